What follows belongs to an exercise in optimizing a design on an open flow for small area; a production flow would make more cautious choices. Function was checked by simulation only, so behaviour that the tests miss may differ from the original. Order is by start time. A run may have started before the one above it ended, and the first run may already hold edits. The series may have gaps, and a smaller design here may also do less where the tests do not look. The clock port is modelled as an ideal driver; clocking choices that lean on that would not hold on a real chip.

$ cat config.mk
export PLATFORM = sky130hd
export DESIGN_NAME = bf_loader
export DESIGN_NICKNAME = bf_loader
export VERILOG_FILES = /design/flow/design.v
export SDC_FILE = /design/flow/constraint.sdc
export NUM_CORES = 4
export LEC_CHECK = 0
export CAP_MARGIN = 20
export CORE_MARGIN = 2
export CORE_UTILIZATION = 40
export SLEW_MARGIN = 20
$ cat constraint.sdc
create_clock -name core_clock -period 10.0 [get_ports {clk}]
set_input_delay 2.0000 -clock core_clock [delete_from_list [all_inputs] [get_ports {clk}]]
set_output_delay 2.0000 -clock core_clock [all_outputs]
set_load 0.01 [all_outputs]
$ cat design.v
`timescale 1ns/1ps
module bf_loader #(
    parameter int MAX_LEN = 255
) (
    input  logic       clk,
    input  logic       nrst,
    input  logic [7:0] h_data,
    input  logic       h_valid,
    input  logic       h_last,
    output logic       h_ready,
    output logic [7:0] p_data,
    output logic       p_valid,
    input  logic       p_ack,
    output logic       p_start,
    input  logic       p_ready,
    output logic       busy,
    output logic       err,
    output logic [1:0] err_code
);
    localparam int AW = (MAX_LEN > 1) ? $clog2(MAX_LEN) : 1;
    localparam logic [7:0] MAX_LEN_B = 8'(MAX_LEN);
    typedef enum logic [2:0] {
        S_CAPTURE, S_CHECK, S_WAIT_RDY, S_STREAM, S_TERM, S_START, S_RUN_WAIT, S_RUN
    } state_t;
    state_t     state_q, state_d;
    logic [7:0] len_q, len_d;
    logic [7:0] idx_q, idx_d;
    logic [7:0] depth_q, depth_d;
    logic       toolong_q, toolong_d;
    logic       unbal_q, unbal_d;
    logic       err_q, err_d;
    logic [1:0] err_code_q, err_code_d;
    logic [7:0] mem_q [0:MAX_LEN-1];
    logic [7:0] rd_data_q;
    logic       mem_we;
    logic       host_xfer, core_xfer, is_cmd, bad_prog;
    assign host_xfer = h_valid && h_ready;
    assign core_xfer = p_valid && p_ack;
    assign bad_prog  = toolong_q || unbal_q || (depth_q != 8'd0);
    always_comb begin
        case (h_data)
            8'h2B, 8'h2D, 8'h3C, 8'h3E, 8'h5B, 8'h5D, 8'h2E, 8'h2C: is_cmd = 1'b1;
            default:                                                 is_cmd = 1'b0;
        endcase
    end
    always_ff @(posedge clk) begin
        if (!nrst) begin
            state_q    <= S_CAPTURE;
            len_q      <= 8'd0;
            idx_q      <= 8'd0;
            depth_q    <= 8'd0;
            toolong_q  <= 1'b0;
            unbal_q    <= 1'b0;
            err_q      <= 1'b0;
            err_code_q <= 2'd0;
        end else begin
            state_q    <= state_d;
            len_q      <= len_d;
            idx_q      <= idx_d;
            depth_q    <= depth_d;
            toolong_q  <= toolong_d;
            unbal_q    <= unbal_d;
            err_q      <= err_d;
            err_code_q <= err_code_d;
        end
    end
    always_ff @(posedge clk) begin
        if (mem_we) begin
            mem_q[len_q[AW-1:0]] <= h_data;
        end
        rd_data_q <= mem_q[idx_d[AW-1:0]];
    end
    always_comb begin
        state_d = state_q;
        case (state_q)
            S_CAPTURE:  if (host_xfer && h_last) state_d = S_CHECK;
            S_CHECK:    state_d = bad_prog ? S_CAPTURE : S_WAIT_RDY;
            S_WAIT_RDY: if (p_ready) state_d = (len_q == 8'd0) ? S_TERM : S_STREAM;
            S_STREAM:   if (core_xfer && (idx_q == len_q - 8'd1)) state_d = S_TERM;
            S_TERM:     if (core_xfer) state_d = S_START;
            S_START:    state_d = S_RUN_WAIT;
            S_RUN_WAIT: if (!p_ready) state_d = S_RUN;
            S_RUN:      if (p_ready) state_d = S_CAPTURE;
            default:    state_d = S_CAPTURE;
        endcase
    end
    always_comb begin
        len_d      = len_q;
        idx_d      = idx_q;
        depth_d    = depth_q;
        toolong_d  = toolong_q;
        unbal_d    = unbal_q;
        err_d      = err_q;
        err_code_d = err_code_q;
        mem_we     = 1'b0;
        case (state_q)
            S_CAPTURE: begin
                if (host_xfer) begin
                    err_d      = 1'b0;
                    err_code_d = 2'd0;
                    if (is_cmd) begin
                        if (len_q < MAX_LEN_B) begin
                            mem_we = 1'b1;
                            len_d  = len_q + 8'd1;
                        end else begin
                            toolong_d = 1'b1;
                        end
                    end
                    if (h_data == 8'h5B && depth_q != 8'hFF) begin
                        depth_d = depth_q + 8'd1;
                    end else if (h_data == 8'h5D) begin
                        if (depth_q == 8'd0) unbal_d = 1'b1;
                        else                 depth_d = depth_q - 8'd1;
                    end
                end
            end
            S_CHECK: begin
                if (bad_prog) begin
                    err_d      = 1'b1;
                    err_code_d = toolong_q ? 2'd2 : 2'd1;
                    len_d      = 8'd0;
                    depth_d    = 8'd0;
                    toolong_d  = 1'b0;
                    unbal_d    = 1'b0;
                end
            end
            S_WAIT_RDY: idx_d = 8'd0;
            S_STREAM:   if (core_xfer) idx_d = idx_q + 8'd1;
            S_RUN: begin
                if (p_ready) begin
                    len_d     = 8'd0;
                    depth_d   = 8'd0;
                    toolong_d = 1'b0;
                    unbal_d   = 1'b0;
                end
            end
            default: ;
        endcase
    end
    always_comb begin
        h_ready  = 1'b0;
        p_data   = 8'h00;
        p_valid  = 1'b0;
        p_start  = 1'b0;
        busy     = 1'b0;
        err      = 1'b0;
        err_code = 2'd0;
        if (nrst) begin
            busy     = (state_q != S_CAPTURE);
            err      = err_q;
            err_code = err_code_q;
            case (state_q)
                S_CAPTURE: h_ready = 1'b1;
                S_STREAM: begin
                    p_valid = 1'b1;
                    p_data  = rd_data_q;
                end
                S_TERM:  p_valid = 1'b1;
                S_START: p_start = 1'b1;
                S_RUN: begin
                    p_data  = h_data;
                    p_valid = h_valid && !p_ready;
                    h_ready = p_ack && !p_ready;
                end
                default: ;
            endcase
        end
    end
endmodule
$ cat run.sh
#!/bin/bash
# synth_recipe.tcl (not shown) runs the flow's synth.tcl, then flattens the netlist and writes it again
# the make line also repeats each setting of config.mk as NAME=value (left out here)
make -C /OpenROAD-flow-scripts/flow DESIGN_CONFIG=/design/flow/config.mk WORK_HOME=/design/flow/orfs CLKGATE_MAP_FILE= SYNTH_SCRIPT=/design/flow/synth_recipe.tcl finish
==> reports/metrics.csv, run 1 <==
stage,metric,value,unit
critical_path,Startpoint Class,primary input,
place,Detailed Place HPWL,150900,um
grt,antenna violations before repair,8,
place,Port Buffers,28,
drt,drt total wl,253100,um
cts,clock latency (worst-skew pair),880,ps
logic_synthesis,#FFs+latches synth,2080,
sta,minimum clock period,6610,ps
logic_synthesis,Yosys top cell area share,0.7215,
floorplanning,io pins,29,
cts,Root Buffer,clkbuf_16,
critical_path,Setup crit end kind,output pin,
layout,final cell count without fillers,9372,
layout,final instance area,94630,um2
logic_synthesis,Syn Area/Cell,13.16,um2
place,Placer Congestion,0.8947,
logic_synthesis,Synth Net Count,6475,
critical_path,reg2reg start,state_q[1],
layout,Area Overhead vs Synth,11.47,%
drt,vias,54070,
layout,"commonest non-fill, non-tap cell in the layout",edfxtp_1,
layout,Util after Layout,0.4475,
drt,post-route ant nets,0,
grt,largest net degree at the start of global routing,191,
critical_path,critical path type,primary input to output pin,
grt,aggregate global-route resource usage,0.2290,
logic_synthesis,Ys Warns,1,
cts,post-CTS resize count,0,
cts,clock buffer count from CTS,207,
sta,final setup violation count,0,
floorplanning,initial core utilization,0.4015,
outcome,status,finished clean,
floorplanning,Die Area,216000,um2
layout,Fillers,18800,
place,Placed Area,87870,um2
grt,GRT overflow,0,
grt,vias in the first global route,50790,
worst_hold_path,Worst Hold Class,flop to flop,
sta,Max Slew Vio Count,0,
worst_hold_path,WHS Path Cells,2,
sta,RSZ-0062 raised after global routing,false,
floorplanning,row count,169,
flow_run,Max-cap violations,0,
critical_path,CP max stage cell,nor2_1,
cts,CTS tree,done,
drt,Pre-antenna DRT Iters,8,
critical_path,WP data required,8000,ps
critical_path,CP max FO,34,
sta,Max Clk Rate,151.3,MHz
worst_hold_path,HP Start,unbal_q,
drt,drt wl/cell,27.01,um
critical_path,max incr delay on CP,680,ps
logic_synthesis,top_reg_cell synth,edfxtp_1,
floorplanning,Die X-Extent,464.7,um
logic_synthesis,Area contributors post-synth,"edfxtp_1, nand2_1, nand3_1, mux2i_1, nor2_1",
logic_synthesis,cell accounting for the most synthesized area,edfxtp_1,
logic_synthesis,post-synth cell types,81,
critical_path,"Arr. time, crit path",4610,ps
logic_synthesis,async set or reset register ratio after synthesis,0,
sta,setup TNS,0,ps
drt,Via density,5.769,
cts,clock-pin transition on the worst setup and hold timing paths,60,ps
floorplanning,die height,464.7,um
cts,postcts setup bufs,0,
sta,Worst Clk Skew,54.68,ps
floorplanning,Core Area,211500,um2
sta,Max transition margin,0.1674,
critical_path,cell mode on critical path,clkdlybuf4s50_1,
critical_path,critical path cell sequence,"clkdlybuf4s50_1, buf_4, nand3_1, nor2_1, clkdlybuf4s50_1",
critical_path,reg2reg setup slack,4910,ps
cts,H-tree depth,4,
cts,CTS Hold Buffers Added,0,
layout,share of cells above drive strength 1,0.07038,
grt,first-pass GRT wire length,363700,um
sta,Final Hold Violating Endpoints,0,
worst_hold_path,Worst Hold End,unbal_q,
critical_path,Worst Reg-to-Reg Cells,10,
logic_synthesis,number of synthesized flops with an enable pin,2040,
logic_synthesis,Synth Instances,6449,
layout,# nets final,6401,
cts,Sink Count,2080,
sta,Worst Tran Pin Value,1246,ps
drt,DR iter-0 viols,7198,
critical_path,r2r endpoint,rd_data_q[6],
sta,Final period util,0.6610,
drt,DRC viols,0,
logic_synthesis,sequential area share after synthesis,0.7310,
cts,CTS max path bufs,3,
layout,"commonest non-fill, non-tap cells in the layout","edfxtp_1, nand2_1, nand3_1",
logic_synthesis,synthesized area,84900,um2
place,Post-Place Cells,8987,
state kept, by name, summed over array words and instances, names as in the netlist:
| signal | cells |
|---|---|
| state_q | 3 |
| toolong_q | 1 |
| err_q | 1 |
| mem_q | 2040 |
| err_code_q | 2 |
| idx_q | 8 |
| len_q | 8 |
| unbal_q | 1 |
| rd_data_q | 8 |
| depth_q | 8 |
through the flow:
step | setup WS (ps) | hold slack (ps)
2_1_floorplan | 5333 | 441.4
3_3_place_gp | 2751 | 456.7
3_5_place_dp | 2991 | 474.3
4_1_cts | 3419 | 489.5
5_1_grt | 3411 | 515.2
6_report | 3390 | 488.7
area by class of cell:
type,count,area [um2],area share
clock inverters,119,1234,0.01304
clock buffers,265,5522,0.05835
multi-input cells,3898,20720,0.2190
flip-flops and latches,2080,62060,0.6558
inverters,48,180.2,0.001904
well taps,2821,3530,0.03730
repair buffers,140,1383,0.01461
diodes,1,2.502,0.00002644
routing by layer:
metal  GRT usage  routed length, um  vias to the layer above
li1            -                  -                    23670
met1      0.3154             101900                    27170
met2      0.3538             116200                     2718
met3     0.04389              23430                      508
met4     0.09962              11600                        2
met5           0                 13                        -
worst max-delay path: cells and delay by family:
kind,cells,cell delay [ps]
AND/OR/NAND/NOR,2,1160
buffers and inverters,3,1430
worst max path at each step:
stage / startpoint / endpoint / cells after the start / slack [ps]
after global placement: nrst / rd_data_q[6] / 11 / 2750
after detailed placement: nrst / rd_data_q[6] / 12 / 2990
after CTS: nrst / p_data[0] / 5 / 3420
after global routing: nrst / p_data[0] / 5 / 3410
final: nrst / p_data[0] / 5 / 3390
after floorplan: nrst / p_valid / 3 / 5330
kinds of logic after synthesis:
logic type	count (synthesis)	share of synthesized area
adders and majority gates	12	0.001857
AOI/OAI and AO/OA	652	0.05641
buffers and inverters	471	0.02650
xor gates and xnor gates	21	0.002166
DFF	2080	0.7310
muxes	293	0.03525
and+or+nand+nor	2920	0.1468
cell usage after synthesis (6+ instances only):
cell type / instances
a211oi_1: 21
buf_2: 207
inv_1: 48
a21boi_0: 6
nand2b_1: 7
o21ai_0: 65
o22ai_1: 21
a311oi_1: 118
mux2i_1: 283
a22oi_1: 33
o211ai_1: 23
edfxtp_1: 2040
nor4_1: 12
nand4_1: 20
buf_1: 25
o211a_1: 44
xnor2_1: 10
o2111ai_1: 16
and3_1: 99
ha_1: 11
nor3_1: 37
clkbuf_1: 143
o31ai_1: 10
nor2_1: 330
xor2_1: 11
a311o_1: 14
nand2_1: 1677
or3_1: 6
a21oi_1: 80
a32oi_1: 24
a31oi_1: 122
nor2b_1: 10
buf_6: 12
nand3_1: 658
and2_1: 21
buf_4: 35
nor3b_1: 14
dfxtp_1: 40
Power of run 1 is not shown: the default activity estimate is doubtful for this run.
==> run 2, diff against run 1 <==
==> design.v (replaced) <==
`timescale 1ns/1ps
module bf_loader #(
    parameter int MAX_LEN = 255
) (
    input  logic       clk,
    input  logic       nrst,
    input  logic [7:0] h_data,
    input  logic       h_valid,
    input  logic       h_last,
    output logic       h_ready,
    output logic [7:0] p_data,
    output logic       p_valid,
    input  logic       p_ack,
    output logic       p_start,
    input  logic       p_ready,
    output logic       busy,
    output logic       err,
    output logic [1:0] err_code
);
    typedef enum logic [2:0] {
        S_CAPTURE, S_CHECK, S_WAIT_RDY, S_STREAM, S_TERM, S_START, S_RUN_WAIT, S_RUN
    } state_t;
    state_t     state_q, state_d;
    logic [7:0] ptr_q, ptr_d;
    logic [7:0] depth_q, depth_d;
    logic       toolong_q, toolong_d;
    logic       unbal_q, unbal_d;
    logic [1:0] err_code_q, err_code_d;
    logic [3*255-1:0] buf_q;
    logic [2:0]       rd_code;
    logic             buf_we;
    logic       is_cmd, bad_prog, core_xfer;
    assign bad_prog  = toolong_q || unbal_q || (depth_q != 8'd0);
    assign core_xfer = p_ack;
    always_comb begin
        case (h_data)
            8'h2B, 8'h2D, 8'h3C, 8'h3E, 8'h5B, 8'h5D, 8'h2E, 8'h2C: is_cmd = 1'b1;
            default:                                                 is_cmd = 1'b0;
        endcase
    end
    always_ff @(posedge clk) begin
        if (!nrst) begin
            state_q    <= S_CAPTURE;
            ptr_q      <= 8'd0;
            depth_q    <= 8'd0;
            toolong_q  <= 1'b0;
            unbal_q    <= 1'b0;
            err_code_q <= 2'd0;
        end else begin
            state_q    <= state_d;
            ptr_q      <= ptr_d;
            depth_q    <= depth_d;
            toolong_q  <= toolong_d;
            unbal_q    <= unbal_d;
            err_code_q <= err_code_d;
        end
    end
    always_ff @(posedge clk) begin
        if (buf_we) buf_q <= {h_data[4], h_data[1], h_data[0], buf_q[3*255-1:3]};
    end
    logic [7:0]  sel_lo;
    logic [2:0]  grp [0:31];
    always_comb begin
        sel_lo = 8'd0;
        sel_lo[ptr_q[2:0]] = 1'b1;
        for (int g = 0; g < 32; g++) begin
            grp[g] = 3'd0;
            for (int k = 0; k < 8; k++) begin
                if (8*g + k < 255) grp[g] = grp[g] | ({3{sel_lo[k]}} & buf_q[3*(8*g+k) +: 3]);
            end
        end
    end
    assign rd_code = grp[ptr_q[7:3]];
    always_comb begin
        state_d = state_q;
        case (state_q)
            S_CAPTURE:  if (h_valid && h_last) state_d = S_CHECK;
            S_CHECK:    state_d = bad_prog ? S_CAPTURE : S_WAIT_RDY;
            S_WAIT_RDY: if (p_ready) state_d = (ptr_q == 8'd0) ? S_TERM : S_STREAM;
            S_STREAM:   if (core_xfer && (ptr_q == 8'd254)) state_d = S_TERM;
            S_TERM:     if (core_xfer) state_d = S_START;
            S_START:    state_d = S_RUN_WAIT;
            S_RUN_WAIT: if (!p_ready) state_d = S_RUN;
            S_RUN:      if (p_ready) state_d = S_CAPTURE;
            default:    state_d = S_CAPTURE;
        endcase
    end
    always_comb begin
        ptr_d      = ptr_q;
        depth_d    = depth_q;
        toolong_d  = toolong_q;
        unbal_d    = unbal_q;
        err_code_d = err_code_q;
        buf_we     = 1'b0;
        case (state_q)
            S_CAPTURE: begin
                if (h_valid) begin
                    err_code_d = 2'd0;
                    if (is_cmd) begin
                        if (ptr_q != 8'd255) begin
                            buf_we = 1'b1;
                            ptr_d  = ptr_q + 8'd1;
                        end else begin
                            toolong_d = 1'b1;
                        end
                    end
                    if (h_data == 8'h5B) begin
                        depth_d = depth_q + 8'd1;
                    end else if (h_data == 8'h5D) begin
                        if (depth_q == 8'd0) unbal_d = 1'b1;
                        else                 depth_d = depth_q - 8'd1;
                    end
                end
            end
            S_CHECK: begin
                depth_d   = 8'd0;
                toolong_d = 1'b0;
                unbal_d   = 1'b0;
                if (bad_prog) begin
                    err_code_d = toolong_q ? 2'd2 : 2'd1;
                    ptr_d      = 8'd0;
                end
            end
            S_WAIT_RDY: if (p_ready) ptr_d = ~ptr_q;
            S_STREAM:   if (core_xfer) ptr_d = ptr_q + 8'd1;
            S_START:    ptr_d = 8'd0;
            default: ;
        endcase
    end
    always_comb begin
        h_ready  = 1'b0;
        p_data   = 8'h00;
        p_valid  = 1'b0;
        p_start  = 1'b0;
        busy     = 1'b0;
        err      = 1'b0;
        err_code = 2'd0;
        if (nrst) begin
            busy     = (state_q != S_CAPTURE);
            err      = |err_code_q;
            err_code = err_code_q;
            case (state_q)
                S_CAPTURE: h_ready = 1'b1;
                S_STREAM: begin
                    p_valid = 1'b1;
                    p_data  = {1'b0, rd_code[2] & rd_code[0], ~(rd_code[2] & rd_code[0]),
                               rd_code[2], 1'b1, ~(rd_code[1] & rd_code[0]),
                               rd_code[1], rd_code[0]};
                end
                S_TERM:  p_valid = 1'b1;
                S_START: p_start = 1'b1;
                S_RUN: begin
                    p_data  = h_data;
                    p_valid = h_valid && !p_ready;
                    h_ready = p_ack && !p_ready;
                end
                default: ;
            endcase
        end
    end
endmodule
==> run 2 against run 1 <==
Against the previous run:
- clock skew shrank 22 ps
- final cell count shrank 69%
- critical path depth grew 9
- fmax shrank 18%
- count of clock-buffer cells in the layout shrank 168
- worst setup slack lost 1400 ps
- die area shrank 64%
- global-route usage shrank 4.4 points
- non-clock buffer count shrank 74
- hold slack lost 62 ps
==> reports/metrics.csv, run 2 <==
stage,metric,value,unit,change
grt,GRT overflow,0,,unchanged
cts,post-CTS resize count,0,,unchanged
sta,Max Clk Rate,124.2,MHz,-18%
logic_synthesis,post-synth cell types,68,,-16%
floorplanning,Core Area,75570,um2,-64%
sta,Max transition margin,0.1588,,-0.008612
critical_path,reg2reg setup slack,6310,ps,+1400 ps
worst_hold_path,Worst Hold Class,flop to flop,,
layout,Largest regs,"buf_q (765), depth_q (8), ptr_q (8)",,
layout,# nets final,1916,,-70%
worst_hold_path,Worst Hold End,buf_q[648],,
sta,setup TNS,0,ps,unchanged
critical_path,reg2reg start,state_q[2],,
critical_path,critical path type,flop to output pin,,
drt,Pre-antenna DRT Iters,9,,+1
logic_synthesis,Yosys top cell area share,0.7561,,+0.03450
place,Post-Place Cells,2784,,-69%
floorplanning,initial core utilization,0.4021,,+0.0005633
grt,first-pass GRT wire length,111300,um,-69%
sta,Max Slew Vio Count,0,,unchanged
cts,Root Buffer,clkbuf_16,,
logic_synthesis,cell with the most instances after synthesis,edfxtp_1,,
floorplanning,Die Area,78180,um2,-64%
place,Port Buffers,28,,unchanged
floorplanning,die height,279.6,um,-40%
layout,Area Overhead vs Synth,13.28,%,
drt,drt total wl,73350,um,-71%
grt,met3 Resource Use GR,0.03753,,-0.006362
drt,vias,17830,,-67%
logic_synthesis,Area contributors post-synth,"edfxtp_1, a221oi_1, a222oi_1, nand2_1, a31oi_1",,
logic_synthesis,sequential area share after synthesis,0.7712,,+0.04023
place,Detailed Place HPWL,41680,um,-72%
cts,clock latency (worst-skew pair),620,ps,-260 ps
critical_path,Worst Reg-to-Reg Cells,6,,-4
drt,post-route ant nets,0,,unchanged
logic_synthesis,Syn Area/Cell,16.26,um2,+23%
drt,drt wl/cell,25.03,um,-7.3%
logic_synthesis,Ys Warns,2,,+1
grt,gr busiest metal,met2,,
critical_path,Startpoint Class,flop,,
critical_path,r2r endpoint,buf_q[281],,
grt,vias in the first global route,17710,,-65%
critical_path,WP data required,8000,ps,about the same
layout,footprint of the multi-input gates,6455,um2,-69%
logic_synthesis,synthesized area,30380,um2,-64%
sta,minimum clock period,8051,ps,+1441 ps
critical_path,"Arr. time, crit path",6050,ps,+1440 ps
cts,H-tree depth,3,,-1
critical_path,Setup crit end kind,output pin,,
floorplanning,io pins,29,,unchanged
layout,Register Area,23430,um2,-62%
outcome,status,finished clean,,
sta,Worst Tran Pin Value,1262,ps,+15.94 ps
logic_synthesis,synth cell count leaders,"edfxtp_1, nand2_1, a221oi_1, a31oi_1, clkbuf_1",,
grt,largest net degree at the start of global routing,204,,+6.8%
cts,CTS tree,done,,
logic_synthesis,async set or reset register ratio after synthesis,0,,unchanged
cts,clock buffer count from CTS,81,,-61%
worst_hold_path,HP Start,buf_q[651],,
layout,Fillers,6442,,-66%
logic_synthesis,Synth Instances,1869,,-71%
sta,Final period util,0.8051,,+0.1441
layout,"commonest non-fill, non-tap cell in the layout",edfxtp_1,,
layout,"commonest non-fill, non-tap cells in the layout","edfxtp_1, nand2_1, a221oi_1",,
logic_synthesis,Synth Net Count,1896,,-71%
place,Placer Congestion,0.7860,,-12%
logic_synthesis,number of synthesized flops with an enable pin,765,,-63%
layout,share of cells above drive strength 1,0.1097,,+0.03931
sta,RSZ-0062 raised after global routing,false,,
sta,final setup violation count,0,,unchanged
cts,clock-pin transition on the worst setup and hold timing paths,70,ps,about the same
sta,Final Hold Violating Endpoints,0,,unchanged
cts,postcts setup bufs,0,,unchanged
layout,max reg flops,765,,-63%
critical_path,CP max FO,54,,+59%
grt,antenna violations before repair,2,,-6
floorplanning,Die X-Extent,279.6,um,-40%
logic_synthesis,top_reg_cell synth,edfxtp_1,,
drt,Via density,6.086,,+5.5%
grt,aggregate global-route resource usage,0.1851,,-0.04388
cts,CTS max path bufs,3,,unchanged
cts,CTS Hold Buffers Added,0,,unchanged
sta,Worst Clk Skew,33.00,ps,-21.68 ps
logic_synthesis,#FFs+latches synth,788,,-62%
floorplanning,row count,101,,-40%
logic_synthesis,cell accounting for the most synthesized area,edfxtp_1,,
grt,met2 usage,0.2791,,-0.07472
drt,DRC viols,0,,unchanged
layout,final cell count without fillers,2930,,-69%
grt,met1 usage,0.2676,,-0.04771
worst_hold_path,WHS Path Cells,0,,-2
flow_run,Max-cap violations,0,,unchanged
cts,Sink Count,788,,-62%
drt,DR iter-0 viols,2417,,-66%
## run 2: worst max path at each step
stage | from | endpoint | slack [ps] | cells after the start
6_report | ptr_q[0] | p_data[6] | 1950 | 14
5_1_grt | ptr_q[0] | p_data[6] | 1650 | 14
4_1_cts | ptr_q[0] | p_data[6] | 1880 | 14
3_5_place_dp | ptr_q[0] | p_data[6] | 2530 | 14
3_3_place_gp | ptr_q[0] | p_data[6] | 2590 | 14
2_1_floorplan | h_data[6] | buf_q[0] | -4450 | 6
## run 2: final cells by class
class / count / area share
Sequential cell: 788 / 0.6808
Timing Repair Buffer: 66 / 0.01799
Antenna cell: 1 / 0.00007270
Tap cell: 978 / 0.03555
Clock buffer: 97 / 0.06183
Multi-Input combinational cell: 936 / 0.1875
Inverter: 16 / 0.001745
Clock inverter: 48 / 0.01450
## run 2: kinds of logic (layout without fill, tap and decap cells)
group | after synthesis | after routing | synth area share
xor gates and xnor gates | 8 | 8 | 0.002306
muxes | 43 | 43 | 0.01569
other | 0 | 1 | 0
adders and majority gates | 13 | 13 | 0.005600
DFF | 788 | 788 | 0.7712
buffers and inverters | 145 | 227 | 0.01919
and+or+nand+nor | 380 | 380 | 0.05819
AOI/OAI and AO/OA | 492 | 492 | 0.1278
## run 2: per-stage QoR
| step | instance area, um2 | worst slack, ps | utilization | hold slack [ps] |
|---|---|---|---|---|
| 3_5_place_dp | 31790 | 2534 | 0.4206 | 422.9 |
| 4_1_cts | 34410 | 1878 | 0.4554 | 427.5 |
| 3_3_place_gp | 31790 | 2587 | 0.4206 | 424.2 |
| 2_1_floorplan | 30390 | -4450 | - | 417.4 |
| 5_1_grt | 34420 | 1651 | 0.4554 | 431.6 |
| 6_report | 34420 | 1949 | 0.4555 | 426.5 |
## run 2: per-layer routing
layer  share of wire  up-vias  routed length [um]
li1                -     7778                   -
met1            0.43     9076               31780
met2            0.45      846               33240
met3           0.086      129                6300
met4           0.027        2                2012
met5         0.00016        -                  12
## run 2: worst max-delay path: stages (launching register included)
cell,delay (ps)
dfxtp_1,550
inv_1,240
ha_1,380
xnor2_2,210
buf_4,360
and2_1,540
buf_4,360
a222oi_1,250
a311oi_1,130
or4_1,530
or4_1,410
or4_4,610
and3_1,180
a32o_1,210
clkdlybuf4s50_1,470
Power of run 2 is not shown: the default activity estimate is doubtful for this run.
==> run 3, diff against run 2 <==
==> design.v (replaced) <==
`timescale 1ns/1ps
module bf_loader #(
    parameter int MAX_LEN = 255
) (
    input  logic       clk,
    input  logic       nrst,
    input  logic [7:0] h_data,
    input  logic       h_valid,
    input  logic       h_last,
    output logic       h_ready,
    output logic [7:0] p_data,
    output logic       p_valid,
    input  logic       p_ack,
    output logic       p_start,
    input  logic       p_ready,
    output logic       busy,
    output logic       err,
    output logic [1:0] err_code
);
    typedef enum logic [2:0] {
        S_CAPTURE, S_CHECK, S_WAIT_RDY, S_STREAM, S_TERM, S_START, S_RUN_WAIT, S_RUN
    } state_t;
    state_t     state_q, state_d;
    logic [6:0] free_q, free_d;
    logic [1:0] free_r, free_rd;
    logic [7:0] depth_q, depth_d;
    logic [1:0] err_code_q, err_code_d;
    logic [3*255-1:0] buf_q;
    logic [2:0]       rd_code;
    logic             shift;
    logic       is_cmd, bad_prog, toolong, full, empty, last_cmd;
    assign toolong  = (free_r == 2'd3);
    assign bad_prog = toolong || (depth_q != 8'd0);
    assign full     = (free_q == 7'd0) && (free_r[1] == free_r[0]);
    assign empty    = (free_q == 7'd85) && (free_r == 2'd0);
    assign last_cmd = (free_q == 7'd84) && (free_r == 2'd2);
    always_comb begin
        case (h_data)
            8'h2B, 8'h2D, 8'h3C, 8'h3E, 8'h5B, 8'h5D, 8'h2E, 8'h2C: is_cmd = 1'b1;
            default:                                                 is_cmd = 1'b0;
        endcase
    end
    always_ff @(posedge clk) begin
        if (!nrst) begin
            state_q    <= S_CAPTURE;
            free_q     <= 7'd85;
            free_r     <= 2'd0;
            depth_q    <= 8'd0;
            err_code_q <= 2'd0;
        end else begin
            state_q    <= state_d;
            free_q     <= free_d;
            free_r     <= free_rd;
            depth_q    <= depth_d;
            err_code_q <= err_code_d;
        end
    end
    always_ff @(posedge clk) begin
        if (shift) buf_q <= {h_data[4], h_data[1], h_data[0], buf_q[3*255-1:3]};
    end
    logic [2:0] tap0 [0:127];
    logic [2:0] tap1 [0:31];
    logic [2:0] tap2 [0:7];
    logic [2:0] tap3 [0:1];
    always_comb begin
        for (int g = 0; g < 128; g++) tap0[g] = (g < 85) ? buf_q[9*g +: 3] : 3'b000;
        for (int g = 0; g < 32; g++)  tap1[g] = tap0[4*g + depth_q[1:0]];
        for (int g = 0; g < 8; g++)   tap2[g] = tap1[4*g + depth_q[3:2]];
        for (int g = 0; g < 2; g++)   tap3[g] = tap2[4*g + depth_q[5:4]];
    end
    assign rd_code = tap3[depth_q[6]];
    always_comb begin
        state_d = state_q;
        case (state_q)
            S_CAPTURE:  if (h_valid && h_last) state_d = S_CHECK;
            S_CHECK:    state_d = bad_prog ? S_CAPTURE : S_WAIT_RDY;
            S_WAIT_RDY: if (p_ready) state_d = empty ? S_TERM : S_STREAM;
            S_STREAM:   if (p_ack && last_cmd) state_d = S_TERM;
            S_TERM:     if (p_ack) state_d = S_START;
            S_START:    state_d = S_RUN_WAIT;
            S_RUN_WAIT: if (!p_ready) state_d = S_RUN;
            S_RUN:      if (p_ready) state_d = S_CAPTURE;
            default:    state_d = S_CAPTURE;
        endcase
    end
    always_comb begin
        free_d     = free_q;
        free_rd    = free_r;
        depth_d    = depth_q;
        err_code_d = err_code_q;
        shift      = 1'b0;
        case (state_q)
            S_CAPTURE: begin
                if (h_valid) begin
                    err_code_d = 2'd0;
                    if (is_cmd) begin
                        if (!full) begin
                            shift = 1'b1;
                            if (free_r == 2'd0) begin
                                free_rd = 2'd2;
                                free_d  = free_q - 7'd1;
                            end else begin
                                free_rd = free_r - 2'd1;
                            end
                        end else begin
                            free_rd = 2'd3;
                        end
                    end
                    if (h_data == 8'h5B) begin
                        if (depth_q != 8'hFF) depth_d = depth_q + 8'd1;
                    end else if (h_data == 8'h5D) begin
                        depth_d = depth_q - 8'd1;
                    end
                end
            end
            S_CHECK: begin
                if (bad_prog) begin
                    err_code_d = toolong ? 2'd2 : 2'd1;
                    free_d     = 7'd85;
                    free_rd    = 2'd0;
                    depth_d    = 8'd0;
                end else begin
                    shift   = (free_r != 2'd0);
                    depth_d = {free_r == 2'd2, free_q};
                end
            end
            S_WAIT_RDY: begin
                if (depth_q[7]) begin
                    shift      = 1'b1;
                    depth_d[7] = 1'b0;
                end
            end
            S_STREAM: begin
                if (p_ack) begin
                    shift = 1'b1;
                    if (free_r == 2'd2) begin
                        free_rd = 2'd0;
                        free_d  = free_q + 7'd1;
                    end else begin
                        free_rd = free_r + 2'd1;
                    end
                end
            end
            S_START: depth_d = 8'd0;
            default: ;
        endcase
    end
    always_comb begin
        h_ready  = 1'b0;
        p_data   = 8'h00;
        p_valid  = 1'b0;
        p_start  = 1'b0;
        busy     = 1'b0;
        err      = 1'b0;
        err_code = 2'd0;
        if (nrst) begin
            busy     = (state_q != S_CAPTURE);
            err      = |err_code_q;
            err_code = err_code_q;
            case (state_q)
                S_CAPTURE: h_ready = 1'b1;
                S_STREAM: begin
                    p_valid = 1'b1;
                    p_data  = {1'b0, rd_code[2] & rd_code[0], ~(rd_code[2] & rd_code[0]),
                               rd_code[2], 1'b1, ~(rd_code[1] & rd_code[0]),
                               rd_code[1], rd_code[0]};
                end
                S_TERM:  p_valid = 1'b1;
                S_START: p_start = 1'b1;
                S_RUN: begin
                    p_data  = h_data;
                    p_valid = h_valid && !p_ready;
                    h_ready = p_ack && !p_ready;
                end
                default: ;
            endcase
        end
    end
endmodule
--- a/config.mk
+++ b/config.mk
@@ -8,4 +8,7 @@
 export CAP_MARGIN = 20
 export CORE_MARGIN = 2
-export CORE_UTILIZATION = 40
+export CORE_UTILIZATION = 65
+export CTS_BUF_LIST = sky130_fd_sc_hd__clkbuf_16
+export CTS_CLUSTER_DIAMETER = 100
+export CTS_CLUSTER_SIZE = 30
 export SLEW_MARGIN = 20
==> run 3 against run 2 <==
Against the previous run:
- still clean
- fmax up 24%
- die area fell by 44%
- hold slack worse by 20 ps
- clock skew shrank 6.5 ps
- synthesized cell count down 33%
- count of clock-buffer cells in the layout is 66 lower
- non-clock buffer count fell by 24
- global-route usage grew 0.58 points
- cell area fell by 16%
==> reports/metrics.csv, run 3 <==
stage,metric,value,unit,change
grt,GRT overflow,0,,unchanged
grt,vias in the first global route,10700,,-40%
layout,max reg flops,765,,unchanged
sta,minimum clock period,6472,ps,-1578 ps
drt,DR iter-0 viols,1218,,-50%
flow_run,Max-cap violations,0,,unchanged
cts,postcts setup bufs,0,,unchanged
place,Placer Congestion,0.8045,,+2.4%
critical_path,reg2reg start,depth_q[5],,
critical_path,Setup crit end kind,output pin,,
cts,post-CTS resize count,0,,unchanged
critical_path,Worst Reg-to-Reg Cells,7,,+1
critical_path,reg2reg setup slack,4650,ps,-1660 ps
place,Detailed Place HPWL,24210,um,-42%
sta,RSZ-0062 raised after global routing,false,,
logic_synthesis,post-synth cell types,78,,+15%
floorplanning,row count,75,,-26%
drt,drt total wl,41550,um,-43%
drt,drt wl/cell,22.62,um,-9.7%
floorplanning,Die Area,43800,um2,-44%
logic_synthesis,#FFs+latches synth,787,,-0.13%
sta,Max transition margin,0.2545,,+0.09568
drt,Pre-antenna DRT Iters,6,,-3
logic_synthesis,cell with the most instances after synthesis,edfxtp_1,,
logic_synthesis,Syn Area/Cell,21.85,um2,+34%
sta,final hold slack,406.2,ps,-20.35 ps
grt,aggregate global-route resource usage,0.1909,,+0.005824
floorplanning,io pins,29,,unchanged
logic_synthesis,async set or reset register ratio after synthesis,0,,unchanged
outcome,status,finished clean,,
critical_path,critical path type,flop to output pin,,
logic_synthesis,Area contributors post-synth,"edfxtp_1, mux4_2, dfxtp_1, mux2i_1, ha_1",,
logic_synthesis,Ys Warns,5,,+3
logic_synthesis,synth cell count leaders,"edfxtp_1, mux4_2, nor2_1, nand2_1, mux2i_1",,
critical_path,worst setup path startpoint,depth_q[1],,
logic_synthesis,top_reg_cell synth,edfxtp_1,,
cts,H-tree depth,1,,-2
layout,"commonest non-fill, non-tap cell in the layout",edfxtp_1,,
drt,post-route ant nets,0,,unchanged
drt,Via density,6.097,,+0.19%
logic_synthesis,sequential area share after synthesis,0.8547,,+0.08346
critical_path,crit path capture,p_data[1],,
logic_synthesis,Yosys top cell area share,0.8386,,+0.08253
layout,Largest regs,"buf_q (765), depth_q (8), free_q (7)",,
sta,Final period util,0.6472,,-0.1578
floorplanning,Core Area,41760,um2,-45%
layout,Inserted Diodes,0,,-1
sta,Worst Clk Skew,26.51,ps,-6.495 ps
drt,vias,11200,,-37%
layout,# nets final,1318,,-31%
critical_path,"Arr. time, crit path",4470,ps,-1580 ps
worst_hold_path,Worst Hold Class,flop to flop,,
grt,largest net degree at the start of global routing,214,,+4.9%
sta,Worst Tran Pin Value,1118,ps,-143.5 ps
logic_synthesis,cell accounting for the most synthesized area,edfxtp_1,,
drt,DRC viols,0,,unchanged
cts,clock buffer count from CTS,30,,-63%
critical_path,Startpoint Class,flop,,
sta,Final Hold Violating Endpoints,0,,unchanged
critical_path,r2r endpoint,buf_q[56],,
layout,Area Overhead vs Synth,6.107,%,
cts,CTS tree,done,,
floorplanning,die height,209.3,um,-25%
grt,first-pass GRT wire length,63170,um,-43%
cts,CTS Hold Buffers Added,0,,unchanged
cts,Sink Count,787,,-0.13%
critical_path,WP data required,8000,ps,about the same
layout,Util after Layout,0.6961,,+0.2406
cts,CTS max path bufs,3,,unchanged
floorplanning,initial core utilization,0.6560,,+0.2539
logic_synthesis,Synth Instances,1254,,-33%
logic_synthesis,synthesized area,27390,um2,-9.8%
critical_path,CP max FO,50,,-7.4%
layout,Fillers,2496,,-61%
logic_synthesis,number of synthesized flops with an enable pin,765,,unchanged
cts,clock latency (worst-skew pair),620,ps,about the same
floorplanning,Die X-Extent,209.3,um,-25%
sta,setup TNS,0,ps,unchanged
cts,clock-pin transition on the worst setup and hold timing paths,120,ps,+50 ps
place,Port Buffers,28,,unchanged
logic_synthesis,Synth Net Count,1285,,-32%
grt,antenna violations before repair,0,,-2
cts,Root Buffer,clkbuf_16,,
sta,final setup violation count,0,,unchanged
sta,Max Slew Vio Count,0,,unchanged
sta,Max Clk Rate,154.5,MHz,+24%
layout,share of cells above drive strength 1,0.08937,,-0.02032
layout,"commonest non-fill, non-tap cells in the layout","edfxtp_1, mux4_2, nor2_1",,
run 3: worst max-delay path: stages (launching register included):
cell and delay (ps):
dfxtp_4 930, buf_4 670, mux4_2 360, nor3_1 50, o31a_1 320, a311oi_1 620, a32oi_1 190, nor2_1 120
clkdlybuf4s50_1 550
run 3: layout make-up:
type | instances | area [um2] | area share
well taps | 539 | 674.4 | 0.02320
inverters | 18 | 70.07 | 0.002411
flip-flops and latches | 787 | 23420 | 0.8058
clock buffers | 31 | 775.7 | 0.02669
multi-input cells | 408 | 3643 | 0.1253
clock inverters | 12 | 71.32 | 0.002454
repair buffers | 42 | 410.4 | 0.01412
run 3: per-stage QoR:
stage / cells / instance area, um2 / setup WS [ps]
global route: 1837 / 29070 / 3217
CTS: 1837 / 29070 / 3438
floorplan: 1254 / 27420 / -5433
global placement: 1794 / 28220 / 3859
finish: 1837 / 29070 / 3528
detailed placement: 1794 / 28220 / 3930
run 3: cells by family after synthesis:
kind of cell               Yosys count  share of synthesized area
AOI/OAI and AO/OA                  141                    0.03595
xor gates and xnor gates             9                   0.002878
buffers and inverters               59                    0.01343
muxes                               87                    0.05604
and+or+nand+nor                    154                    0.02873
DFF                                787                     0.8547
adders and majority gates           17                   0.008313
run 3: how the worst min path moves through the flow:
stage,start,end,cells after the start
detailed placement,buf_q[131],buf_q[128],0
global route,buf_q[310],buf_q[307],0
finish,buf_q[310],buf_q[307],0
CTS,buf_q[301],buf_q[298],0
global placement,buf_q[724],buf_q[721],0
floorplan,buf_q[3],buf_q[0],0
run 3: per-layer routing:
layer	part of all wire	routed length, um	GRT usage
met5	0	0	0
met4	0.023	942	0.04458
met3	0.044	1830	0.02783
met2	0.44	18230	0.2691
met1	0.49	20550	0.3237
Power of run 3 is not shown: the default activity estimate is doubtful for this run.
==> run 4, diff against run 3 <==
==> design.v (replaced) <==
`timescale 1ns/1ps
module bf_loader #(
    parameter int MAX_LEN = 255
) (
    input  logic       clk,
    input  logic       nrst,
    input  logic [7:0] h_data,
    input  logic       h_valid,
    input  logic       h_last,
    output logic       h_ready,
    output logic [7:0] p_data,
    output logic       p_valid,
    input  logic       p_ack,
    output logic       p_start,
    input  logic       p_ready,
    output logic       busy,
    output logic       err,
    output logic [1:0] err_code
);
    typedef enum logic [2:0] {
        S_CAPTURE, S_CHECK, S_WAIT_RDY, S_STREAM, S_TERM, S_START, S_RUN_WAIT, S_RUN
    } state_t;
    state_t     state_q, state_d;
    logic [7:0] free_q, free_d;
    logic [7:0] depth_q, depth_d;
    logic       flag_q, flag_d;
    logic [1:0] err_code_q, err_code_d;
    logic [3*254-1:0] buf_q;
    logic [2:0]       first_q;
    logic [2:0]       rd_code;
    logic             wr, shift;
    logic       is_cmd, bad_prog;
    assign bad_prog = flag_q || (depth_q != 8'd0);
    always_comb begin
        case (h_data)
            8'h2B, 8'h2D, 8'h3C, 8'h3E, 8'h5B, 8'h5D, 8'h2E, 8'h2C: is_cmd = 1'b1;
            default:                                                 is_cmd = 1'b0;
        endcase
    end
    always_ff @(posedge clk) begin
        if (!nrst) begin
            state_q    <= S_CAPTURE;
            free_q     <= 8'd255;
            depth_q    <= 8'd0;
            flag_q     <= 1'b0;
            err_code_q <= 2'd0;
        end else begin
            state_q    <= state_d;
            free_q     <= free_d;
            depth_q    <= depth_d;
            flag_q     <= flag_d;
            err_code_q <= err_code_d;
        end
    end
    always_ff @(posedge clk) begin
        if (shift) buf_q <= {h_data[4], h_data[1], h_data[0], buf_q[3*254-1:3]};
        if (wr && free_q == 8'd255) first_q <= {h_data[4], h_data[1], h_data[0]};
    end
    logic [2:0] tap0 [0:63];
    logic [2:0] tap1 [0:15];
    logic [2:0] tap2 [0:3];
    logic [2:0] tap3;
    always_comb begin
        for (int g = 0; g < 64; g++) tap0[g] = buf_q[12*g +: 3];
        for (int g = 0; g < 16; g++) tap1[g] = tap0[4*g + depth_q[1:0]];
        for (int g = 0; g < 4; g++)  tap2[g] = tap1[4*g + depth_q[3:2]];
        tap3 = tap2[depth_q[5:4]];
    end
    assign rd_code = flag_q ? first_q : tap3;
    always_comb begin
        state_d = state_q;
        case (state_q)
            S_CAPTURE:  if (h_valid && h_last) state_d = S_CHECK;
            S_CHECK:    state_d = bad_prog ? S_CAPTURE : S_WAIT_RDY;
            S_WAIT_RDY: if (p_ready) state_d = (free_q == 8'd255) ? S_TERM : S_STREAM;
            S_STREAM:   if (p_ack && free_q == 8'd254) state_d = S_TERM;
            S_TERM:     if (p_ack) state_d = S_START;
            S_START:    state_d = S_RUN_WAIT;
            S_RUN_WAIT: if (!p_ready) state_d = S_RUN;
            S_RUN:      if (p_ready) state_d = S_CAPTURE;
            default:    state_d = S_CAPTURE;
        endcase
    end
    always_comb begin
        free_d     = free_q;
        depth_d    = depth_q;
        flag_d     = flag_q;
        err_code_d = err_code_q;
        wr         = 1'b0;
        shift      = 1'b0;
        case (state_q)
            S_CAPTURE: begin
                if (h_valid) begin
                    err_code_d = 2'd0;
                    if (is_cmd) begin
                        if (free_q != 8'd0) begin
                            wr     = 1'b1;
                            shift  = 1'b1;
                            free_d = free_q - 8'd1;
                        end else begin
                            flag_d = 1'b1;
                        end
                    end
                    if (h_data == 8'h5B) begin
                        if (depth_q != 8'hFF) depth_d = depth_q + 8'd1;
                    end else if (h_data == 8'h5D) begin
                        depth_d = depth_q - 8'd1;
                    end
                end
            end
            S_CHECK: begin
                if (bad_prog) begin
                    err_code_d = flag_q ? 2'd2 : 2'd1;
                    free_d     = 8'd255;
                    depth_d    = 8'd0;
                    flag_d     = 1'b0;
                end else begin
                    flag_d  = 1'b1;
                    shift   = (free_q[1:0] != 2'd0);
                    depth_d = {free_q[1:0] - {1'b0, shift}, free_q[7:2]};
                end
            end
            S_WAIT_RDY: begin
                if (depth_q[7:6] != 2'd0) begin
                    shift        = 1'b1;
                    depth_d[7:6] = depth_q[7:6] - 2'd1;
                end
            end
            S_STREAM: begin
                if (depth_q[7:6] != 2'd0) begin
                    shift        = 1'b1;
                    depth_d[7:6] = depth_q[7:6] - 2'd1;
                end
                if (p_ack) begin
                    free_d = free_q + 8'd1;
                    flag_d = 1'b0;
                    if (!flag_q) shift = 1'b1;
                end
            end
            S_START: begin
                depth_d = 8'd0;
                flag_d  = 1'b0;
            end
            default: ;
        endcase
    end
    always_comb begin
        h_ready  = 1'b0;
        p_data   = 8'h00;
        p_valid  = 1'b0;
        p_start  = 1'b0;
        busy     = 1'b0;
        err      = 1'b0;
        err_code = 2'd0;
        if (nrst) begin
            busy     = (state_q != S_CAPTURE);
            err      = |err_code_q;
            err_code = err_code_q;
            case (state_q)
                S_CAPTURE: h_ready = 1'b1;
                S_STREAM: begin
                    p_valid = 1'b1;
                    p_data  = {1'b0, rd_code[2] & rd_code[0], ~(rd_code[2] & rd_code[0]),
                               rd_code[2], 1'b1, ~(rd_code[1] & rd_code[0]),
                               rd_code[1], rd_code[0]};
                end
                S_TERM:  p_valid = 1'b1;
                S_START: p_start = 1'b1;
                S_RUN: begin
                    p_data  = h_data;
                    p_valid = h_valid && !p_ready;
                    h_ready = p_ack && !p_ready;
                end
                default: ;
            endcase
        end
    end
endmodule
==> run 4 against run 3 <==
Against the previous run:
- first-iteration DRC count fell by 9.4%
- clock skew increased by 1.6 ps
- die area decreased by 2.3%
- wire length down 9.3%
- non-clock buffer count shrank 2
- still clean on timing, DRC and antenna
- worst setup slack lost 280 ps
- cell area is 1.9% lower
- utilization up 0.42 points
- hold slack lost 15 ps
- final cell count is 3.2% lower
==> reports/metrics.csv, run 4 <==
stage,metric,value,unit,change
layout,max reg flops,762,,-0.39%
layout,final cell count without fillers,1778,,-3.2%
logic_synthesis,Area contributors post-synth,"edfxtp_1, mux4_2, dfxtp_1, ha_1, nor2_1",,
floorplanning,die height,206.9,um,-1.2%
place,Detailed Place HPWL,21270,um,-12%
layout,# nets final,1252,,-5.0%
floorplanning,io pins,29,,unchanged
grt,first-pass GRT wire length,57260,um,-9.3%
drt,Pre-antenna DRT Iters,5,,-1
cts,Sink Count,787,,unchanged
logic_synthesis,Ys Warns,4,,-1
logic_synthesis,sequential area share after synthesis,0.8753,,+0.02059
sta,Final period util,0.6752,,+0.02792
flow_run,Max-cap violations,0,,unchanged
grt,aggregate global-route resource usage,0.1784,,-0.01248
logic_synthesis,number of synthesized flops with an enable pin,765,,unchanged
logic_synthesis,Synth Net Count,1214,,-5.5%
sta,Max transition margin,0.2866,,+0.03209
drt,DRC viols,0,,unchanged
layout,Area Overhead vs Synth,6.642,%,
layout,Register Area,23420,um2,unchanged
sta,Final Hold Violating Endpoints,0,,unchanged
drt,drt total wl,37680,um,-9.3%
floorplanning,Die Area,42790,um2,-2.3%
critical_path,WP data required,8000,ps,about the same
layout,Fillers,2430,,-2.6%
grt,vias in the first global route,9850,,-7.9%
grt,antenna violations before repair,0,,unchanged
worst_hold_path,Worst Hold Class,flop to flop,,
cts,postcts setup bufs,0,,unchanged
critical_path,Startpoint Class,primary input,,
cts,CTS Hold Buffers Added,0,,unchanged
logic_synthesis,async set or reset register ratio after synthesis,0,,unchanged
grt,GRT overflow,0,,unchanged
sta,minimum clock period,6752,ps,+279.2 ps
sta,Worst Tran Pin Value,1070,ps,-48.14 ps
place,Port Buffers,28,,unchanged
floorplanning,initial core utilization,0.6566,,about the same
drt,post-route ant nets,0,,unchanged
critical_path,r2r endpoint,buf_q[325],,
sta,RSZ-0062 raised after global routing,false,,
outcome,status,finished clean,,
logic_synthesis,Simple-Gate Fraction of Synth Area,0.02994,,+0.001207
grt,largest net degree at the start of global routing,202,,-5.6%
logic_synthesis,Yosys top cell area share,0.8588,,+0.02020
critical_path,Setup crit end kind,output pin,,
logic_synthesis,synth cell count leaders,"edfxtp_1, mux4_2, nor2_1, a21oi_1, nand2_1",,
cts,CTS tree,done,,
place,Post-Place Cells,1722,,-4.0%
sta,Max Slew Vio Count,0,,unchanged
cts,clock buffer count from CTS,30,,unchanged
critical_path,critical path type,primary input to output pin,,
logic_synthesis,top_reg_cell synth,edfxtp_1,,
critical_path,reg2reg start,state_q[0],,
critical_path,"Arr. time, crit path",4750,ps,+280 ps
logic_synthesis,largest family of logic cells by synthesized area,multiplexers,,
logic_synthesis,post-synth cell types,57,,-27%
drt,drt wl/cell,21.19,um,-6.3%
cts,Root Buffer,clkbuf_16,,
layout,footprint of the multi-input gates,3095,um2,-15%
critical_path,worst setup path startpoint,nrst,,
critical_path,CP max FO,24,,-52%
logic_synthesis,fraction of the mapped netlist area in adder cells,0.008045,,-0.0002675
logic_synthesis,Syn Area/Cell,22.59,um2,+3.4%
layout,"commonest non-fill, non-tap cells in the layout","edfxtp_1, mux4_2, nor2_1",,
critical_path,crit path capture,p_data[1],,
cts,H-tree depth,1,,unchanged
logic_synthesis,Synth Instances,1184,,-5.6%
sta,Worst Clk Skew,28.13,ps,+1.622 ps
logic_synthesis,cell with the most instances after synthesis,edfxtp_1,,
logic_synthesis,post-synthesis mux area share,0.04738,,-0.008660
logic_synthesis,cell accounting for the most synthesized area,edfxtp_1,,
logic_synthesis,#FFs+latches synth,787,,unchanged
sta,Max Clk Rate,148.1,MHz,-4.1%
drt,DR iter-0 viols,1103,,-9.4%
cts,clock-pin transition on the worst setup and hold timing paths,110,ps,about the same
critical_path,reg2reg setup slack,5760,ps,+1110 ps
logic_synthesis,XOR/XNOR Fraction of Synth Area,0.004257,,+0.001379
cts,post-CTS resize count,0,,unchanged
cts,clock latency (worst-skew pair),620,ps,about the same
floorplanning,Core Area,40740,um2,-2.4%
layout,Inserted Diodes,0,,unchanged
layout,Largest regs,"buf_q (762), depth_q (8), free_q (8)",,
logic_synthesis,Compound-Gate Fraction of Synth Area,0.02526,,-0.01069
floorplanning,Die X-Extent,206.9,um,-1.2%
logic_synthesis,synthesized area,26750,um2,-2.4%
sta,final setup violation count,0,,unchanged
cts,CTS max path bufs,3,,unchanged
layout,"commonest non-fill, non-tap cell in the layout",edfxtp_1,,
place,Placer Congestion,0.7806,,-3.0%
drt,Via density,5.879,,-3.6%
layout,share of cells above drive strength 1,0.08748,,-0.001888
drt,vias,10450,,-6.7%
critical_path,Worst Reg-to-Reg Cells,8,,+1
floorplanning,row count,74,,-1.3%
[run 4: changes by cell type in the layout (fill, tap and decap cells not counted), moves of 6 or more]
cell,previous run,this run
mux2i_1,32,13
mux4_1,6,0
inv_1,27,35
o21ai_0,24,15
nand2_1,38,27
nand4_1,3,11
a31oi_1,10,3
[run 4: kinds of logic (layout without fill, tap and decap cells)]
logic type	after synthesis	after routing
flops	787	787
mux	65	65
xor+xnor	13	13
fa+ha+maj	16	16
simple gates	156	156
compound gates	100	100
buf+inv	47	109
[run 4: final cells by class]
type / instances / area share
Sequential cell: 787 / 0.8210
Multi-Input combinational cell: 350 / 0.1085
Clock buffer: 30 / 0.02632
Tap cell: 532 / 0.02333
Timing Repair Buffer: 40 / 0.01430
Clock inverter: 26 / 0.004781
Inverter: 13 / 0.001711
[run 4: worst max-delay path, stage by stage]
cell             delay, ps
clkdlybuf4s50_1       1050
clkinv_1               750
a21oi_1                360
clkdlybuf4s50_1        580
[run 4: worst min path at each step]
| stage | to | slack (ps) | startpoint | cells past startpoint |
|---|---|---|---|---|
| floorplan | buf_q[0] | 400 | buf_q[3] | 0 |
| global placement | buf_q[362] | 400 | buf_q[365] | 0 |
| detailed placement | buf_q[170] | 400 | buf_q[173] | 0 |
| CTS | buf_q[400] | 390 | buf_q[403] | 0 |
| global route | buf_q[409] | 400 | buf_q[412] | 0 |
| finish | buf_q[400] | 390 | buf_q[403] | 0 |
[run 4: layer usage]
metal | up-vias | track usage | wire length (um)
met2 | 177 | 0.2506 | 16920
met3 | 43 | 0.02433 | 1350
met1 | 5425 | 0.3026 | 18570
li1 | 4808 | - | -
met4 | 0 | 0.04458 | 840
met5 | - | 0 | 0
[run 4: per-stage QoR]
step                setup WS (ps)  area, um2  hold slack (ps)    util  setup TNS [ps]
floorplan                   -6317      26770            400.3       -        -4813180
detailed placement           3316      27640            404.5  0.6784               0
global placement             3370      27640            400.4  0.6784               0
global route                 3085      28530            396.1  0.7002               0
CTS                          3303      28530            392.6  0.7002               0
finish                       3248      28530            391.4  0.7002               0
Power of run 4 is not shown: the default activity estimate is doubtful for this run.
==> run 5, diff against run 4 <==
--- a/design.v
+++ b/design.v
@@ -24,12 +24,12 @@
     logic [7:0] free_q, free_d;
     logic [7:0] depth_q, depth_d;
-    logic       flag_q, flag_d;
+    logic [4-1:0] ph_q, ph_d;
     logic [1:0] err_code_q, err_code_d;
-    logic [3*254-1:0] buf_q;
-    logic [2:0]       first_q;
-    logic [2:0]       rd_code;
+    logic [3*242-1:0] buf_q;
+    logic [2:0]       side_q [0:13-1];
+    logic [2:0]       rd_code, tap;
     logic             wr, shift;
     logic       is_cmd, bad_prog;
-    assign bad_prog = flag_q || (depth_q != 8'd0);
+    assign bad_prog = ph_q[0] || (depth_q != 8'd0);
     always_comb begin
         case (h_data)
@@ -43,5 +43,5 @@
             free_q     <= 8'd255;
             depth_q    <= 8'd0;
-            flag_q     <= 1'b0;
+            ph_q       <= '0;
             err_code_q <= 2'd0;
         end else begin
@@ -49,23 +49,40 @@
             free_q     <= free_d;
             depth_q    <= depth_d;
-            flag_q     <= flag_d;
+            ph_q       <= ph_d;
             err_code_q <= err_code_d;
         end
     end
     always_ff @(posedge clk) begin
-        if (shift) buf_q <= {h_data[4], h_data[1], h_data[0], buf_q[3*254-1:3]};
-        if (wr && free_q == 8'd255) first_q <= {h_data[4], h_data[1], h_data[0]};
+        if (shift) buf_q <= {h_data[4], h_data[1], h_data[0], buf_q[3*242-1:3]};
+        for (int j = 0; j < 13; j++)
+            if (wr && free_q == 8'(255 - j)) side_q[j] <= {h_data[4], h_data[1], h_data[0]};
     end
-    logic [2:0] tap0 [0:63];
-    logic [2:0] tap1 [0:15];
-    logic [2:0] tap2 [0:3];
-    logic [2:0] tap3;
+    logic [2:0] tap0 [0:15];
+    logic [2:0] tap1 [0:3];
+    logic [2:0] tap2 [0:0];
     always_comb begin
-        for (int g = 0; g < 64; g++) tap0[g] = buf_q[12*g +: 3];
-        for (int g = 0; g < 16; g++) tap1[g] = tap0[4*g + depth_q[1:0]];
-        for (int g = 0; g < 4; g++)  tap2[g] = tap1[4*g + depth_q[3:2]];
-        tap3 = tap2[depth_q[5:4]];
+        for (int g = 0; g < 16; g++) tap0[g] = (g < 16) ? buf_q[48*g +: 3] : 3'd0;
+        for (int g = 0; g < 4; g++) tap1[g] = tap0[4*g + depth_q[1:0]];
+        for (int g = 0; g < 1; g++) tap2[g] = tap1[4*g + depth_q[3:2]];
     end
-    assign rd_code = flag_q ? first_q : tap3;
+    assign tap = tap2[0];
+    always_comb begin
+        case (ph_q)
+            4'd0: rd_code = side_q[0];
+            4'd1: rd_code = side_q[1];
+            4'd2: rd_code = side_q[2];
+            4'd3: rd_code = side_q[3];
+            4'd4: rd_code = side_q[4];
+            4'd5: rd_code = side_q[5];
+            4'd6: rd_code = side_q[6];
+            4'd7: rd_code = side_q[7];
+            4'd8: rd_code = side_q[8];
+            4'd9: rd_code = side_q[9];
+            4'd10: rd_code = side_q[10];
+            4'd11: rd_code = side_q[11];
+            4'd12: rd_code = side_q[12];
+            default: rd_code = tap;
+        endcase
+    end
     always_comb begin
         state_d = state_q;
@@ -85,5 +102,5 @@
         free_d     = free_q;
         depth_d    = depth_q;
-        flag_d     = flag_q;
+        ph_d       = ph_q;
         err_code_d = err_code_q;
         wr         = 1'b0;
@@ -99,5 +116,5 @@
                             free_d = free_q - 8'd1;
                         end else begin
-                            flag_d = 1'b1;
+                            ph_d = 'd1;
                         end
                     end
@@ -111,34 +128,33 @@
             S_CHECK: begin
                 if (bad_prog) begin
-                    err_code_d = flag_q ? 2'd2 : 2'd1;
+                    err_code_d = ph_q[0] ? 2'd2 : 2'd1;
                     free_d     = 8'd255;
                     depth_d    = 8'd0;
-                    flag_d     = 1'b0;
+                    ph_d       = '0;
                 end else begin
-                    flag_d  = 1'b1;
-                    shift   = (free_q[1:0] != 2'd0);
-                    depth_d = {free_q[1:0] - {1'b0, shift}, free_q[7:2]};
+                    shift   = (free_q[4-1:0] != '0);
+                    depth_d = {free_q[4-1:0] - 4'(shift), free_q[7:4]};
                 end
             end
             S_WAIT_RDY: begin
-                if (depth_q[7:6] != 2'd0) begin
-                    shift        = 1'b1;
-                    depth_d[7:6] = depth_q[7:6] - 2'd1;
+                if (depth_q[7:8-4] != '0) begin
+                    shift            = 1'b1;
+                    depth_d[7:8-4] = depth_q[7:8-4] - 4'd1;
                 end
             end
             S_STREAM: begin
-                if (depth_q[7:6] != 2'd0) begin
-                    shift        = 1'b1;
-                    depth_d[7:6] = depth_q[7:6] - 2'd1;
+                if (depth_q[7:8-4] != '0) begin
+                    shift            = 1'b1;
+                    depth_d[7:8-4] = depth_q[7:8-4] - 4'd1;
                 end
                 if (p_ack) begin
                     free_d = free_q + 8'd1;
-                    flag_d = 1'b0;
-                    if (!flag_q) shift = 1'b1;
+                    if (ph_q == 4'd13) shift = 1'b1;
+                    else                ph_d  = ph_q + 4'd1;
                 end
             end
             S_START: begin
                 depth_d = 8'd0;
-                flag_d  = 1'b0;
+                ph_d    = '0;
             end
             default: ;
==> run 5 against run 4 <==
Against the previous run:
- sequential share of layout area is 1.5 points higher
- wire length shrank 2.5%
- fmax is 10% higher
- die area is 1.8% lower
- global-route usage fell by 0.24 points
- still clean on timing, DRC and antenna
- critical path type is now flop to output pin
- register-to-register slack got worse by 420 ps
- largest cell class unchanged
- final cell count rose by 0.45%
==> reports/metrics.csv, run 5 <==
stage,metric,value,unit,change
floorplanning,io pins,29,,unchanged
drt,Via density,5.788,,-1.5%
drt,Pre-antenna DRT Iters,5,,unchanged
critical_path,Startpoint Class,flop,,
critical_path,buffer and inverter count on the worst path,2,,-1
logic_synthesis,synthesized area,26270,um2,-1.8%
critical_path,Worst Reg-to-Reg Cells,6,,-2
logic_synthesis,Synth Net Count,1244,,+2.5%
cts,CTS Hold Buffers Added,0,,unchanged
logic_synthesis,top_reg_cell synth,edfxtp_1,,
critical_path,Setup crit end kind,output pin,,
cts,clock buffer count from CTS,30,,unchanged
cts,Sink Count,790,,+0.38%
cts,CTS tree,done,,
logic_synthesis,synth cell count leaders,"edfxtp_1, nand2_1, a21oi_1, dfxtp_1",,
critical_path,cell mode on critical path,a21oi_1,,
critical_path,r2r endpoint,buf_q[101],,
sta,minimum clock period,6119,ps,-632.3 ps
place,Detailed Place HPWL,20810,um,-2.2%
sta,final setup violation count,0,,unchanged
logic_synthesis,Ys Warns,5,,+1
cts,H-tree depth,1,,unchanged
floorplanning,initial core utilization,0.6595,,+0.002942
layout,# nets final,1285,,+2.6%
layout,Area Overhead vs Synth,6.898,%,
grt,GRT overflow,0,,unchanged
floorplanning,Die Area,42030,um2,-1.8%
logic_synthesis,post-synth cell types,66,,+16%
logic_synthesis,cell accounting for the most synthesized area,edfxtp_1,,
critical_path,CP max FO,10,,-58%
place,Post-Place Cells,1741,,+1.1%
grt,antenna violations before repair,2,,+2
layout,"commonest non-fill, non-tap cells in the layout","edfxtp_1, nand2_1, clkbuf_16",,
cts,Root Buffer,clkbuf_16,,
outcome,status,finished clean,,
cts,postcts setup bufs,0,,unchanged
drt,drt total wl,36730,um,-2.5%
logic_synthesis,Area contributors post-synth,"edfxtp_1, dfxtp_1, ha_1, nand2_1, mux2i_1",,
drt,DR iter-0 viols,1175,,+6.5%
drt,vias,10340,,-1.1%
critical_path,reg2reg start,depth_q[0],,
critical_path,critical path type,flop to output pin,,
sta,Final period util,0.6119,,-0.06323
sta,Max Slew Vio Count,0,,unchanged
flow_run,Max-cap violations,0,,unchanged
cts,CTS max path bufs,3,,unchanged
layout,max reg flops,726,,-4.7%
layout,Largest regs,"buf_q (726), side_q (39)",,
sta,Final Hold Violating Endpoints,0,,unchanged
grt,first-pass GRT wire length,55680,um,-2.8%
logic_synthesis,Syn Area/Cell,21.74,um2,-3.8%
floorplanning,Die X-Extent,205.0,um,-0.89%
grt,largest net degree at the start of global routing,224,,+11%
grt,aggregate global-route resource usage,0.1761,,-0.002357
worst_hold_path,WHS Path Cells,0,,unchanged
logic_synthesis,async set or reset register ratio after synthesis,0,,unchanged
worst_hold_path,Worst Hold Class,flop to flop,,
logic_synthesis,sequential area share after synthesis,0.8937,,+0.01842
layout,"commonest non-fill, non-tap cell in the layout",edfxtp_1,,
place,Port Buffers,28,,unchanged
sta,Worst Clk Skew,25.62,ps,-2.508 ps
place,Placed Area,27210,um2,-1.5%
critical_path,WP data required,8000,ps,about the same
floorplanning,row count,73,,-1.4%
critical_path,critical path cell sequence,"inv_1, ha_1, or3_1, a21oi_1, or4b_2, o211ai_1, nand2_1, a21oi_1, clkdlybuf4s50_1",,
layout,final instance area,28080,um2,-1.6%
drt,DRC viols,0,,unchanged
floorplanning,Core Area,39820,um2,-2.2%
logic_synthesis,#FFs+latches synth,790,,+0.38%
critical_path,reg2reg setup slack,5340,ps,-420 ps
cts,clock latency (worst-skew pair),620,ps,about the same
worst_hold_path,HP Start,buf_q[448],,
sta,RSZ-0062 raised after global routing,false,,
critical_path,CP max stage cell,or4b_2,,
cts,clock-pin transition on the worst setup and hold timing paths,110,ps,about the same
layout,final cell count without fillers,1786,,+0.45%
drt,drt wl/cell,20.56,um,-3.0%
place,Placer Congestion,0.8831,,+13%
logic_synthesis,cell with the most instances after synthesis,edfxtp_1,,
critical_path,worst setup path startpoint,ph_q[0],,
sta,Worst Tran Pin Value,919.3,ps,-150.8 ps
floorplanning,die height,205.0,um,-0.89%
critical_path,max incr delay on CP,630,ps,-420 ps
logic_synthesis,Yosys top cell area share,0.8746,,+0.01583
sta,Max transition margin,0.3863,,+0.09970
critical_path,"Arr. time, crit path",4120,ps,-630 ps
drt,post-route ant nets,0,,unchanged
cts,post-CTS resize count,0,,unchanged
layout,share of cells above drive strength 1,0.05238,,-0.03510
worst_hold_path,Worst Hold End,buf_q[445],,
grt,vias in the first global route,9702,,-1.5%
sta,setup TNS,0,ps,unchanged
logic_synthesis,Synth Instances,1208,,+2.0%
critical_path,crit-path leading delay family,simple AND/OR/NAND/NOR gates,,
logic_synthesis,number of synthesized flops with an enable pin,765,,unchanged
sta,Max Clk Rate,163.4,MHz,+10%
## run 5: cell count changes in the layout (fill, tap and decap cells not counted), sizes merged, moves of 6 or more
cell / before / now
a21o: 8 / 2
ha: 14 / 20
mux4: 49 / 5
nand2: 27 / 48
nand3: 10 / 24
nand4: 11 / 4
nor2: 41 / 24
nor2b: 21 / 13
nor3b: 0 / 6
o211a: 0 / 6
o211ai: 0 / 9
## run 5: area by class of cell
type / instances / area [um2]
Multi-Input combinational cell: 367 / 2620
Tap cell: 525 / 656.9
Inverter: 20 / 75.07
Fill cell: 2412 / 11750
Clock buffer: 31 / 775.7
Antenna cell: 1 / 2.502
Clock inverter: 12 / 58.81
Sequential cell: 790 / 23470
Timing Repair Buffer: 40 / 415.4
## run 5: per-layer routing
layer | vias to the layer above | global-route usage | routed length (um)
met4 | 2 | 0.04342 | 799
met2 | 188 | 0.2426 | 15700
met5 | - | 0 | 14
met3 | 45 | 0.02689 | 1656
met1 | 5258 | 0.3007 | 18550
li1 | 4845 | - | -
## run 5: cells by family (layout without fill, tap and decap cells)
| kind of cell | after synthesis | in the layout | share of synthesized area |
|---|---|---|---|
| muxes | 24 | 24 | 0.01186 |
| xor gates and xnor gates | 18 | 18 | 0.006002 |
| AOI/OAI and AO/OA | 131 | 131 | 0.03554 |
| adders and majority gates | 22 | 22 | 0.01105 |
| other | 0 | 1 | 0 |
| and+or+nand+nor | 172 | 172 | 0.03420 |
| buffers and inverters | 51 | 103 | 0.007669 |
| DFF | 790 | 790 | 0.8937 |
## run 5: how the worst max path moves through the flow
stage | to | slack (ps) | depth (start not counted)
6_report | p_data[1] | 3880 | 9
5_1_grt | p_data[1] | 3610 | 9
4_1_cts | p_data[1] | 3820 | 9
3_5_place_dp | buf_q[350] | 3440 | 8
3_3_place_gp | buf_q[50] | 3610 | 8
2_1_floorplan | buf_q[0] | -4740 | 2
## run 5: stage by stage
step,setup WS [ps],util,hold slack [ps]
2_1_floorplan,-4741,-,400.3
4_1_cts,3823,0.7043,407.2
6_report,3881,0.7050,407.5
3_3_place_gp,3613,0.6833,400.4
5_1_grt,3615,0.7050,418.9
3_5_place_dp,3441,0.6833,404.5
Power of run 5 is not shown: the default activity estimate is doubtful for this run.
==> run 6, diff against run 5 <==
==> flow/run.sh (new file) <==
#!/bin/bash
set -euo pipefail
export BUFFER_PORTS_ARGS="-buffer_cell sky130_fd_sc_hd__buf_1"
export CTS_ARGS="-sink_clustering_enable -repair_clock_nets -sink_clustering_size 30 -sink_clustering_max_diameter 100 -buf_list sky130_fd_sc_hd__clkbuf_16 -dont_use_dummy_load"
bash standard.sh synth > synth.log 2>&1
bash standard.sh finish > layout.log 2>&1
==> standard.sh (new file) <==
#!/bin/bash
# synth_recipe.tcl (not shown) runs the flow's synth.tcl, then flattens the netlist and writes it again
# the make line also repeats each setting of config.mk as NAME=value (left out here)
make -C /OpenROAD-flow-scripts/flow DESIGN_CONFIG=/design/flow/config.mk WORK_HOME=/design/flow/orfs CLKGATE_MAP_FILE= SYNTH_SCRIPT=/design/flow/synth_recipe.tcl "${@:-finish}"
removed: run.sh
==> run 6 against run 5 <==
Against the previous run:
- synthesized cell count unchanged
- non-clock buffer count up 1
- synthesized area unchanged
- count of clock-buffer cells in the layout down 1
- still clean
- clock skew up 37 ps
- wire length down 0.79%
- hold slack worse by 44 ps
- sequential share of layout area up 0.84 points
- global-route usage up 0.059 points
- utilization down 0.70 points
- final cell count down 0.73%
- critical path type unchanged
==> reports/metrics.csv, run 6 <==
stage,metric,value,unit,change
drt,drt total wl,36440,um,-0.79%
place,Placer Congestion,0.8588,,-2.8%
drt,Pre-antenna DRT Iters,5,,unchanged
layout,# nets final,1286,,+0.078%
logic_synthesis,cell with the most instances after synthesis,edfxtp_1,,
critical_path,"Arr. time, crit path",3710,ps,-410 ps
grt,vias in the first global route,9652,,-0.52%
cts,post-CTS resize count,0,,unchanged
floorplanning,die height,205.0,um,unchanged
place,Post-Place Cells,1743,,+0.11%
logic_synthesis,cell accounting for the most synthesized area,edfxtp_1,,
critical_path,WP data required,8000,ps,about the same
logic_synthesis,Synth Instances,1208,,unchanged
logic_synthesis,async set or reset register ratio after synthesis,0,,unchanged
floorplanning,row count,73,,unchanged
drt,DRC viols,0,,unchanged
drt,post-route ant nets,0,,unchanged
place,Detailed Place HPWL,20720,um,-0.43%
floorplanning,Die Area,42030,um2,unchanged
sta,Max Clk Rate,175.0,MHz,+7.1%
cts,CTS tree,done,,
logic_synthesis,Area contributors post-synth,"edfxtp_1, dfxtp_1, ha_1, nand2_1, mux2i_1",,
sta,Worst Clk Skew,62.83,ps,+37.21 ps
place,Port Buffers,28,,unchanged
cts,Root Buffer,clkbuf_16,,
logic_synthesis,#FFs+latches synth,790,,unchanged
drt,Via density,5.843,,+0.95%
layout,share of cells above drive strength 1,0.05128,,-0.001099
layout,Inserted Diodes,0,,-1
critical_path,critical path type,flop to output pin,,
logic_synthesis,Syn Area/Cell,21.74,um2,unchanged
critical_path,Startpoint Class,flop,,
drt,DR iter-0 viols,1002,,-15%
critical_path,CP max FO,10,,unchanged
floorplanning,initial core utilization,0.6595,,unchanged
layout,Util after Layout,0.6980,,-0.007007
cts,Sink Count,790,,unchanged
grt,aggregate global-route resource usage,0.1767,,+0.0005918
logic_synthesis,Yosys top cell area share,0.8746,,unchanged
cts,postcts setup bufs,0,,unchanged
logic_synthesis,synthesized area,26270,um2,unchanged
drt,drt wl/cell,20.55,um,about the same
logic_synthesis,top_reg_cell synth,edfxtp_1,,
cts,clock-pin transition on the worst setup and hold timing paths,120,ps,about the same
floorplanning,Core Area,39820,um2,unchanged
drt,vias,10360,,+0.21%
floorplanning,Die X-Extent,205.0,um,unchanged
logic_synthesis,post-synth cell types,66,,unchanged
worst_hold_path,Worst Hold Class,flop to flop,,
logic_synthesis,synth cell count leaders,"edfxtp_1, nand2_1, a21oi_1, dfxtp_1",,
sta,RSZ-0062 raised after global routing,false,,
grt,largest net degree at the start of global routing,168,,-25%
layout,"commonest non-fill, non-tap cell in the layout",edfxtp_1,,
grt,GRT overflow,0,,unchanged
layout,max reg flops,726,,unchanged
logic_synthesis,sequential area share after synthesis,0.8937,,unchanged
logic_synthesis,number of synthesized flops with an enable pin,765,,unchanged
sta,Final Hold Violating Endpoints,0,,unchanged
flow_run,Max-cap violations,0,,unchanged
grt,antenna violations before repair,3,,+1
grt,first-pass GRT wire length,55760,um,+0.13%
sta,setup TNS,0,ps,unchanged
layout,final cell count without fillers,1773,,-0.73%
cts,CTS max path bufs,3,,unchanged
cts,clock latency (worst-skew pair),610,ps,about the same
logic_synthesis,Synth Net Count,1244,,unchanged
sta,Max transition margin,0.3610,,-0.02526
layout,Area Overhead vs Synth,5.836,%,
cts,H-tree depth,1,,unchanged
cts,CTS Hold Buffers Added,0,,unchanged
cts,clock buffer count from CTS,30,,unchanged
sta,final setup violation count,0,,unchanged
layout,"commonest non-fill, non-tap cells in the layout","edfxtp_1, nand2_1, clkbuf_16",,
critical_path,Setup crit end kind,output pin,,
logic_synthesis,Ys Warns,5,,unchanged
sta,Max Slew Vio Count,0,,unchanged
layout,Largest regs,"buf_q (726), side_q (39)",,
sta,minimum clock period,5715,ps,-404.4 ps
sta,Final period util,0.5715,,-0.04044
outcome,status,finished clean,,
sta,Worst Tran Pin Value,958.4,ps,+39.14 ps
floorplanning,io pins,29,,unchanged
==> run 6: worst max-delay path, stage by stage, from the launching register on <==
cell and delay (ps):
dfxtp_1 540, inv_1 190, ha_1 400, or3_1 370, a21oi_1 260, or4b_2 640
o211ai_1 310, nand2_1 100, a21oi_1 150, buf_1 170
==> run 6: cell type report <==
class / instances / area, um2
well taps: 525 / 656.9
inverters: 20 / 75.07
clock buffers: 30 / 750.7
repair buffers: 41 / 222.7
flip-flops and latches: 790 / 23470
multi-input cells: 367 / 2620
fillers: 2458 / 12030
==> run 6: cell families (layout without fill, tap and decap cells) <==
kind of cell,Yosys count,after routing,synth area share
AO/OA/AOI/OAI,131,131,0.03554
XOR/XNOR,18,18,0.006002
adder cells (fa/ha/maj),22,22,0.01105
buffers and inverters,51,91,0.007669
flip-flops,790,790,0.8937
multiplexers,24,24,0.01186
AND/OR/NAND/NOR,172,172,0.03420
==> run 6: final timing paths <==
| path | startpoint | to | slack (ps) | cells after the start |
|---|---|---|---|---|
| min reg2reg | buf_q[421] | buf_q[418] | 360 | 0 |
| max reg2reg | depth_q[2] | buf_q[188] | 5870 | 6 |
| min | buf_q[421] | buf_q[418] | 360 | 0 |
| max | ph_q[0] | p_data[1] | 4290 | 9 |
==> run 6: per-stage QoR <==
stage,setup slack (ps),instance area [um2],hold slack (ps)
3_5_place_dp,3915,27040,404.5
3_3_place_gp,4070,27040,400.4
6_report,4285,27800,363.3
4_1_cts,4262,27790,368.0
2_1_floorplan,-4741,26290,400.3
5_1_grt,4092,27800,365.1
==> run 6: per-layer routing <==
layer  share of wire  track usage  up-vias
li1                -            -     4833
met1            0.51       0.3002     5326
met2            0.43       0.2486      155
met3           0.041      0.02720       42
met4           0.019      0.03597        4
met5         0.00074            0        -
Power of run 6 is not shown: the default activity estimate is doubtful for this run.
==> run 7, diff against run 6 <==
--- a/design.v
+++ b/design.v
@@ -22,8 +22,7 @@
     } state_t;
     state_t     state_q, state_d;
-    logic [7:0] free_q, free_d;
+    logic [7:0] free_q, free_d, free_m1;
     logic [7:0] depth_q, depth_d;
     logic [4-1:0] ph_q, ph_d;
-    logic [1:0] err_code_q, err_code_d;
     logic [3*242-1:0] buf_q;
     logic [2:0]       side_q [0:13-1];
@@ -31,5 +30,17 @@
     logic             wr, shift;
     logic       is_cmd, bad_prog;
-    assign bad_prog = ph_q[0] || (depth_q != 8'd0);
+    function automatic logic [7:0] step8(input logic [7:0] q, input logic up);
+        logic t;
+        t = 1'b1;
+        for (int i = 0; i < 8; i++) begin
+            step8[i] = q[i] ^ t;
+            t        = t & ~(q[i] ^ up);
+        end
+    endfunction
+    logic [7:0] depth_step;
+    logic       depth_up;
+    assign bad_prog   = ph_q[0] || (depth_q != 8'd0);
+    assign free_m1    = step8(free_q, 1'b0);
+    assign depth_step = step8(depth_q, depth_up);
     always_comb begin
         case (h_data)
@@ -44,5 +55,4 @@
             depth_q    <= 8'd0;
             ph_q       <= '0;
-            err_code_q <= 2'd0;
         end else begin
             state_q    <= state_d;
@@ -50,5 +60,4 @@
             depth_q    <= depth_d;
             ph_q       <= ph_d;
-            err_code_q <= err_code_d;
         end
     end
@@ -63,6 +72,6 @@
     always_comb begin
         for (int g = 0; g < 16; g++) tap0[g] = (g < 16) ? buf_q[48*g +: 3] : 3'd0;
-        for (int g = 0; g < 4; g++) tap1[g] = tap0[4*g + depth_q[1:0]];
-        for (int g = 0; g < 1; g++) tap2[g] = tap1[4*g + depth_q[3:2]];
+        for (int g = 0; g < 4; g++) tap1[g] = tap0[4*g + depth_q[5:4]];
+        for (int g = 0; g < 1; g++) tap2[g] = tap1[4*g + depth_q[7:6]];
     end
     assign tap = tap2[0];
@@ -90,6 +99,6 @@
             S_CAPTURE:  if (h_valid && h_last) state_d = S_CHECK;
             S_CHECK:    state_d = bad_prog ? S_CAPTURE : S_WAIT_RDY;
-            S_WAIT_RDY: if (p_ready) state_d = (free_q == 8'd255) ? S_TERM : S_STREAM;
-            S_STREAM:   if (p_ack && free_q == 8'd254) state_d = S_TERM;
+            S_WAIT_RDY: if (p_ready) state_d = (free_q == 8'd0) ? S_TERM : S_STREAM;
+            S_STREAM:   if (p_ack && free_q == 8'd1) state_d = S_TERM;
             S_TERM:     if (p_ack) state_d = S_START;
             S_START:    state_d = S_RUN_WAIT;
@@ -103,24 +112,25 @@
         depth_d    = depth_q;
         ph_d       = ph_q;
-        err_code_d = err_code_q;
         wr         = 1'b0;
         shift      = 1'b0;
+        depth_up   = 1'b0;
         case (state_q)
             S_CAPTURE: begin
                 if (h_valid) begin
-                    err_code_d = 2'd0;
+                    ph_d[2:1] = 2'd0;
                     if (is_cmd) begin
                         if (free_q != 8'd0) begin
                             wr     = 1'b1;
                             shift  = 1'b1;
-                            free_d = free_q - 8'd1;
+                            free_d = free_m1;
                         end else begin
                             ph_d = 'd1;
                         end
                     end
+                    depth_up = (h_data == 8'h5B);
                     if (h_data == 8'h5B) begin
-                        if (depth_q != 8'hFF) depth_d = depth_q + 8'd1;
+                        if (depth_q != 8'hFF) depth_d = depth_step;
                     end else if (h_data == 8'h5D) begin
-                        depth_d = depth_q - 8'd1;
+                        depth_d = depth_step;
                     end
                 end
@@ -128,26 +138,26 @@
             S_CHECK: begin
                 if (bad_prog) begin
-                    err_code_d = ph_q[0] ? 2'd2 : 2'd1;
+                    ph_d       = {ph_q[0], ~ph_q[0], 1'b0};
                     free_d     = 8'd255;
                     depth_d    = 8'd0;
-                    ph_d       = '0;
                 end else begin
                     shift   = (free_q[4-1:0] != '0);
-                    depth_d = {free_q[4-1:0] - 4'(shift), free_q[7:4]};
+                    depth_d = {free_q[7:4], shift ? free_m1[4-1:0] : free_q[4-1:0]};
+                    free_d  = ~free_q;
                 end
             end
             S_WAIT_RDY: begin
-                if (depth_q[7:8-4] != '0) begin
-                    shift            = 1'b1;
-                    depth_d[7:8-4] = depth_q[7:8-4] - 4'd1;
+                if (depth_q[4-1:0] != '0) begin
+                    shift   = 1'b1;
+                    depth_d = depth_step;
                 end
             end
             S_STREAM: begin
-                if (depth_q[7:8-4] != '0) begin
-                    shift            = 1'b1;
-                    depth_d[7:8-4] = depth_q[7:8-4] - 4'd1;
+                if (depth_q[4-1:0] != '0) begin
+                    shift   = 1'b1;
+                    depth_d = depth_step;
                 end
                 if (p_ack) begin
-                    free_d = free_q + 8'd1;
+                    free_d = free_m1;
                     if (ph_q == 4'd13) shift = 1'b1;
                     else                ph_d  = ph_q + 4'd1;
@@ -155,4 +165,5 @@
             end
             S_START: begin
+                free_d  = 8'd255;
                 depth_d = 8'd0;
                 ph_d    = '0;
@@ -171,8 +182,10 @@
         if (nrst) begin
             busy     = (state_q != S_CAPTURE);
-            err      = |err_code_q;
-            err_code = err_code_q;
             case (state_q)
-                S_CAPTURE: h_ready = 1'b1;
+                S_CAPTURE: begin
+                    h_ready  = 1'b1;
+                    err      = |ph_q[2:1];
+                    err_code = ph_q[2:1];
+                end
                 S_STREAM: begin
                     p_valid = 1'b1;
==> run 7 against run 6 <==
Against the previous run:
- fmax shrank 8.6%
- final cell count shrank 2.4%
- cell area fell by 1.0%
- hold slack improved by 20 ps
- register-to-register slack worse by 420 ps
- non-clock buffer count is 1 higher
- sequential share of layout area grew 0.74 points
- global-route usage is 0.27 points lower
- synthesized cell count decreased by 3.5%
- first-iteration DRC count is 11% lower
- wire length fell by 2.1%
- still clean
- clock skew down 15 ps
- highest routed layer is now met4
==> reports/metrics.csv, run 7 <==
stage,metric,value,unit,change
outcome,status,finished clean,,
logic_synthesis,synthesized area,25950,um2,-1.2%
drt,vias,10130,,-2.2%
logic_synthesis,#FFs+latches synth,788,,-0.25%
critical_path,max incr delay on CP,800,ps,+160 ps
critical_path,critical path cell sequence,"buf_1, inv_1, nor2_1, o21ai_0, a31oi_1, buf_1",,
drt,drt wl/cell,20.61,um,+0.29%
critical_path,cell mode on critical path,buf_1,,
flow_run,Max-cap violations,0,,unchanged
critical_path,CP max stage cell,buf_1,,
layout,# nets final,1234,,-4.0%
layout,max reg flops,726,,unchanged
layout,Largest regs,"buf_q (726), side_q (39)",,
grt,vias in the first global route,9228,,-4.4%
logic_synthesis,async set or reset register ratio after synthesis,0,,unchanged
layout,final instance area,27510,um2,-1.0%
grt,largest net degree at the start of global routing,226,,+35%
grt,gr busiest metal,met1,,
worst_hold_path,WHS Path Cells,0,,unchanged
critical_path,Setup crit end kind,output pin,,
worst_hold_path,HP Start,buf_q[550],,
grt,met1 usage,0.3028,,+0.002621
floorplanning,row count,73,,unchanged
critical_path,CP max FO,24,,+14
drt,post-route ant nets,0,,unchanged
floorplanning,io pins,29,,unchanged
layout,share of cells above drive strength 1,0.06058,,+0.009299
grt,aggregate global-route resource usage,0.1739,,-0.002740
logic_synthesis,number of synthesized flops with an enable pin,765,,unchanged
logic_synthesis,Syn Area/Cell,22.25,um2,+2.4%
floorplanning,Core Area,39550,um2,-0.69%
logic_synthesis,cell with the most instances after synthesis,edfxtp_1,,
floorplanning,Die X-Extent,203.8,um,-0.59%
sta,RSZ-0062 raised after global routing,false,,
layout,Area Overhead vs Synth,6.018,%,
grt,antenna violations before repair,0,,-3
cts,Root Buffer,clkbuf_16,,
cts,CTS max path bufs,3,,unchanged
sta,Max Clk Rate,159.8,MHz,-8.6%
cts,CTS tree,done,,
cts,clock latency (worst-skew pair),620,ps,about the same
sta,final setup violation count,0,,unchanged
layout,"commonest non-fill, non-tap cells in the layout","edfxtp_1, clkbuf_16, nor2_1, nand2_1, buf_1",,
critical_path,WP data required,8000,ps,about the same
sta,Worst Clk Skew,47.34,ps,-15.49 ps
sta,Max Slew Vio Count,0,,unchanged
place,Port Buffers,28,,unchanged
drt,Via density,5.857,,+0.24%
critical_path,critical path type,primary input to output pin,,
drt,drt total wl,35660,um,-2.1%
grt,met2 usage,0.2365,,-0.01204
logic_synthesis,cell accounting for the most synthesized area,edfxtp_1,,
place,Placed Area,26700,um2,-1.2%
grt,GRT overflow,0,,unchanged
critical_path,r2r endpoint,buf_q[654],,
place,Detailed Place HPWL,19300,um,-6.8%
sta,Worst Tran Pin Value,1115,ps,+156.9 ps
grt,met3 Resource Use GR,0.02333,,-0.003873
sta,Final period util,0.6256,,+0.05411
cts,H-tree depth,1,,unchanged
layout,"commonest non-fill, non-tap cell in the layout",edfxtp_1,,
grt,first-pass GRT wire length,54460,um,-2.3%
drt,DR iter-0 viols,894,,-11%
sta,Final Hold Violating Endpoints,0,,unchanged
sta,minimum clock period,6256,ps,+541.1 ps
logic_synthesis,Synth Net Count,1193,,-4.1%
layout,Fillers,2368,,-3.7%
drt,DRC viols,0,,unchanged
logic_synthesis,top_reg_cell synth,edfxtp_1,,
critical_path,Startpoint Class,primary input,,
logic_synthesis,Yosys top cell area share,0.8853,,+0.01067
critical_path,"Arr. time, crit path",4260,ps,+550 ps
drt,Pre-antenna DRT Iters,5,,unchanged
critical_path,Worst Reg-to-Reg Cells,6,,unchanged
cts,Sink Count,788,,-0.25%
cts,clock buffer count from CTS,30,,unchanged
critical_path,reg2reg start,state_q[0],,
floorplanning,die height,203.8,um,-0.59%
cts,post-CTS resize count,0,,unchanged
critical_path,reg2reg setup slack,5450,ps,-420 ps
worst_hold_path,Worst Hold Class,flop to flop,,
logic_synthesis,post-synth cell types,68,,+3.0%
place,Placer Congestion,0.8574,,-0.16%
logic_synthesis,Area contributors post-synth,"edfxtp_1, dfxtp_1, mux4_2, ha_1, o21ai_0",,
sta,Max transition margin,0.2565,,-0.1046
cts,clock-pin transition on the worst setup and hold timing paths,100,ps,-20 ps
floorplanning,initial core utilization,0.6561,,-0.003434
floorplanning,Die Area,41530,um2,-1.2%
cts,CTS Hold Buffers Added,0,,unchanged
worst_hold_path,Worst Hold End,buf_q[547],,
logic_synthesis,Synth Instances,1166,,-3.5%
logic_synthesis,Ys Warns,5,,unchanged
logic_synthesis,synth cell count leaders,"edfxtp_1, nand2_1, nor2_1, clkbuf_1, o21ai_0",,
cts,postcts setup bufs,0,,unchanged
logic_synthesis,sequential area share after synthesis,0.9030,,+0.009359
layout,Inserted Diodes,0,,unchanged
-- run 7: cell types whose count changed after synthesis, moves of 6 or more --
cell,change
nand2_1,-19
mux4_2,+6
nor4_1,+13
mux2i_1,-6
ha_1,-7
o21ai_0,+9
a22oi_1,-7
a211oi_1,-7
nor2b_1,-7
xnor2_1,-9
-- run 7: logic make-up (layout without fill, tap and decap cells) --
kind of cell             Yosys count  count (layout)  synth area share
flip-flops                       788             788            0.9030
AND/OR/NAND/NOR                  166             166           0.03587
AO/OA/AOI/OAI                    121             121           0.03149
buffers and inverters             52              91          0.008101
multiplexers                      22              22           0.01389
adder cells (fa/ha/maj)           13              13          0.006269
XOR/XNOR                           4               4          0.001350
-- run 7: cell type report --
class	count	area, um2	share of cell area
Clock buffer	30	750.7	0.02729
Inverter	19	71.32	0.002592
Multi-Input combinational cell	326	2323	0.08446
Sequential cell	788	23430	0.8518
Tap cell	525	656.9	0.02388
Timing Repair Buffer	42	275.3	0.01001
-- run 7: worst max-delay path by stage --
| stage | start | endpoint | slack (ps) | cells past startpoint |
|---|---|---|---|---|
| floorplan | h_data[6] | buf_q[0] | -180 | 5 |
| global placement | nrst | p_data[2] | 3900 | 6 |
| detailed placement | nrst | p_data[2] | 3790 | 6 |
| CTS | nrst | p_data[2] | 3790 | 6 |
| global route | nrst | p_data[2] | 3550 | 6 |
| finish | nrst | p_data[2] | 3740 | 6 |
-- run 7: layer usage --
layer	share of wire	up-vias
met5	0	-
met4	0.019	0
met3	0.043	43
met2	0.43	205
met1	0.51	5188
li1	-	4697
-- run 7: worst max-delay path, delay by kind of cell --
kind            cells  cell delay (ps)
buf+inv             3             1500
simple gates        1              430
compound gates      2              330
-- run 7: stage by stage --
step                hold WS, ps  utilization  instances  setup TNS [ps]  setup slack, ps
floorplan                 400.3            -       1166         -131970           -181.8
CTS                       383.4       0.6942       1728               0             3788
global route              389.7       0.6956       1730               0             3547
finish                    383.1       0.6956       1730               0             3744
detailed placement        404.5       0.6752       1698               0             3785
global placement          401.4       0.6752       1698               0             3901
Power of run 7 is not shown: the default activity estimate is doubtful for this run.
==> run 8, diff against run 7 <==
==> flow/run.sh (replaced) <==
#!/bin/bash
set -euo pipefail
export BUFFER_PORTS_ARGS="-buffer_cell sky130_fd_sc_hd__buf_1"
export CTS_ARGS="-sink_clustering_enable -repair_clock_nets -sink_clustering_size 30 -sink_clustering_max_diameter 100 -buf_list sky130_fd_sc_hd__clkbuf_16 -dont_use_dummy_load -root_buf sky130_fd_sc_hd__clkbuf_8 -tree_buf sky130_fd_sc_hd__clkbuf_8"
bash standard.sh synth > synth.log 2>&1
bash standard.sh finish > layout.log 2>&1
==> run 8 against run 7 <==
Against the previous run:
- wire length about the same
- critical path depth unchanged
- highest routed layer unchanged
- still clean
- largest cell class unchanged
- synthesized cell count unchanged
==> reports/metrics.csv, run 8 <==
stage,metric,value,unit,change
floorplanning,Die X-Extent,203.8,um,unchanged
layout,# nets final,1234,,unchanged
sta,minimum clock period,6253,ps,-3.200 ps
layout,final cell count without fillers,1730,,unchanged
sta,Final period util,0.6253,,about the same
logic_synthesis,synth cell count leaders,"edfxtp_1, nand2_1, nor2_1, clkbuf_1, o21ai_0",,
drt,vias,10140,,+0.030%
floorplanning,io pins,29,,unchanged
grt,largest net degree at the start of global routing,226,,unchanged
layout,max reg flops,726,,unchanged
grt,vias in the first global route,9228,,unchanged
drt,met1 wire length,18080,um,-0.25%
sta,Worst Clk Skew,61.34,ps,+14.00 ps
critical_path,Stages on worst setup path,6,,unchanged
layout,Largest regs,"buf_q (726), side_q (39)",,
layout,Util after Layout,0.6947,,-0.0008540
logic_synthesis,number of synthesized flops with an enable pin,765,,unchanged
drt,met2 WL,15260,um,-0.25%
layout,Fillers,2372,,+0.17%
layout,share of cells above drive strength 1,0.06058,,unchanged
floorplanning,Core Area,39550,um2,unchanged
critical_path,critical path cell sequence,"buf_1, inv_1, nor2_1, o21ai_0, a31oi_1, buf_1",,
critical_path,buffer and inverter count on the worst path,3,,unchanged
grt,antenna violations before repair,0,,unchanged
layout,Inserted Diodes,0,,unchanged
floorplanning,Die Area,41530,um2,unchanged
sta,Max transition margin,0.2603,,+0.003814
layout,"commonest non-fill, non-tap cell in the layout",edfxtp_1,,
place,Port Buffers,28,,unchanged
logic_synthesis,cell with the most instances after synthesis,edfxtp_1,,
sta,Max Slew Vio Count,0,,unchanged
drt,post-route ant nets,0,,unchanged
sta,Worst Tran Pin Value,1110,ps,-5.721 ps
logic_synthesis,Synth Instances,1166,,unchanged
cts,H-tree depth,1,,unchanged
layout,Area Overhead vs Synth,5.888,%,
critical_path,max incr delay on CP,800,ps,about the same
logic_synthesis,top_reg_cell synth,edfxtp_1,,
cts,clock-pin transition on the worst setup and hold timing paths,110,ps,about the same
sta,RSZ-0062 raised after global routing,false,,
cts,post-CTS resize count,0,,unchanged
place,Post-Place Cells,1698,,unchanged
sta,final hold slack,382.0,ps,-1.090 ps
critical_path,crit-path leading delay family,buffers and inverters,,
floorplanning,die height,203.8,um,unchanged
critical_path,WP data required,8000,ps,about the same
logic_synthesis,#FFs+latches synth,788,,unchanged
drt,Pre-antenna DRT Iters,5,,unchanged
critical_path,Worst Reg-to-Reg Cells,6,,unchanged
cts,clock latency (worst-skew pair),740,ps,+120 ps
drt,DRC viols,0,,unchanged
grt,aggregate global-route resource usage,0.1739,,unchanged
sta,final setup violation count,0,,unchanged
critical_path,"Arr. time, crit path",4250,ps,about the same
worst_hold_path,WHS Path Cells,0,,unchanged
floorplanning,initial core utilization,0.6561,,unchanged
place,Detailed Place HPWL,19300,um,unchanged
cts,Root Buffer,clkbuf_8,,
place,Placer Congestion,0.8574,,unchanged
sta,Max Clk Rate,159.9,MHz,about the same
logic_synthesis,sequential area share after synthesis,0.9030,,unchanged
drt,drt total wl,35640,um,about the same
logic_synthesis,synthesized area,25950,um2,unchanged
logic_synthesis,async set or reset register ratio after synthesis,0,,unchanged
worst_hold_path,Worst Hold Class,flop to flop,,
critical_path,r2r endpoint,buf_q[654],,
cts,clock buffer count from CTS,30,,unchanged
logic_synthesis,Ys Warns,5,,unchanged
critical_path,reg2reg start,state_q[0],,
grt,first-pass GRT wire length,54460,um,unchanged
critical_path,CP max stage cell,buf_1,,
critical_path,Startpoint Class,primary input,,
critical_path,reg2reg setup slack,5430,ps,-20 ps
logic_synthesis,Synth Net Count,1193,,unchanged
logic_synthesis,post-synth cell types,68,,unchanged
critical_path,critical path type,primary input to output pin,,
cts,CTS tree,done,,
cts,CTS Hold Buffers Added,0,,unchanged
logic_synthesis,Area contributors post-synth,"edfxtp_1, dfxtp_1, mux4_2, ha_1, o21ai_0",,
critical_path,worst setup path startpoint,nrst,,
critical_path,cell mode on critical path,buf_1,,
critical_path,crit path capture,p_data[2],,
cts,postcts setup bufs,0,,unchanged
drt,Max Used Layer,met4,,
sta,Final Hold Violating Endpoints,0,,unchanged
drt,drt wl/cell,20.60,um,about the same
flow_run,Max-cap violations,0,,unchanged
cts,CTS max path bufs,3,,unchanged
drt,met3 WL,1580,um,+2.5%
critical_path,CP max FO,24,,unchanged
logic_synthesis,cell accounting for the most synthesized area,edfxtp_1,,
grt,GRT overflow,0,,unchanged
drt,DR iter-0 viols,909,,+1.7%
layout,"commonest non-fill, non-tap cells in the layout","edfxtp_1, nor2_1, nand2_1",,
floorplanning,row count,73,,unchanged
outcome,status,finished clean,,
drt,Via density,5.859,,about the same
logic_synthesis,Syn Area/Cell,22.25,um2,unchanged
critical_path,Setup crit end kind,output pin,,
cts,Sink Count,788,,unchanged
logic_synthesis,Yosys top cell area share,0.8853,,unchanged
==> run 8: cell counts after synthesis <==
Identical to the previous run, type by type.
==> run 8: cells by family after synthesis <==
family	after synthesis	share of synthesized area
adders and majority gates	13	0.006269
xor gates and xnor gates	4	0.001350
buffers and inverters	52	0.008101
DFF	788	0.9030
AOI/OAI and AO/OA	121	0.03149
muxes	22	0.01389
and+or+nand+nor	166	0.03587
==> run 8: metal layers <==
layer  global-route usage  vias to the layer above
met1               0.3028                     5182
met4              0.04380                        0
li1                     -                     4699
met3              0.02333                       47
met2               0.2365                      208
met5                    0                        -
==> run 8: stage by stage <==
| stage | TNS, ps | setup slack [ps] | instance area, um2 |
|---|---|---|---|
| detailed placement | 0 | 3785 | 26700 |
| global route | 0 | 3547 | 27480 |
| finish | 0 | 3747 | 27480 |
| global placement | 0 | 3901 | 26700 |
| CTS | 0 | 3788 | 27420 |
| floorplan | -131970 | -181.8 | 25970 |
==> run 8: cell type report <==
class                      instances  area, um2  share of cell area
multi-input combinational        326       2323             0.08456
clock buffer                      30      716.9             0.02609
sequential                       788      23430              0.8528
inverter                          19      71.32            0.002596
timing repair buffer              42      275.3             0.01002
tap                              525      656.9             0.02391
==> run 8: worst register-to-register path: cells and delay by family, from the launching register on <==
family / cells / cell delay [ps]
simple gates: 4 / 2390
buf+inv: 2 / 990
flops: 1 / 740
==> run 8: how the worst min path moves through the flow <==
stage / to / slack (ps) / from
after CTS: buf_q[593] / 380 / buf_q[596]
after global routing: buf_q[593] / 390 / buf_q[596]
after detailed placement: buf_q[121] / 400 / buf_q[124]
after global placement: buf_q[212] / 400 / buf_q[215]
after floorplan: buf_q[0] / 400 / buf_q[3]
final: buf_q[593] / 380 / buf_q[596]
Power of run 8 is not shown: the default activity estimate is doubtful for this run.
==> run 9, diff against run 8 <==
--- a/design.v
+++ b/design.v
@@ -26,5 +26,5 @@
     logic [4-1:0] ph_q, ph_d;
     logic [3*242-1:0] buf_q;
-    logic [2:0]       side_q [0:13-1];
+    logic [3*13-1:0] side_q;
     logic [2:0]       rd_code, tap;
     logic             wr, shift;
@@ -64,6 +64,5 @@
     always_ff @(posedge clk) begin
         if (shift) buf_q <= {h_data[4], h_data[1], h_data[0], buf_q[3*242-1:3]};
-        for (int j = 0; j < 13; j++)
-            if (wr && free_q == 8'(255 - j)) side_q[j] <= {h_data[4], h_data[1], h_data[0]};
+        if (wr && free_q > 8'(255 - 13)) side_q <= {h_data[4], h_data[1], h_data[0], side_q[3*13-1:3]};
     end
     logic [2:0] tap0 [0:15];
@@ -78,17 +77,17 @@
     always_comb begin
         case (ph_q)
-            4'd0: rd_code = side_q[0];
-            4'd1: rd_code = side_q[1];
-            4'd2: rd_code = side_q[2];
-            4'd3: rd_code = side_q[3];
-            4'd4: rd_code = side_q[4];
-            4'd5: rd_code = side_q[5];
-            4'd6: rd_code = side_q[6];
-            4'd7: rd_code = side_q[7];
-            4'd8: rd_code = side_q[8];
-            4'd9: rd_code = side_q[9];
-            4'd10: rd_code = side_q[10];
-            4'd11: rd_code = side_q[11];
-            4'd12: rd_code = side_q[12];
+            4'd0: rd_code = side_q[2:0];
+            4'd1: rd_code = side_q[5:3];
+            4'd2: rd_code = side_q[8:6];
+            4'd3: rd_code = side_q[11:9];
+            4'd4: rd_code = side_q[14:12];
+            4'd5: rd_code = side_q[17:15];
+            4'd6: rd_code = side_q[20:18];
+            4'd7: rd_code = side_q[23:21];
+            4'd8: rd_code = side_q[26:24];
+            4'd9: rd_code = side_q[29:27];
+            4'd10: rd_code = side_q[32:30];
+            4'd11: rd_code = side_q[35:33];
+            4'd12: rd_code = side_q[38:36];
             default: rd_code = tap;
         endcase
@@ -145,4 +144,5 @@
                     depth_d = {free_q[7:4], shift ? free_m1[4-1:0] : free_q[4-1:0]};
                     free_d  = ~free_q;
+                    ph_d    = (free_q > 8'(255 - 13)) ? 4'(free_q - 8'(255 - 13)) : '0;
                 end
             end
==> run 9 against run 8 <==
Against the previous run:
- sequential share of layout area up 0.54 points
- synthesized cell count down 1.1%
- utilization down 0.27 points
- cell area down 0.62%
- register-to-register slack better by 150 ps
- hold slack worse by 16 ps
- final cell count down 0.92%
- global-route usage down 0.62 points
- via count down 2.4%
- first-iteration DRC count up 1.3%
- wire length down 3.4%
==> reports/metrics.csv, run 9 <==
stage,metric,value,unit,change
layout,Largest regs,"buf_q (726), side_q (39)",,
drt,DRC viols,0,,unchanged
outcome,status,finished clean,,
critical_path,WP data required,8000,ps,about the same
logic_synthesis,sequential area share after synthesis,0.9067,,+0.003716
grt,first-pass GRT wire length,52590,um,-3.4%
logic_synthesis,Ys Warns,4,,-1
logic_synthesis,cell with the most instances after synthesis,edfxtp_1,,
place,Detailed Place HPWL,19270,um,-0.16%
layout,Inserted Diodes,0,,unchanged
drt,DR iter-0 viols,921,,+1.3%
logic_synthesis,#FFs+latches synth,788,,unchanged
cts,post-CTS resize count,0,,unchanged
sta,Max Clk Rate,172.1,MHz,+7.6%
layout,max reg flops,726,,unchanged
worst_hold_path,Worst Hold End,buf_q[539],,
critical_path,Setup crit end kind,output pin,,
logic_synthesis,Yosys top cell area share,0.8889,,+0.003643
logic_synthesis,cell accounting for the most synthesized area,edfxtp_1,,
cts,CTS max path bufs,3,,unchanged
logic_synthesis,Area contributors post-synth,"edfxtp_1, dfxtp_1, mux4_2, nand2_1, ha_1",,
cts,clock latency (worst-skew pair),720,ps,-20 ps
sta,setup TNS,0,ps,unchanged
grt,largest net degree at the start of global routing,202,,-11%
grt,antenna violations before repair,0,,unchanged
floorplanning,row count,73,,unchanged
logic_synthesis,fraction of the mapped netlist area in adder cells,0.006294,,+0.00002580
cts,H-tree depth,1,,unchanged
place,Post-Place Cells,1684,,-0.82%
layout,"commonest non-fill, non-tap cell in the layout",edfxtp_1,,
logic_synthesis,Synth Instances,1153,,-1.1%
drt,Via density,5.773,,-1.5%
sta,Final period util,0.5811,,-0.04416
logic_synthesis,Syn Area/Cell,22.41,um2,+0.71%
sta,minimum clock period,5811,ps,-441.6 ps
grt,aggregate global-route resource usage,0.1677,,-0.006189
place,Port Buffers,28,,unchanged
layout,share of cells above drive strength 1,0.05130,,-0.009277
floorplanning,io pins,29,,unchanged
logic_synthesis,post-synthesis mux area share,0.01244,,-0.001444
drt,post-route ant nets,0,,unchanged
logic_synthesis,number of synthesized flops with an enable pin,765,,unchanged
floorplanning,Die X-Extent,203.4,um,-0.20%
cts,Root Buffer,clkbuf_8,,
worst_hold_path,Worst Hold Class,flop to flop,,
critical_path,r2r endpoint,buf_q[435],,
place,Placer Congestion,0.8131,,-5.2%
logic_synthesis,synthesized area,25840,um2,-0.41%
cts,CTS Hold Buffers Added,0,,unchanged
layout,# nets final,1218,,-1.3%
cts,CTS tree,done,,
cts,clock-pin transition on the worst setup and hold timing paths,110,ps,about the same
floorplanning,Core Area,39460,um2,-0.23%
drt,Pre-antenna DRT Iters,7,,+2
worst_hold_path,HP Start,buf_q[542],,
flow_run,Max-cap violations,0,,unchanged
critical_path,Startpoint Class,flop,,
logic_synthesis,top_reg_cell synth,edfxtp_1,,
sta,Max transition margin,0.3045,,+0.04426
critical_path,CP max FO,10,,-58%
drt,drt total wl,34410,um,-3.4%
grt,vias in the first global route,8986,,-2.6%
grt,GRT overflow,0,,unchanged
logic_synthesis,synth cell count leaders,"edfxtp_1, nand2_1, nor2_1, clkbuf_1, dfxtp_1",,
floorplanning,initial core utilization,0.6549,,-0.001177
critical_path,reg2reg setup slack,5580,ps,+150 ps
sta,Max Slew Vio Count,0,,unchanged
logic_synthesis,async set or reset register ratio after synthesis,0,,unchanged
layout,footprint of the multi-input gates,2218,um2,-4.5%
logic_synthesis,Compound-Gate Fraction of Synth Area,0.03249,,+0.001001
sta,RSZ-0062 raised after global routing,false,,
floorplanning,die height,203.4,um,-0.20%
logic_synthesis,Synth Net Count,1180,,-1.1%
logic_synthesis,largest family of logic cells by synthesized area,compound AO/OA/AOI/OAI gates,,
sta,Final Hold Violating Endpoints,0,,unchanged
logic_synthesis,post-synth cell types,68,,unchanged
sta,Worst Tran Pin Value,1043,ps,-66.39 ps
layout,"commonest non-fill, non-tap cells in the layout","edfxtp_1, nand2_1, nor2_1",,
sta,final setup violation count,0,,unchanged
critical_path,reg2reg start,state_q[1],,
floorplanning,Die Area,41370,um2,-0.40%
layout,Fillers,2458,,+3.6%
sta,post-route setup slack,4189,ps,+441.6 ps
cts,Sink Count,788,,unchanged
critical_path,"Arr. time, crit path",3810,ps,-440 ps
layout,Area Overhead vs Synth,5.660,%,
worst_hold_path,WHS Path Cells,0,,unchanged
logic_synthesis,Simple-Gate Fraction of Synth Area,0.03162,,-0.004258
layout,final cell count without fillers,1714,,-0.92%
sta,Worst Clk Skew,70.88,ps,+9.539 ps
critical_path,Worst Reg-to-Reg Cells,7,,+1
critical_path,critical path type,flop to output pin,,
cts,postcts setup bufs,0,,unchanged
logic_synthesis,XOR/XNOR Fraction of Synth Area,0.002372,,+0.001022
layout,Register Area,23430,um2,unchanged
cts,clock buffer count from CTS,30,,unchanged
drt,vias,9895,,-2.4%
drt,drt wl/cell,20.08,um,-2.5%
place,Place WS,4358,ps,+573.0 ps
## run 9: changes by cell type in the layout (fill, tap and decap cells not counted), moves of 4 or more
cell     previous run  this run
o21ai_0            27        16
nor4_1             15         4
xor2_1              0         4
nand3_1            18        11
nor3_1             14         9
nor3b_1             2         6
mux2i_1             9        13
a22oi_1             8        14
nand2_1            29        43
nand4_1             9         5
## run 9: how the worst max path moves through the flow
stage                          from         end  slack [ps]  depth (start not counted)
final                       ph_q[0]   p_data[6]        4190                          9
after global routing        ph_q[0]   p_data[6]        3990                          9
after CTS                   ph_q[0]   p_data[6]        4200                          9
after detailed placement  h_data[1]  buf_q[399]        4360                          9
after global placement    h_data[1]  buf_q[399]        4490                          9
after floorplan           h_data[2]    buf_q[0]        1880                          6
## run 9: critical path, cell delays in order (launching register included)
cell and delay [ps]:
dfxtp_1 500, inv_1 160, ha_1 380, or3_1 430, a21o_1 240, or4_1 480
o221ai_1 380, o21ai_0 190, a21oi_1 190, buf_1 170
## run 9: logic make-up (layout without fill, tap and decap cells)
kind of cell	after synthesis	after routing
AOI/OAI and AO/OA	117	117
xor gates and xnor gates	7	7
adders and majority gates	13	13
buffers and inverters	51	87
DFF	788	788
muxes	22	22
and+or+nand+nor	155	155
## run 9: cell type report
cell class	count	share of cell area
repair buffers	39	0.007790
clock buffers	30	0.02626
inverters	18	0.002474
flip-flops and latches	788	0.8582
multi-input cells	314	0.08124
well taps	525	0.02406
## run 9: routing by layer
metal,global-route usage,routed length (um)
met2,0.2222,14340
met5,0.005952,0
met1,0.3021,18150
met4,0.03389,616
met3,0.02141,1309
## run 9: per-stage QoR
step | area [um2] | hold WS, ps | util
CTS | 27300 | 365.7 | 0.6920
global route | 27300 | 368.0 | 0.6920
detailed placement | 26590 | 404.5 | 0.6738
global placement | 26590 | 400.4 | 0.6738
floorplan | 25850 | 400.3 | -
finish | 27300 | 366.3 | 0.6920
Power of run 9 is not shown: the default activity estimate is doubtful for this run.
==> run 10, diff against run 9 <==
==> flow/run.sh (replaced) <==
#!/bin/bash
set -euo pipefail
export BUFFER_PORTS_ARGS="-buffer_cell sky130_fd_sc_hd__buf_1"
export CTS_ARGS="-sink_clustering_enable -repair_clock_nets -sink_clustering_size 33 -sink_clustering_max_diameter 100 -buf_list sky130_fd_sc_hd__clkbuf_16 -dont_use_dummy_load -root_buf sky130_fd_sc_hd__clkbuf_8 -tree_buf sky130_fd_sc_hd__clkbuf_8"
bash standard.sh synth > synth.log 2>&1
bash standard.sh finish > layout.log 2>&1
--- a/config.mk
+++ b/config.mk
@@ -11,4 +11,5 @@
 export CTS_BUF_LIST = sky130_fd_sc_hd__clkbuf_16
 export CTS_CLUSTER_DIAMETER = 100
-export CTS_CLUSTER_SIZE = 30
+export CTS_CLUSTER_SIZE = 33
+export PLACE_DENSITY = 0.85
 export SLEW_MARGIN = 20
==> run 10 against run 9 <==
Against the previous run:
- count of clock-buffer cells in the layout decreased by 3
- critical path depth unchanged
- sequential cell count unchanged
- die area unchanged
- synthesized cell count unchanged
- fmax decreased by 2.0%
- cell area decreased by 0.16%
- wire length increased by 10%
- critical endpoint unchanged
- largest cell class unchanged
==> reports/metrics.csv, run 10 <==
stage,metric,value,unit,change
outcome,status,finished clean,,
layout,"commonest non-fill, non-tap cells in the layout","edfxtp_1, nand2_1, nor2_1",,
layout,Inserted Diodes,0,,unchanged
critical_path,CP max FO,10,,unchanged
drt,post-route ant nets,0,,unchanged
critical_path,"Arr. time, crit path",3930,ps,+120 ps
drt,Pre-antenna DRT Iters,7,,unchanged
cts,Sink Count,788,,unchanged
floorplanning,Core Area,39460,um2,unchanged
worst_hold_path,Worst Hold Class,flop to flop,,
logic_synthesis,post-synth cell types,68,,unchanged
sta,minimum clock period,5931,ps,+119.4 ps
drt,DRC viols,0,,unchanged
flow_run,Max-cap violations,0,,unchanged
critical_path,Startpoint Class,flop,,
cts,CTS tree,done,,
layout,max reg flops,726,,unchanged
sta,post-route setup slack,4069,ps,-119.4 ps
critical_path,critical path cell sequence,"inv_1, ha_1, or3_1, a21o_1, or4_1, o221ai_1, o21ai_0, a21oi_1, buf_1",,
sta,RSZ-0062 raised after global routing,false,,
critical_path,buffer and inverter count on the worst path,2,,unchanged
cts,clock-pin transition on the worst setup and hold timing paths,120,ps,about the same
grt,antenna violations before repair,0,,unchanged
layout,Register Area,23430,um2,unchanged
logic_synthesis,Synth Instances,1153,,unchanged
critical_path,critical path type,flop to output pin,,
layout,share of cells above drive strength 1,0.04971,,-0.001598
sta,final setup violation count,0,,unchanged
place,Placer Congestion,0.8382,,+3.1%
cts,CTS Hold Buffers Added,0,,unchanged
logic_synthesis,number of synthesized flops with an enable pin,765,,unchanged
floorplanning,Die Area,41370,um2,unchanged
worst_hold_path,WHS Path Cells,0,,unchanged
grt,largest net degree at the start of global routing,244,,+21%
critical_path,crit-path leading delay family,compound AO/OA/AOI/OAI gates,,
drt,Via density,6.013,,+4.2%
layout,Util after Layout,0.6909,,-0.001110
drt,vias,10290,,+4.0%
floorplanning,Die X-Extent,203.4,um,unchanged
cts,clock latency (worst-skew pair),710,ps,about the same
grt,first-pass GRT wire length,57640,um,+9.6%
critical_path,max incr delay on CP,540,ps,+40 ps
floorplanning,initial core utilization,0.6549,,unchanged
grt,GRT overflow,0,,unchanged
floorplanning,io pins,29,,unchanged
critical_path,Worst Reg-to-Reg Cells,7,,unchanged
cts,postcts setup bufs,0,,unchanged
critical_path,Setup crit end kind,output pin,,
sta,Max transition margin,0.2898,,-0.01477
cts,clock buffer count from CTS,27,,-10%
sta,Worst Clk Skew,24.64,ps,-46.23 ps
logic_synthesis,synthesized area,25840,um2,unchanged
cts,H-tree depth,1,,unchanged
cts,post-CTS resize count,0,,unchanged
grt,aggregate global-route resource usage,0.1860,,+0.01824
cts,CTS max path bufs,3,,unchanged
critical_path,CP max stage cell,or4_1,,
critical_path,WP data required,8000,ps,about the same
critical_path,Stages on worst setup path,9,,unchanged
logic_synthesis,cell accounting for the most synthesized area,edfxtp_1,,
drt,drt wl/cell,22.18,um,+10%
layout,footprint of the multi-input gates,2218,um2,unchanged
layout,Largest regs,"buf_q (726), side_q (39)",,
place,Port Buffers,28,,unchanged
logic_synthesis,Ys Warns,4,,unchanged
logic_synthesis,Area contributors post-synth,"edfxtp_1, dfxtp_1, mux4_2, nand2_1, ha_1",,
logic_synthesis,top_reg_cell synth,edfxtp_1,,
logic_synthesis,async set or reset register ratio after synthesis,0,,unchanged
logic_synthesis,Syn Area/Cell,22.41,um2,unchanged
sta,setup TNS,0,ps,unchanged
sta,Max Slew Vio Count,0,,unchanged
sta,Max Clk Rate,168.6,MHz,-2.0%
grt,vias in the first global route,9876,,+9.9%
logic_synthesis,sequential area share after synthesis,0.9067,,unchanged
logic_synthesis,cell with the most instances after synthesis,edfxtp_1,,
layout,Fillers,2256,,-8.2%
cts,Root Buffer,clkbuf_8,,
layout,# nets final,1216,,-0.16%
layout,"commonest non-fill, non-tap cell in the layout",edfxtp_1,,
sta,Final Hold Violating Endpoints,0,,unchanged
sta,Final period util,0.5931,,+0.01194
logic_synthesis,Yosys top cell area share,0.8889,,unchanged
sta,Worst Tran Pin Value,1065,ps,+22.16 ps
place,Place WS,4581,ps,+222.6 ps
logic_synthesis,#FFs+latches synth,788,,unchanged
floorplanning,row count,73,,unchanged
drt,drt total wl,37970,um,+10%
floorplanning,die height,203.4,um,unchanged
critical_path,reg2reg setup slack,4920,ps,-660 ps
layout,Area Overhead vs Synth,5.490,%,
logic_synthesis,Synth Net Count,1180,,unchanged
logic_synthesis,synth cell count leaders,"edfxtp_1, nand2_1, nor2_1, clkbuf_1, dfxtp_1",,
place,Detailed Place HPWL,21340,um,+11%
drt,DR iter-0 viols,1360,,+48%
-- run 10: path summary, 6_finish.rpt --
check | start | end
setup / recovery | ph_q[0] | p_data[6]
hold / removal | buf_q[647] | buf_q[644]
hold reg to reg | buf_q[647] | buf_q[644]
setup reg to reg | state_q[1] | buf_q[467]
-- run 10: per-layer routing --
layer  share of wire  vias up  GRT usage
met4           0.025        0    0.05240
met1            0.45     5225     0.2919
met5               0        -          0
met3           0.061       64    0.02557
met2            0.47      388     0.2824
li1                -     4617          -
-- run 10: kinds of logic (layout without fill, tap and decap cells) --
logic type | Yosys count | in the layout | synth area share
buf+inv | 51 | 85 | 0.008037
simple gates | 155 | 155 | 0.03162
flops | 788 | 788 | 0.9067
xor+xnor | 7 | 7 | 0.002372
compound gates | 117 | 117 | 0.03249
fa+ha+maj | 13 | 13 | 0.006294
mux | 22 | 22 | 0.01244
-- run 10: per-stage QoR --
stage / instance area [um2] / std cells / hold WS [ps]
after floorplan: 25850 / 1153 / 400.3
after global placement: 26590 / 1684 / 400.4
after detailed placement: 26590 / 1684 / 404.5
after CTS: 27230 / 1711 / 402.7
after global routing: 27260 / 1712 / 428.0
final: 27260 / 1712 / 413.6
-- run 10: cell type report --
cell class	count	share of cell area
flip-flops and latches	788	0.8596
multi-input cells	314	0.08138
well taps	525	0.02410
clock buffers	27	0.02355
repair buffers	40	0.008950
inverters	18	0.002478
Power of run 10 is not shown: the default activity estimate is doubtful for this run.

-- re-timing with driven ports --
Ports are ideal in the flow. The routed layouts listed here were re-timed in OpenROAD.
Step 1 (the two cells are an assumption about what drives the block):
set clk [get_ports {clk}]
set_driving_cell -lib_cell sky130_fd_sc_hd__clkbuf_16 $clk
set_driving_cell -lib_cell sky130_fd_sc_hd__buf_2 [delete_from_list [all_inputs] $clk]
Step 2, shift: input delay + t, output delay - t, t = (earliest + latest rising clock arrival at the registers) / 2. This alone moves slack from input paths to output paths.
Slacks: ideal ports / drivers / drivers and shift; pairs: ideal ports / drivers.
run | shift t [ns] | setup WS [ns] | worst register clock-pin slew, ns | worst data-port slew with drivers (ns) | pins driven straight from the clock port
run 1 | 0.948 | 3.390 / 3.367 / 2.802 | 0.07 / 0.07 | 0.12 | 1
run 2 | 0.668 | 1.949 / 1.887 / 2.555 | 0.07 / 0.07 | 0.05 | 1
run 3 | 0.659 | 3.528 / 3.472 / 3.883 | 0.12 / 0.12 | 0.03 | 1
run 4 | 0.663 | 3.248 / 3.224 / 3.224 | 0.12 / 0.12 | 0.04 | 1
run 5 | 0.661 | 3.881 / 3.823 / 3.463 | 0.11 / 0.11 | 0.08 | 1
run 6 | 0.631 | 4.285 / 4.230 / 4.177 | 0.12 / 0.12 | 0.10 | 1
run 7 | 0.653 | 3.744 / 3.714 / 3.714 | 0.11 / 0.11 | 0.04 | 1
run 8 | 0.764 | 3.747 / 3.717 / 3.717 | 0.11 / 0.11 | 0.03 | 1
run 9 | 0.742 | 4.189 / 4.136 / 4.393 | 0.12 / 0.12 | 0.03 | 1
run 10 | 0.747 | 4.069 / 4.023 / 4.394 | 0.12 / 0.12 | 0.07 | 1
After both steps every run listed still meets setup and hold. The setup slack of run 1, which loses most, moves by -0.023 ns with the drivers and by -0.588 ns with both steps.
